From an optimization exercise on the open Yosys and OpenROAD flow, aimed at small area; shortcuts taken in it are not production practice.
Only simulation tests tie the RTL to the original design; equivalence was not proved.
Order is by start time. A run may have started before the one above it ended, and the first run may already hold edits.
Some runs may be left out. An edit can pass the tests and still lose a function that they never use.
Power is estimated from default activity; no workload was simulated. The clock port is modelled as an ideal driver; clocking choices that lean on that would not hold on a real chip.

==> flow/design.v <==
package icache_pkg;
   localparam logic [1:0] S_IDLE = 2'd0;
   localparam logic [1:0] S_MISS = 2'd1;
   localparam logic [1:0] S_RESP = 2'd2;
endpackage
import icache_pkg::*;
module icache_victim_sel
#(
   parameter int WAYS  = 2,
   parameter int WAY_W = (WAYS > 1) ? $clog2(WAYS) : 1
) (
   input  logic [WAYS-1:0]  valid_i,
   input  logic [WAY_W-1:0] ptr_i,
   output logic [WAY_W-1:0] way_o,
   output logic             evict_o
);
   always_comb begin
      way_o   = ptr_i;
      evict_o = 1'b1;
      for (int w = WAYS - 1; w >= 0; w--) begin
         if (!valid_i[w]) begin
            way_o   = WAY_W'(w);
            evict_o = 1'b0;
         end
      end
      if (WAYS == 1) way_o = '0;
   end
endmodule
import icache_pkg::*;
module icache_sa
#(
   parameter int ADDR_W     = 32,
   parameter int LINE_BYTES = 16,
   parameter int SETS       = 4,
   parameter int WAYS       = 4,
   parameter int CNT_W      = 16
) (
   input  logic                                clk,
   input  logic                                reset,
   input  logic                                flush_i,
   input  logic                                cpu_req,
   input  logic [ADDR_W-1:0]                   cpu_addr,
   output logic [31:0]                         cpu_rdata,
   output logic                                cpu_valid,
   output logic                                cpu_stall,
   output logic                                mem_req,
   output logic [ADDR_W-$clog2(LINE_BYTES)-1:0] mem_addr,
   input  logic [LINE_BYTES*8-1:0]             mem_rdata,
   input  logic                                mem_ready,
   output logic [CNT_W-1:0]                    hit_cnt_o,
   output logic [CNT_W-1:0]                    miss_cnt_o
);
   localparam int OFF_W  = $clog2(LINE_BYTES);
   localparam int IDX_W  = $clog2(SETS);
   localparam int TAG_W  = ADDR_W - OFF_W - IDX_W;
   localparam int WAY_W  = (WAYS > 1) ? $clog2(WAYS) : 1;
   localparam int WPL    = LINE_BYTES / 4;
   localparam int WS_W   = (WPL > 1) ? $clog2(WPL) : 1;
   localparam int LINE_W = LINE_BYTES * 8;
   localparam int LINES  = SETS * WAYS;
   localparam int LN_W   = IDX_W + WAY_W;
   logic [IDX_W-1:0] a_idx;
   logic [TAG_W-1:0] a_tag;
   logic [WS_W-1:0]  a_ws;
   assign a_idx = cpu_addr[OFF_W +: IDX_W];
   assign a_tag = cpu_addr[ADDR_W-1 -: TAG_W];
   assign a_ws  = WS_W'(cpu_addr[OFF_W-1:0] >> 2);
   logic [LINES-1:0]           valid_q;
   logic [SETS-1:0][WAY_W-1:0] ptr_q;
   logic [TAG_W-1:0]           tags_q [LINES];
   logic [LINE_W-1:0]          data_q [LINES];
   logic             miss_q, resp_q, drop_q, cvalid_q;
   logic [IDX_W-1:0] lat_idx_q;
   logic [TAG_W-1:0] lat_tag_q;
   logic [WS_W-1:0]  lat_ws_q;
   logic [WAY_W-1:0] vic_way_q;
   logic             evict_q;
   logic [LN_W-1:0]  rline_q;
   logic [WS_W-1:0]  rws_q;
   logic [CNT_W-1:0] hit_cnt_q, miss_cnt_q;
   logic [WAYS-1:0]  match;
   logic [WAY_W-1:0] hit_way;
   logic             hit;
   always_comb begin
      hit_way = '0;
      for (int w = 0; w < WAYS; w++) begin
         match[w] = valid_q[a_idx*WAYS + w] && (tags_q[a_idx*WAYS + w] == a_tag);
         if (match[w]) hit_way = hit_way | WAY_W'(w);
      end
   end
   assign hit = |match;
   logic [WAY_W-1:0] vic_way;
   logic             evict;
   icache_victim_sel #(.WAYS(WAYS), .WAY_W(WAY_W)) u_vsel (
      .valid_i (valid_q[a_idx*WAYS +: WAYS]),
      .ptr_i   (ptr_q[a_idx]),
      .way_o   (vic_way),
      .evict_o (evict)
   );
   logic idle, accept, do_hit, do_miss, install;
   assign idle    = !miss_q && !resp_q;
   assign accept  = idle && cpu_req && !flush_i;
   assign do_hit  = accept && hit;
   assign do_miss = accept && !hit;
   assign install = miss_q && mem_ready && !drop_q && !flush_i;
   always_ff @(posedge clk) begin
      if (reset) begin
         miss_q     <= 1'b0;
         resp_q     <= 1'b0;
         drop_q     <= 1'b0;
         cvalid_q   <= 1'b0;
         valid_q    <= '0;
         ptr_q      <= '0;
         hit_cnt_q  <= '0;
         miss_cnt_q <= '0;
      end else begin
         miss_q   <= do_miss || (miss_q && !mem_ready);
         resp_q   <= install;
         drop_q   <= miss_q && !mem_ready && (drop_q || flush_i);
         cvalid_q <= do_hit || install;
         if (do_hit && ~&hit_cnt_q) hit_cnt_q <= hit_cnt_q + 1'b1;
         if (do_miss && ~&miss_cnt_q) miss_cnt_q <= miss_cnt_q + 1'b1;
         if (flush_i) begin
            valid_q <= '0;
         end else if (install) begin
            valid_q[lat_idx_q*WAYS + vic_way_q] <= 1'b1;
            if (evict_q) ptr_q[lat_idx_q] <= vic_way_q + 1'b1;
         end
      end
   end
   always_ff @(posedge clk) begin
      if (idle) begin
         lat_idx_q <= a_idx;
         lat_tag_q <= a_tag;
         lat_ws_q  <= a_ws;
         vic_way_q <= vic_way;
         evict_q   <= evict;
      end
   end
   always_ff @(posedge clk) begin
      if (miss_q) begin
         rline_q <= {lat_idx_q, vic_way_q};
         rws_q   <= lat_ws_q;
      end else begin
         rline_q <= {a_idx, hit_way};
         rws_q   <= a_ws;
      end
   end
   logic [LN_W-1:0]  vline;
   logic [LINES-1:0] clr, wr;
   assign vline = {lat_idx_q, vic_way_q};
   always_comb begin
      for (int l = 0; l < LINES; l++) begin
         clr[l] = miss_q && (vline == LN_W'(l));
         wr[l]  = install && (vline == LN_W'(l));
      end
   end
   always_ff @(posedge clk) begin
      for (int l = 0; l < LINES; l++) begin
         tags_q[l] <= (tags_q[l] & {TAG_W{!clr[l]}}) | (lat_tag_q & {TAG_W{wr[l]}});
         data_q[l] <= (data_q[l] & {LINE_W{!clr[l]}}) | (mem_rdata & {LINE_W{wr[l]}});
      end
   end
   assign cpu_rdata  = data_q[rline_q][32*rws_q +: 32];
   assign cpu_valid  = cvalid_q;
   assign cpu_stall  = !idle || (cpu_req && (flush_i || !hit));
   assign mem_req    = miss_q;
   assign mem_addr   = {lat_tag_q, lat_idx_q};
   assign hit_cnt_o  = hit_cnt_q;
   assign miss_cnt_o = miss_cnt_q;
endmodule
==> flow/run.sh <==
#!/bin/bash
# synth_recipe.tcl (not shown) runs the flow's synth.tcl, then flattens the netlist and writes it again
# the make line also repeats each setting of config.mk as NAME=value (left out here)
make -C /OpenROAD-flow-scripts/flow DESIGN_CONFIG=/design/flow/config.mk WORK_HOME=/design/flow/orfs CLKGATE_MAP_FILE= SYNTH_SCRIPT=/design/flow/synth_recipe.tcl finish
==> flow/config.mk <==
export PLATFORM = sky130hd
export DESIGN_NAME = icache_sa
export DESIGN_NICKNAME = icache_sa
export VERILOG_FILES = /design/flow/design.v
export SDC_FILE = /design/flow/constraint.sdc
export NUM_CORES = 4
export LEC_CHECK = 0
export CAP_MARGIN = 20
export CORE_MARGIN = 2
export CORE_UTILIZATION = 60
export CTS_BUF_LIST = sky130_fd_sc_hd__clkbuf_4 sky130_fd_sc_hd__clkbuf_8
export CTS_CLUSTER_SIZE = 30
export PLACE_DENSITY = 0.7
export SLEW_MARGIN = 20
==> flow/constraint.sdc <==
create_clock -name core_clock -period 6.0 [get_ports {clk}]
set_input_delay 1.2000 -clock core_clock [delete_from_list [all_inputs] [get_ports {clk}]]
set_output_delay 1.2000 -clock core_clock [all_outputs]
set_load 0.01 [all_outputs]
==> reports/results.ini, run 1 <==
[worst_setup_path]
worstPathMaxFanout=36
crit_slowest_cell=clkdlybuf4s50_1
path_class=reg -> out
path_cells=nand2_1 -> nor3_2 -> buf_12 -> buf_4 -> a22oi_1 -> nand4_1 -> o221ai_1 -> o21ai_1 -> o21a_1 -> clkdlybuf4s50_1
endpoint_kind=output port
cp.buffers_inverters=3
crit_family=buffers and inverters
cp-start-kind=flop
required_ns=4.80
r2r_start=lat_idx_q[0]
worstReg2RegEnd=data_q[2][89]
reg2regPathDepth=6
r2r_slack_ns=1.96
arrival_ns=4.75
cpPeakStageDelay_ns=0.60

[synth]
synth-edff-count=33
syn_area_mm2=0.0948
syn_nets=8653
synthCells=8472
yosys_warnings=4
synth_top_flop_cell=dfxtp_1
synth-seq-cells=2563
yosysSeqAreaShare_pct=54.4
synth.avg_cell_area_um2=11.2
async_reset_ff_share_pct=0
ys_types=63

[hold_path]
whs_path_depth=1
hold_start=tags_q[10][17]
hp-class=reg -> reg
min_to=tags_q[10][17]

[power_and_ir_drop]
seq_power_share_pct=49.8
p_leak_nw=41.6
p_sw_share_pct=24.8
power.switching_w=0.00923
powerDensity_mw_per_mm2=344
p_int_w=0.0280
clockPowerShare_pct=42.7
peakVddDrop_mv=0.271
pwr-share-comb_pct=7.6

[timing]
setup_viol=0
grt_setup_unrepaired=no
fin_skew_ns=0.0836
layout_min_cycle_time_ns=5.95
slew_viol_final=0
finalHoldViolCount=0
relSlewSlack_pct=17.0
tns_ns=0
timing.fmax_ghz=0.168
layout_setup_ws_ns=0.0474
worst_slew_pin_slew_ns=1.25
holdWs_ns=0.468
period_share_pct=99.2

[routing]
routedWlPerCell_um=36.0
drtPass1Iterations=7
ant_nets=0
wl_um=384000
viasPerCell=7.79
drc_errors=0
dr.first_iter.drc_count=12883
vias=82993

[cts]
cts_tree=built
worstSkewPairLatency_ns=1.10
root_buffer=clkbuf_8
clk_pin_slew_ns=0.07
clockBufferDepth=4
cts_max_level=5
cts_num_sinks=2563
cts-buffers-inserted=410
hold_buffers=0

[grt]
grt_max_degree=113
antenna_found_initial=49
grt_pass1_vias=79626
grt_pass1_wl_um=556000
grt.total_usage_pct=45.7
gr-total-overflow=0

[final_layout]
drive_gt1_share_pct=14.3
multi_input_area_mm2=0.0390
layout.nets=8461
fillers=11523
synthToLayoutAreaGrowth_pct=14.2
regArea_mm2=0.0517

[placed_design]
port_buffers=257
dpl_worst_slack_ns=0.0673
place_congestion=0.929
detailed_place_hpwl_um=202000

[die]
core_mm2=0.157
fp-row-count=145
ioPinCount=260
die_area_mm2=0.161
die_h_um=402
die_w_um=402
start_util_pct=60.6

[job]
max_cap_violations=0

[run_status]
outcome=complete, no violations

[synthesized netlist by cell type (13+ instances only)]
library cell | n | area [um2]
a21oi_1 | 164 | 821
a221oi_1 | 129 | 1130
a22o_1 | 2594 | 22700
a22oi_1 | 641 | 4810
and3_1 | 27 | 169
buf_1 | 271 | 1020
buf_2 | 14 | 70.1
buf_4 | 13 | 97.6
clkbuf_1 | 892 | 3350
dfxtp_1 | 2530 | 50600
edfxtp_1 | 33 | 991
ha_1 | 16 | 200
inv_1 | 16 | 60.1
mux2_2 | 22 | 248
mux2i_1 | 70 | 701
mux4_2 | 80 | 1800
nand2_1 | 45 | 169
nand3_1 | 170 | 851
nand4_1 | 157 | 982
nor2_1 | 88 | 330
nor2b_1 | 23 | 144
nor3_1 | 29 | 145
o211ai_1 | 33 | 248
o21a_1 | 32 | 240
o21ai_0 | 49 | 245
o221ai_1 | 66 | 578
o22ai_1 | 77 | 482
xnor2_1 | 88 | 771
[how the worst max path moves through the flow]
stage | startpoint | endpoint | slack, ns | depth (start not counted)
4_1_cts | rline_q[1] | cpu_rdata[9] | 0.001 | 10
2_1_floorplan | cpu_addr[4] | cpu_stall | 0.95 | 12
6_report | rline_q[1] | cpu_rdata[11] | 0.05 | 10
3_5_place_dp | cpu_addr[7] | cpu_stall | 0.07 | 10
3_3_place_gp | cpu_addr[7] | cpu_stall | 0.09 | 10
5_1_grt | rline_q[3] | cpu_rdata[14] | 0.02 | 10
[logic make-up (layout without fill, tap and decap cells)]
kind of cell / count (synthesis) / count (layout) / share of synthesized area [%]
buffers and inverters: 1212 / 1316 / 4.90
AND/OR/NAND/NOR: 590 / 590 / 3.33
other: 0 / 26 / 0
XOR/XNOR: 89 / 89 / 0.822
AO/OA/AOI/OAI: 3827 / 3827 / 33.3
adder cells (fa/ha/maj): 16 / 16 / 0.211
flip-flops: 2563 / 2563 / 54.4
multiplexers: 175 / 175 / 2.94
[power by group through the flow]
stage                     clock (W)  combinational, W  sequential, W
final                        0.0159           0.00282         0.0185
after global routing         0.0166           0.00292         0.0186
after CTS                    0.0158           0.00271         0.0185
after detailed placement          0           0.00266         0.0188
after global placement            0           0.00261         0.0188
after floorplan                   0           0.00172         0.0186
[worst reg2reg max path: cells and delay by family (launching register included)]
kind	cells	cell delay, ns
AOI/OAI and AO/OA	1	0.20
and+or+nand+nor	1	0.55
DFF	1	0.79
buffers and inverters	3	1.91
adders and majority gates	1	0.54
[flip-flops by register name, indices dropped and copies added (netlist names), 2 cells and up]
register and cells:
data_q 2048, tags_q 416, lat_tag_q 26, hit_cnt_q 16, miss_cnt_q 16, valid_q 16, ptr_q 8, rline_q 4
lat_idx_q 2, lat_ws_q 2, rws_q 2, vic_way_q 2
[stage by stage]
step | utilization (%) | cells | area, um2 | total power, W
after floorplan | - | 8472 | 94800 | 0.0204
after global placement | 63.4 | 9902 | 99200 | 0.0214
after detailed placement | 63.4 | 9903 | 99300 | 0.0215
after CTS | 69.1 | 10633 | 108000 | 0.0370
after global routing | 69.2 | 10654 | 108000 | 0.0381
final | 69.2 | 10660 | 108000 | 0.0373
[layout make-up]
cell class | count | share of cell area (%)
Antenna cell | 26 | 0.0601
Clock inverter | 66 | 0.528
Clock buffer | 642 | 7.41
Timing Repair Buffer | 591 | 5.83
Multi-Input combinational cell | 4697 | 36.0
Inverter | 17 | 0.0589
Sequential cell | 2563 | 47.7
Tap cell | 2058 | 2.38
[per-layer routing]
layer | share of wire, % | vias to the layer above | global-route usage, %
met2 | 42 | 7516 | 65.8
met4 | 5.9 | 34 | 24.2
li1 | - | 32926 | -
met1 | 37 | 40848 | 61.1
met5 | 0.064 | - | 0
met3 | 16 | 1669 | 14.8
[timing repair]
action / CTS / global route
gates resized for setup: 13 / 18
setup endpoints to repair: 32 / 32
endpoints found under the hold margin: 0 / 0
cloned: 2 / 0
pin swaps: 9 / 1
setup buffers: 20 / 0
[placed cells by master, fill, tap and decap left out, types with 26 or more instances in the layout]
| cell type | instances |
|---|---|
| a221oi_1 | 129 |
| o221ai_1 | 64 |
| mux2i_1 | 70 |
| a22o_1 | 2594 |
| clkbuf_4 | 129 |
| o22ai_1 | 76 |
| nand3_1 | 154 |
| edfxtp_1 | 33 |
| buf_12 | 90 |
| o21ai_0 | 41 |
| nor2_1 | 78 |
| dfxtp_1 | 2523 |
| o21a_1 | 32 |
| clkdlybuf4s50_1 | 253 |
| a22oi_1 | 641 |
| nand2_1 | 44 |
| clkbuf_8 | 513 |
| clkinv_2 | 50 |
| diode_2 | 26 |
| mux4_2 | 80 |
| a21oi_1 | 164 |
| xnor2_1 | 87 |
| o211ai_1 | 33 |
| nand4_1 | 157 |
| buf_4 | 239 |
==> run 2: changes to the inputs <==
--- a/flow/design.v
+++ b/flow/design.v
@@ -59,6 +59,9 @@
    localparam int LINE_W = LINE_BYTES * 8;
    localparam int LINES  = SETS * WAYS;
    localparam int LN_W   = IDX_W + WAY_W;
+   localparam int NW     = LINES * WPL;          
+   localparam int NG     = (NW + 2) / 3;         
+   localparam int NP     = (NG + 3) / 4;         
    logic [IDX_W-1:0] a_idx;
    logic [TAG_W-1:0] a_tag;
    logic [WS_W-1:0]  a_ws;
@@ -70,24 +73,31 @@
    logic [TAG_W-1:0]           tags_q [LINES];
    logic [LINE_W-1:0]          data_q [LINES];
    logic             miss_q, resp_q, drop_q, cvalid_q;
-   logic [IDX_W-1:0] lat_idx_q;
-   logic [TAG_W-1:0] lat_tag_q;
-   logic [WS_W-1:0]  lat_ws_q;
-   logic [WAY_W-1:0] vic_way_q;
-   logic             evict_q;
-   logic [LN_W-1:0]  rline_q;
-   logic [WS_W-1:0]  rws_q;
+   logic [LINES-1:0] rline_q;    
+   logic [WPL-1:0]   rws_q;      
    logic [CNT_W-1:0] hit_cnt_q, miss_cnt_q;
-   logic [WAYS-1:0]  match;
-   logic [WAY_W-1:0] hit_way;
-   logic             hit;
-   always_comb begin
-      hit_way = '0;
-      for (int w = 0; w < WAYS; w++) begin
-         match[w] = valid_q[a_idx*WAYS + w] && (tags_q[a_idx*WAYS + w] == a_tag);
-         if (match[w]) hit_way = hit_way | WAY_W'(w);
-      end
-   end
+   logic [SETS-1:0] set_oh;
+   always_comb begin
+      for (int s = 0; s < SETS; s++) set_oh[s] = (a_idx == IDX_W'(s));
+   end
+   logic [WAYS-1:0] match;
+   for (genvar w = 0; w < WAYS; w++) begin : g_way
+      logic [TAG_W-1:0] mm;      
+      logic [SETS-1:0]  vs;
+      for (genvar b = 0; b < TAG_W; b++) begin : g_bit
+         logic [SETS-1:0] t;
+         for (genvar s = 0; s < SETS; s++) begin : g_set
+            assign t[s] = tags_q[s*WAYS + w][b];
+         end
+         icache_tag_bit #(.SETS(SETS)) u_bit (.t(t), .sel(set_oh), .a(a_tag[b]), .mm(mm[b]));
+      end
+      for (genvar s = 0; s < SETS; s++) begin : g_vs
+         assign vs[s] = valid_q[s*WAYS + w];
+      end
+      icache_match #(.N(TAG_W), .SETS(SETS)) u_match (
+         .mm(mm), .v(vs), .sel(set_oh), .match(match[w]));
+   end
+   logic hit;
    assign hit = |match;
    logic [WAY_W-1:0] vic_way;
    logic             evict;
@@ -123,49 +133,91 @@
          if (flush_i) begin
             valid_q <= '0;
          end else if (install) begin
-            valid_q[lat_idx_q*WAYS + vic_way_q] <= 1'b1;
-            if (evict_q) ptr_q[lat_idx_q] <= vic_way_q + 1'b1;
+            valid_q[a_idx*WAYS + vic_way] <= 1'b1;
+            if (evict) ptr_q[a_idx] <= vic_way + 1'b1;
          end
       end
    end
-   always_ff @(posedge clk) begin
-      if (idle) begin
-         lat_idx_q <= a_idx;
-         lat_tag_q <= a_tag;
-         lat_ws_q  <= a_ws;
-         vic_way_q <= vic_way;
-         evict_q   <= evict;
-      end
-   end
-   always_ff @(posedge clk) begin
-      if (miss_q) begin
-         rline_q <= {lat_idx_q, vic_way_q};
-         rws_q   <= lat_ws_q;
-      end else begin
-         rline_q <= {a_idx, hit_way};
-         rws_q   <= a_ws;
-      end
-   end
-   logic [LN_W-1:0]  vline;
-   logic [LINES-1:0] clr, wr;
-   assign vline = {lat_idx_q, vic_way_q};
+   logic [LINES-1:0] vic_oh, clr, wr;
    always_comb begin
       for (int l = 0; l < LINES; l++) begin
-         clr[l] = miss_q && (vline == LN_W'(l));
-         wr[l]  = install && (vline == LN_W'(l));
+         vic_oh[l] = set_oh[l / WAYS] && (vic_way == WAY_W'(l % WAYS));
+         clr[l]    = miss_q && vic_oh[l];
+         wr[l]     = install && vic_oh[l];
       end
    end
    always_ff @(posedge clk) begin
       for (int l = 0; l < LINES; l++) begin
-         tags_q[l] <= (tags_q[l] & {TAG_W{!clr[l]}}) | (lat_tag_q & {TAG_W{wr[l]}});
+         tags_q[l] <= (tags_q[l] & {TAG_W{!clr[l]}}) | (a_tag & {TAG_W{wr[l]}});
          data_q[l] <= (data_q[l] & {LINE_W{!clr[l]}}) | (mem_rdata & {LINE_W{wr[l]}});
       end
    end
-   assign cpu_rdata  = data_q[rline_q][32*rws_q +: 32];
+   always_ff @(posedge clk) begin
+      for (int l = 0; l < LINES; l++)
+         rline_q[l] <= miss_q ? vic_oh[l] : set_oh[l / WAYS] && match[l % WAYS];
+      for (int k = 0; k < WPL; k++)
+         rws_q[k] <= (a_ws == WS_W'(k));
+   end
+   logic [NW-1:0] wsel;
+   always_comb begin
+      for (int i = 0; i < NW; i++) wsel[i] = rline_q[i / WPL] && rws_q[i % WPL];
+   end
+   for (genvar b = 0; b < 32; b++) begin : g_rd
+      logic [NW-1:0] t;
+      logic [NG-1:0] y;        
+      logic [NP-1:0] p;        
+      for (genvar i = 0; i < NW; i++) begin : g_t
+         assign t[i] = data_q[i / WPL][32*(i % WPL) + b];
+      end
+      for (genvar g = 0; g < NG; g++) begin : g_g
+         localparam int N = (3*g + 3 <= NW) ? 3 : NW - 3*g;
+         icache_aoi #(.N(N)) u_aoi (.d(t[3*g +: N]), .s(wsel[3*g +: N]), .y(y[g]));
+      end
+      for (genvar q = 0; q < NP; q++) begin : g_p
+         localparam int N = (4*q + 4 <= NG) ? 4 : NG - 4*q;
+         icache_nand #(.N(N)) u_nand (.a(y[4*q +: N]), .y(p[q]));
+      end
+      icache_or #(.N(NP)) u_or (.a(p), .y(cpu_rdata[b]));
+   end
    assign cpu_valid  = cvalid_q;
    assign cpu_stall  = !idle || (cpu_req && (flush_i || !hit));
    assign mem_req    = miss_q;
-   assign mem_addr   = {lat_tag_q, lat_idx_q};
+   assign mem_addr   = cpu_addr[ADDR_W-1:OFF_W];
    assign hit_cnt_o  = hit_cnt_q;
    assign miss_cnt_o = miss_cnt_q;
 endmodule
+module icache_tag_bit #(parameter int SETS = 4) (
+   input  logic [SETS-1:0] t,
+   input  logic [SETS-1:0] sel,
+   input  logic            a,
+   output logic            mm
+);
+   assign mm = a ^ |(t & sel);
+endmodule
+module icache_match #(parameter int N = 26, parameter int SETS = 4) (
+   input  logic [N-1:0]    mm,
+   input  logic [SETS-1:0] v,
+   input  logic [SETS-1:0] sel,
+   output logic            match
+);
+   assign match = |(v & sel) && !(|mm);
+endmodule
+module icache_aoi #(parameter int N = 3) (
+   input  logic [N-1:0] d,
+   input  logic [N-1:0] s,
+   output logic         y
+);
+   assign y = ~|(d & s);
+endmodule
+module icache_nand #(parameter int N = 4) (
+   input  logic [N-1:0] a,
+   output logic         y
+);
+   assign y = ~&a;
+endmodule
+module icache_or #(parameter int N = 6) (
+   input  logic [N-1:0] a,
+   output logic         y
+);
+   assign y = |a;
+endmodule
--- a/flow/config.mk
+++ b/flow/config.mk
@@ -8,7 +8,9 @@
 export CAP_MARGIN = 20
 export CORE_MARGIN = 2
 export CORE_UTILIZATION = 60
-export CTS_BUF_LIST = sky130_fd_sc_hd__clkbuf_4 sky130_fd_sc_hd__clkbuf_8
+export CTS_BUF_LIST = sky130_fd_sc_hd__clkbuf_16
+export CTS_CLUSTER_DIAMETER = 60
 export CTS_CLUSTER_SIZE = 30
 export PLACE_DENSITY = 0.7
 export SLEW_MARGIN = 20
+export SYNTH_HIERARCHICAL = 1
==> run 2 against run 1 <==
Sequential power is 4% lower. Sequential share of layout area is 2.3 points higher. Via count is 8.6% lower. Wire length is 11% lower. Non-clock buffer count is 14 higher. Die area is 4.0% lower. Global-route usage is 3.7 points lower. Count of clock-buffer cells in the layout is 489 lower. Final area is 6.0% lower. Critical path depth is 6 higher. Synthesized area is 4.1% lower. Clock power is 28% lower. Critical endpoint is now cpu_stall.
==> reports/results.ini, run 2 <==
[run_status]
outcome=complete, no violations

[synth]
synth_top_cell_area_share_pct=56.0  ; +2.6 points
async_reset_ff_share_pct=0  ; unchanged
synth_top_area_cell=dfxtp_1
synthCells=7672  ; -9.4%
yosys.area_share.simple_pct=3.90  ; +0.57 points
ys_types=54  ; -14%
yosysSeqAreaShare_pct=56.0  ; +1.5 points
synth_comb_area_leader=compound AO/OA/AOI/OAI gates
syn_area_mm2=0.0910  ; -4.1%
synthTopCellsByCount=2572 x a22o_1, 2544 x dfxtp_1, 672 x a222oi_1
synth.most_common_cell=a22o_1
synth_compound_area_share_pct=34.6  ; +1.2 points
synth_mux_area_share_pct=0.303  ; -2.6 points
synth_xor_area_share_pct=1.02  ; +0.20 points
synth_top_flop_cell=dfxtp_1
syn_nets=7851  ; -9.3%
synth-edff-count=0  ; -100%
synth_fa_ha_area_share_pct=0.193  ; -0.019 points
synth.avg_cell_area_um2=11.9  ; +5.9%
yosys-top-cells-area=dfxtp_1 56%, a22o_1 25%, a222oi_1 7.4%, clkbuf_1 2.5%, a221oi_2 1.7%
yosys_warnings=10  ; +6
synth-seq-cells=2544  ; -0.74%

[routing]
dr.first_iter.drc_count=13249  ; +2.8%
vias=75837  ; -8.6%
viasPerCell=7.85  ; +0.80%
routedWlPerCell_um=35.3  ; -2.0%
ant_nets=0  ; unchanged
drtPass1Iterations=13  ; +6
wl_um=341000  ; -11%
drc_errors=0  ; unchanged

[power_and_ir_drop]
pwr-share-comb_pct=4.7  ; -2.9 points
powerDensity_mw_per_mm2=300  ; -13%
p_leak_nw=38.3  ; -7.7%
power.switching_w=0.00734  ; -21%
clockPowerShare_pct=37.5  ; -5.2 points
seq_power_share_pct=57.9  ; +8.1 points
peakVddDrop_mv=0.296  ; +9.5%
p_sw_share_pct=24.0  ; -0.75 points
p_int_w=0.0232  ; -17%

[timing]
holdWs_ns=0.467  ; -0.000657 ns
timing.fmax_ghz=0.176  ; +4.5%
finalHoldViolCount=0  ; unchanged
worst_slew_pin_slew_ns=1.27  ; +0.0200 ns
slew_viol_final=0  ; unchanged
grt_setup_unrepaired=no
fin_skew_ns=0.0432  ; -0.0403 ns
layout_min_cycle_time_ns=5.69  ; -0.258 ns
period_share_pct=94.9  ; -4.3 points
setup_viol=0  ; unchanged
relSlewSlack_pct=15.7  ; -1.3 points

[grt]
grt_pass1_wl_um=496000  ; -11%
grt_max_degree=129  ; +14%
gr-total-overflow=0  ; unchanged
antenna_found_initial=39  ; -20%
grt_pass1_vias=72023  ; -9.5%
grt.total_usage_pct=42.0  ; -3.7 points

[placed_design]
detailed_place_hpwl_um=202000  ; about the same
place_congestion=0.908  ; -2.3%
port_buffers=257  ; unchanged
placed_area_mm2=0.0966  ; -2.7%

[final_layout]
final_common_cell=a22o_1
synthToLayoutAreaGrowth_pct=11.9
layout.nets=7695  ; -9.1%
max_flop_register=data_q
top_regs=data_q (2048), tags_q (416)
drive_gt1_share_pct=11.2  ; -3.1 points
design_area_mm2=0.102  ; -6.0%
largest_register_ffs=2048  ; unchanged
final_cell_mix=2572 x a22o_1, 2543 x dfxtp_1, 672 x a222oi_1

[worst_setup_path]
required_ns=4.80  ; about the same
endpoint_kind=output port
worstPathMaxFanout=8  ; -78%
cp-start-kind=input pin
arrival_ns=4.49  ; -0.26 ns
path_class=in -> out

[die]
ioPinCount=260  ; unchanged
fp-row-count=142  ; -2.1%
die_area_mm2=0.155  ; -4.0%
die_w_um=393  ; -2.0%
start_util_pct=60.6  ; about the same
core_mm2=0.150  ; -4.1%
die_h_um=393  ; -2.0%

[cts]
cts_max_level=4  ; -1
clk_pin_slew_ns=0.08  ; about the same
hold_buffers=0  ; unchanged
worstSkewPairLatency_ns=0.82  ; -0.28 ns
cts-buffers-inserted=145  ; -65%
cts_tree=built
clockBufferDepth=3  ; -1
cts_num_sinks=2544  ; -0.74%
root_buffer=clkbuf_16

[hold_path]
hp-class=reg -> reg

[job]
max_cap_violations=0  ; unchanged

[run 2: changes by cell type in the layout (fill, tap and decap cells not counted), moves of 77 or more]
cell	change
a222oi_1	+672
a22oi_1	-639
clkbuf_8	-513
clkbuf_16	+153
a21oi_1	-141
nand3_1	-141
clkbuf_4	-129
a221oi_1	-125
a221oi_2	+104
nand2_1	+77
[run 2: what timing repair did]
item / CTS / global route
setup buffers: 5 / 2
pin swaps: 9 / 15
gates resized for setup: 23 / 8
endpoints found under the setup margin: 1 / 1
[run 2: final timing paths]
kind | cells past startpoint | slack (ns) | end | from
max | 16 | 0.31 | cpu_stall | cpu_addr[5]
min | 2 | 0.47 | ptr_q[0] | ptr_q[0]
max reg2reg | 13 | 2.39 | hit_cnt_q[9] | tags_q[1][22]
min reg2reg | 2 | 0.47 | ptr_q[0] | ptr_q[0]
[run 2: power groups by stage]
| stage | clock (W) | sequential (W) | combinational, W |
|---|---|---|---|
| 6_report | 0.0114 | 0.0177 | 0.00142 |
| 5_1_grt | 0.0121 | 0.0177 | 0.00149 |
| 4_1_cts | 0.0115 | 0.0177 | 0.00139 |
| 3_5_place_dp | 0 | 0.0180 | 0.00137 |
| 3_3_place_gp | 0 | 0.0180 | 0.00134 |
| 2_1_floorplan | 0 | 0.0180 | 0.000878 |
[run 2: metrics by stage]
stage	util [%]	power [W]	worst slack, ns	std cells	setup TNS (ns)
detailed placement	64.3	0.0194	-0.742	9382	-0.746
global route	67.8	0.0313	0.130	9657	0
CTS	67.8	0.0305	0.0704	9650	0
finish	67.8	0.0305	0.305	9664	0
floorplan	-	0.0188	0.349	7672	0
global placement	64.3	0.0194	-0.736	9382	-0.736
[run 2: critical path, stage by stage]
cell and delay (ns):
dlygate4sd2_1 0.29, inv_2 0.11, ha_4 0.26, buf_4 0.20
a22o_1 0.21, a221oi_2 0.19, xnor2_1 0.09, nor4_1 0.52
buf_4 0.21, nand3_4 0.12, nor3_4 0.28, nor4_4 0.11
buf_4 0.15, o21ai_0 0.14, nand2_1 0.08, dlygate4sd2_1 0.28
[run 2: routing by layer]
layer / global-route usage (%) / part of all wire (%) / vias to the layer above
met2: 58.4 / 40 / 5998
met4: 20.6 / 5.8 / 36
met3: 13.6 / 15 / 1130
li1: - / - / 31143
met5: 0 / 0.063 / -
met1: 58.5 / 39 / 37530
[run 2: layout make-up]
| type | count | area [um2] |
|---|---|---|
| Antenna cell | 16 | 40.0 |
| Clock buffer | 153 | 3830 |
| Fill cell | 11091 | 48300 |
| Inverter | 13 | 48.8 |
| Tap cell | 2016 | 2520 |
| Sequential cell | 2544 | 50900 |
| Clock inverter | 110 | 1190 |
| Timing Repair Buffer | 605 | 6350 |
| Multi-Input combinational cell | 4207 | 36900 |
[run 2: logic make-up (layout without fill, tap and decap cells)]
group,count (synthesis),count (layout)
xor gates and xnor gates,106,106
AOI/OAI and AO/OA,3436,3436
and+or+nand+nor,632,632
muxes,19,19
buffers and inverters,921,881
DFF,2544,2544
other,0,16
adders and majority gates,14,14
==> run 3: changes to the inputs <==
==> flow/flow/run.sh (new file) <==
#!/bin/bash
# The standard layout (standard.sh, standard synthesis unchanged) with
# two different arguments: the clock tree is built from clkbuf_16 clusters
# without dummy loads, and the port buffers are buf_1 cells.
set -euo pipefail
export CTS_ARGS="-sink_clustering_enable -repair_clock_nets -dont_use_dummy_load -buf_list sky130_fd_sc_hd__clkbuf_16 -sink_clustering_size 30 -sink_clustering_max_diameter 60"
export BUFFER_PORTS_ARGS="-buffer_cell sky130_fd_sc_hd__buf_1"
bash standard.sh > standard.log 2>&1
==> flow/standard.sh (new file) <==
#!/bin/bash
# synth_recipe.tcl (not shown) runs the flow's synth.tcl, then flattens the netlist and writes it again
# the make line also repeats each setting of config.mk as NAME=value (left out here)
make -C /OpenROAD-flow-scripts/flow DESIGN_CONFIG=/design/flow/config.mk WORK_HOME=/design/flow/orfs CLKGATE_MAP_FILE= SYNTH_SCRIPT=/design/flow/synth_recipe.tcl "${@:-finish}"
removed: flow/run.sh
==> run 3 against run 2 <==
Total power is 6.3% lower. Largest power group unchanged. Global-route usage increased by 0.39 points. Highest routed layer unchanged. Clock power decreased by 15%. Cell count down 1.9%.
==> reports/results.ini, run 3 <==
[worst_setup_path]
crit_slowest_cell=ha_4
cpPeakStageDelay_ns=0.45  ; -0.07 ns
endpoint_kind=output port
worstReg2RegEnd=data_q[8][90]
worstPathMaxFanout=16  ; +8
r2r_slack_ns=2.07  ; -0.32 ns
r2r_start=valid_q[14]
required_ns=4.80  ; about the same
crit_family=simple AND/OR/NAND/NOR gates
cp.buffers_inverters=6  ; unchanged
crit_top_cell=buf_4
reg2regPathDepth=8  ; -5
path_cells=buf_1 -> inv_1 -> ha_4 -> buf_4 -> a22o_1 -> a221oi_2 -> xnor2_1 -> nor4_1 -> nand3_1 -> buf_4 -> nor3_1 -> buf_4 -> nor4_2 -> o21ai_0 -> nand2_1 -> buf_1
path_class=in -> out
arrival_ns=4.60  ; +0.11 ns
cp-start-kind=input pin

[grt]
grt_pass1_wl_um=498000  ; +0.49%
grt_pass1_vias=72120  ; +0.13%
antenna_found_initial=50  ; +28%
grt_max_degree=155  ; +20%
gr-total-overflow=0  ; unchanged
grt.total_usage_pct=42.4  ; +0.39 points

[placed_design]
place_congestion=0.885  ; -2.5%
port_buffers=257  ; unchanged
dpl_worst_slack_ns=0.0559  ; +0.798 ns
place_inst=9307  ; -0.80%
detailed_place_hpwl_um=196000  ; -2.8%

[die]
start_util_pct=60.6  ; unchanged
fp-row-count=142  ; unchanged
core_mm2=0.150  ; unchanged
die_h_um=393  ; unchanged
die_w_um=393  ; unchanged
ioPinCount=260  ; unchanged
die_area_mm2=0.155  ; unchanged

[routing]
drc_errors=0  ; unchanged
ant_nets=0  ; unchanged
viasPerCell=8.01  ; +2.1%
vias=75943  ; +0.14%
wl_um=345000  ; +1.1%
routedWlPerCell_um=36.3  ; +3.0%
dr.first_iter.drc_count=13388  ; +1.0%
drtPass1Iterations=13  ; unchanged

[hold_path]
hold_start=ptr_q[0]
whs_path_depth=2  ; unchanged
min_to=ptr_q[0]
hp-class=reg -> reg

[final_layout]
multi_input_area_mm2=0.0368  ; -0.34%
max_flop_register=data_q
fin_util_pct=65.2  ; -2.6 points
regArea_mm2=0.0509  ; unchanged
final_common_cell=a22o_1
final_cell_mix=2572 x a22o_1, 2543 x dfxtp_1, 672 x a222oi_1
layout.nets=7620  ; -0.97%
largest_register_ffs=2048  ; unchanged
synthToLayoutAreaGrowth_pct=7.66
top_regs=data_q (2048), tags_q (416)
finalNonFillerCells=9483  ; -1.9%
drive_gt1_share_pct=8.90  ; -2.3 points
fillers=11466  ; +3.4%

[power_and_ir_drop]
p_leak_nw=36.5  ; -4.8%
peakVddDrop_mv=0.327  ; +10%
powerDensity_mw_per_mm2=292  ; -2.5%

[synth]
ys_types=54  ; unchanged
synth_top_area_cell=dfxtp_1
synth.most_common_cell=a22o_1
syn_nets=7851  ; unchanged
synth_top_flop_cell=dfxtp_1
yosys-top-cells-area=dfxtp_1 56%, a22o_1 25%, a222oi_1 7.4%, clkbuf_1 2.5%, a221oi_2 1.7%
synth-seq-cells=2544  ; unchanged
yosys_warnings=10  ; unchanged
syn_area_mm2=0.0910  ; unchanged
synth_top_cell_area_share_pct=56.0  ; unchanged
async_reset_ff_share_pct=0  ; unchanged
synthCells=7672  ; unchanged
synth.avg_cell_area_um2=11.9  ; unchanged
yosysSeqAreaShare_pct=56.0  ; unchanged
synthTopCellsByCount=2572 x a22o_1, 2544 x dfxtp_1, 672 x a222oi_1
synth-edff-count=0  ; unchanged

[cts]
hold_buffers=0  ; unchanged
cts_num_sinks=2544  ; unchanged
worstSkewPairLatency_ns=0.82  ; about the same
cts_max_level=4  ; unchanged
clk_pin_slew_ns=0.06  ; -0.02 ns
clockBufferDepth=3  ; unchanged
cts_tree=built
root_buffer=clkbuf_16
cts-buffers-inserted=143  ; -1.4%

[timing]
setup_viol=0  ; unchanged
timing.fmax_ghz=0.172  ; -1.8%
grt_setup_unrepaired=no
layout_min_cycle_time_ns=5.80  ; +0.103 ns
fin_skew_ns=0.0587  ; +0.0154 ns
period_share_pct=96.6  ; +1.7 points
tns_ns=0  ; unchanged
finalHoldViolCount=0  ; unchanged
layout_setup_ws_ns=0.202  ; -0.103 ns
holdWs_ns=0.462  ; -0.00522 ns
relSlewSlack_pct=8.57  ; -7.1 points
worst_slew_pin_slew_ns=1.37  ; +0.106 ns
slew_viol_final=0  ; unchanged

[run_status]
outcome=complete, no violations

[job]
max_cap_violations=0  ; unchanged

run 3: cell counts after synthesis:
No cell type changed its count.
run 3: final cells by class:
| class | instances | area share (%) |
|---|---|---|
| Sequential cell | 2544 | 52.0 |
| Clock buffer | 143 | 3.65 |
| Inverter | 13 | 0.0498 |
| Antenna cell | 28 | 0.0715 |
| Multi-Input combinational cell | 4207 | 37.6 |
| Timing Repair Buffer | 532 | 4.08 |
| Tap cell | 2016 | 2.58 |
run 3: logic make-up (layout without fill, tap and decap cells):
group | after synthesis | count (layout) | synth area share [%]
adders and majority gates | 14 | 14 | 0.193
xor gates and xnor gates | 106 | 106 | 1.02
DFF | 2544 | 2544 | 56.0
buffers and inverters | 921 | 688 | 4.02
other | 0 | 28 | 0
muxes | 19 | 19 | 0.303
and+or+nand+nor | 632 | 632 | 3.90
AOI/OAI and AO/OA | 3436 | 3436 | 34.6
run 3: worst max path at each step:
stage,depth (start not counted),startpoint,to,slack [ns]
2_1_floorplan,12,cpu_addr[4],cpu_stall,0.35
6_report,16,cpu_addr[5],cpu_stall,0.20
3_5_place_dp,16,cpu_addr[4],cpu_stall,0.06
5_1_grt,16,cpu_addr[5],cpu_stall,0.04
3_3_place_gp,16,cpu_addr[4],cpu_stall,0.05
4_1_cts,16,cpu_addr[4],cpu_stall,0.05
run 3: routing by layer:
layer / global-route usage (%) / part of all wire (%)
met1: 57.0 / 38
met2: 60.1 / 41
met3: 14.1 / 15
met4: 22.9 / 6.1
met5: 0 / 0.052
run 3: repair_timing:
action,in CTS,in global routing
endpoints found under the setup margin,0,1
endpoints found under the hold margin,0,0
setup buffers,0,3
resized for setup,0,1
run 3: report_power, final:
part           total (W)  switching [W]  internal [W]
logic            0.00130       0.000774      0.000530
clock network    0.00965        0.00540       0.00425
registers         0.0177       0.000296        0.0174
total             0.0286        0.00647        0.0221
run 3: per-stage QoR:
stage	instance area, um2	total power [W]
2_1_floorplan	91000	0.0188
3_3_place_gp	94200	0.0192
3_5_place_dp	94200	0.0193
4_1_cts	97700	0.0285
5_1_grt	97900	0.0293
6_report	97900	0.0286
run 3: worst min-delay path, stage by stage, from the launching register on:
cell	delay, ns
dfxtp_1	0.31
nand2_1	0.05
a21oi_1	0.05
==> run 4: changes to the inputs <==
--- a/flow/design.v
+++ b/flow/design.v
@@ -76,6 +76,11 @@
    logic [LINES-1:0] rline_q;    
    logic [WPL-1:0]   rws_q;      
    logic [CNT_W-1:0] hit_cnt_q, miss_cnt_q;
+   logic [IDX_W-1:0] lat_idx_q;
+   logic [TAG_W-1:0] lat_tag_q;
+   logic [WS_W-1:0]  lat_ws_q;
+   logic [WAY_W-1:0] vic_way_q;
+   logic             evict_q;
    logic [SETS-1:0] set_oh;
    always_comb begin
       for (int s = 0; s < SETS; s++) set_oh[s] = (a_idx == IDX_W'(s));
@@ -84,18 +89,20 @@
    for (genvar w = 0; w < WAYS; w++) begin : g_way
       logic [TAG_W-1:0] mm;      
       logic [SETS-1:0]  vs;
+      logic [SETS-1:0]  sel;     
+      icache_dec #(.W(IDX_W)) u_dec (.a(a_idx), .y(sel));
       for (genvar b = 0; b < TAG_W; b++) begin : g_bit
          logic [SETS-1:0] t;
          for (genvar s = 0; s < SETS; s++) begin : g_set
             assign t[s] = tags_q[s*WAYS + w][b];
          end
-         icache_tag_bit #(.SETS(SETS)) u_bit (.t(t), .sel(set_oh), .a(a_tag[b]), .mm(mm[b]));
+         icache_tag_bit #(.SETS(SETS)) u_bit (.t(t), .sel(sel), .a(a_tag[b]), .mm(mm[b]));
       end
       for (genvar s = 0; s < SETS; s++) begin : g_vs
          assign vs[s] = valid_q[s*WAYS + w];
       end
       icache_match #(.N(TAG_W), .SETS(SETS)) u_match (
-         .mm(mm), .v(vs), .sel(set_oh), .match(match[w]));
+         .mm(mm), .v(vs), .sel(sel), .match(match[w]));
    end
    logic hit;
    assign hit = |match;
@@ -133,34 +140,45 @@
          if (flush_i) begin
             valid_q <= '0;
          end else if (install) begin
-            valid_q[a_idx*WAYS + vic_way] <= 1'b1;
-            if (evict) ptr_q[a_idx] <= vic_way + 1'b1;
+            valid_q[lat_idx_q*WAYS + vic_way_q] <= 1'b1;
+            if (evict_q) ptr_q[lat_idx_q] <= vic_way_q + 1'b1;
          end
       end
    end
    logic [LINES-1:0] vic_oh, clr, wr;
    always_comb begin
       for (int l = 0; l < LINES; l++) begin
-         vic_oh[l] = set_oh[l / WAYS] && (vic_way == WAY_W'(l % WAYS));
+         vic_oh[l] = (lat_idx_q == IDX_W'(l / WAYS)) && (vic_way_q == WAY_W'(l % WAYS));
          clr[l]    = miss_q && vic_oh[l];
          wr[l]     = install && vic_oh[l];
       end
    end
    always_ff @(posedge clk) begin
       for (int l = 0; l < LINES; l++) begin
-         tags_q[l] <= (tags_q[l] & {TAG_W{!clr[l]}}) | (a_tag & {TAG_W{wr[l]}});
+         tags_q[l] <= (tags_q[l] & {TAG_W{!clr[l]}}) | (lat_tag_q & {TAG_W{wr[l]}});
          data_q[l] <= (data_q[l] & {LINE_W{!clr[l]}}) | (mem_rdata & {LINE_W{wr[l]}});
+      end
+   end
+   always_ff @(posedge clk) begin
+      if (idle) begin
+         lat_idx_q <= a_idx;
+         lat_tag_q <= a_tag;
+         lat_ws_q  <= a_ws;
+         vic_way_q <= vic_way;
+         evict_q   <= evict;
       end
    end
    always_ff @(posedge clk) begin
       for (int l = 0; l < LINES; l++)
          rline_q[l] <= miss_q ? vic_oh[l] : set_oh[l / WAYS] && match[l % WAYS];
       for (int k = 0; k < WPL; k++)
-         rws_q[k] <= (a_ws == WS_W'(k));
-   end
-   logic [NW-1:0] wsel;
-   always_comb begin
-      for (int i = 0; i < NW; i++) wsel[i] = rline_q[i / WPL] && rws_q[i % WPL];
+         rws_q[k] <= ((miss_q ? lat_ws_q : a_ws) == WS_W'(k));
+   end
+   logic [1:0][NW-1:0] wsel;
+   for (genvar h = 0; h < 2; h++) begin : g_half
+      for (genvar i = 0; i < NW; i++) begin : g_ws
+         icache_and2 u_and (.a(rline_q[i / WPL]), .b(rws_q[i % WPL]), .y(wsel[h][i]));
+      end
    end
    for (genvar b = 0; b < 32; b++) begin : g_rd
       logic [NW-1:0] t;
@@ -171,7 +189,7 @@
       end
       for (genvar g = 0; g < NG; g++) begin : g_g
          localparam int N = (3*g + 3 <= NW) ? 3 : NW - 3*g;
-         icache_aoi #(.N(N)) u_aoi (.d(t[3*g +: N]), .s(wsel[3*g +: N]), .y(y[g]));
+         icache_aoi #(.N(N)) u_aoi (.d(t[3*g +: N]), .s(wsel[b / 16][3*g +: N]), .y(y[g]));
       end
       for (genvar q = 0; q < NP; q++) begin : g_p
          localparam int N = (4*q + 4 <= NG) ? 4 : NG - 4*q;
@@ -182,7 +200,7 @@
    assign cpu_valid  = cvalid_q;
    assign cpu_stall  = !idle || (cpu_req && (flush_i || !hit));
    assign mem_req    = miss_q;
-   assign mem_addr   = cpu_addr[ADDR_W-1:OFF_W];
+   assign mem_addr   = {lat_tag_q, lat_idx_q};
    assign hit_cnt_o  = hit_cnt_q;
    assign miss_cnt_o = miss_cnt_q;
 endmodule
@@ -192,7 +210,37 @@
    input  logic            a,
    output logic            mm
 );
-   assign mm = a ^ |(t & sel);
+   localparam int NGR = (SETS + 2) / 3;
+   logic [NGR-1:0] y;
+   logic           ts;
+   for (genvar g = 0; g < NGR; g++) begin : g_gr
+      localparam int N = (3*g + 3 <= SETS) ? 3 : SETS - 3*g;
+      icache_aoi #(.N(N)) u_aoi (.d(t[3*g +: N]), .s(sel[3*g +: N]), .y(y[g]));
+   end
+   icache_nand #(.N(NGR)) u_nand (.a(y), .y(ts));
+   icache_xor u_xor (.a(a), .b(ts), .y(mm));
+endmodule
+module icache_dec #(parameter int W = 2) (
+   input  logic [W-1:0]      a,
+   output logic [(1<<W)-1:0] y
+);
+   always_comb begin
+      for (int i = 0; i < (1 << W); i++) y[i] = (a == W'(i));
+   end
+endmodule
+module icache_and2 (
+   input  logic a,
+   input  logic b,
+   output logic y
+);
+   assign y = a & b;
+endmodule
+module icache_xor (
+   input  logic a,
+   input  logic b,
+   output logic y
+);
+   assign y = a ^ b;
 endmodule
 module icache_match #(parameter int N = 26, parameter int SETS = 4) (
    input  logic [N-1:0]    mm,
==> run 4 against run 3 <==
Critical endpoint unchanged. Worst setup slack about the same. Wire length down 0.68%. Critical path type unchanged. Final area about the same. Sequential cell count up 33. Synthesized cell count up 2.8%. Die area up 0.66%. Fmax about the same. Via count up 0.58%. Clock skew up 0.014 ns. Sequential power up 5%.
==> reports/results.ini, run 4 <==
[final_layout]
final_common_cell=dfxtp_1
largest_register_ffs=2048  ; unchanged
synthToLayoutAreaGrowth_pct=6.83
max_flop_register=data_q
layout.nets=7813  ; +2.5%
fillers=11720  ; +2.2%
drive_gt1_share_pct=6.41  ; -2.5 points
finalNonFillerCells=9681  ; +2.1%
top_regs=data_q (2048), tags_q (416), lat_tag_q (26)
final_cell_mix=2543 x dfxtp_1, 2468 x a22o_1, 776 x a222oi_1

[run_status]
outcome=complete, no violations

[timing]
layout_setup_ws_ns=0.203  ; +0.000457 ns
grt_setup_unrepaired=no
period_share_pct=96.6  ; about the same
tns_ns=0  ; unchanged
setup_viol=0  ; unchanged
holdWs_ns=0.451  ; -0.0108 ns
relSlewSlack_pct=12.2  ; +3.6 points
slew_viol_final=0  ; unchanged
finalHoldViolCount=0  ; unchanged
timing.fmax_ghz=0.172  ; about the same
worst_slew_pin_slew_ns=1.32  ; -0.0538 ns
layout_min_cycle_time_ns=5.80  ; -0.000457 ns
fin_skew_ns=0.0729  ; +0.0143 ns

[cts]
cts_resized=0  ; unchanged
cts-buffers-inserted=145  ; +1.4%
clk_pin_slew_ns=0.06  ; about the same
cts_max_level=4  ; unchanged
cts_tree=built
worstSkewPairLatency_ns=0.83  ; about the same
hold_buffers=0  ; unchanged
root_buffer=clkbuf_16
clockBufferDepth=3  ; unchanged
postCtsSetupBuffers=0  ; unchanged
cts_num_sinks=2577  ; +1.3%

[synth]
syn_nets=8067  ; +2.8%
synth_top_area_cell=dfxtp_1
async_reset_ff_share_pct=0  ; unchanged
yosys-top-cells-area=dfxtp_1 56%, a22o_1 24%, a222oi_1 8.5%, clkbuf_1 2.6%, nand2_1 1.5%
yosysSeqAreaShare_pct=56.7  ; +0.71 points
synthTopCellsByCount=2544 x dfxtp_1, 2468 x a22o_1, 776 x a222oi_1
synth.most_common_cell=dfxtp_1
synth.avg_cell_area_um2=11.6  ; -2.1%
ys_types=60  ; +11%
yosys_warnings=11  ; +1
syn_area_mm2=0.0916  ; +0.67%
synth-seq-cells=2577  ; +1.3%
synth-edff-count=33  ; +33
synth_top_cell_area_share_pct=55.6  ; -0.37 points
synthCells=7887  ; +2.8%
synth_top_flop_cell=dfxtp_1

[worst_setup_path]
worstPathMaxFanout=27  ; +11
r2r_slack_ns=2.16  ; +0.09 ns
cp-start-kind=input pin
endpoint_kind=output port
arrival_ns=4.60  ; about the same
path_class=in -> out
required_ns=4.80  ; about the same

[power_and_ir_drop]
p_total_w=0.0301  ; +5.0%
powerDensity_mw_per_mm2=307  ; +5.1%
peakVddDrop_mv=0.312  ; -4.5%
p_leak_nw=37.5  ; +2.7%

[placed_design]
detailed_place_hpwl_um=206000  ; +5.1%
dpl_worst_slack_ns=0.124  ; +0.0683 ns
place_congestion=0.944  ; +6.7%
port_buffers=257  ; unchanged
place_inst=9513  ; +2.2%

[die]
die_w_um=395  ; +0.33%
die_area_mm2=0.156  ; +0.66%
ioPinCount=260  ; unchanged
core_mm2=0.152  ; +1.1%
die_h_um=395  ; +0.33%
start_util_pct=60.4  ; -0.23 points
fp-row-count=143  ; +0.70%

[grt]
grt_pass1_vias=70970  ; -1.6%
grt_max_degree=156  ; +0.65%
gr-total-overflow=0  ; unchanged
grt.total_usage_pct=42.0  ; -0.40 points
grt_pass1_wl_um=496000  ; -0.53%
antenna_found_initial=42  ; -16%

[routing]
dr.first_iter.drc_count=14188  ; +6.0%
routedWlPerCell_um=35.3  ; -2.7%
ant_nets=0  ; unchanged
drc_errors=0  ; unchanged
wl_um=342000  ; -0.68%
viasPerCell=7.89  ; -1.5%
vias=76387  ; +0.58%
drtPass1Iterations=10  ; -3

[job]
max_cap_violations=0  ; unchanged

[hold_path]
hp-class=reg -> reg

## run 4: cell types whose count changed in the layout (fill, tap and decap cells not counted), sizes merged, moves of 16 or more
cell	before	now
nand2	125	366
a222oi	672	776
a22o	2572	2468
xnor2	105	1
xor2	1	105
a221oi	108	5
and2	72	138
buf	529	464
edfxtp	0	33
nor2b	28	8
clkbuf	146	162
## run 4: logic make-up (layout without fill, tap and decap cells)
group	Yosys count	count (layout)	share of synthesized area, %
flip-flops	2577	2577	56.7
AO/OA/AOI/OAI	3340	3340	32.8
AND/OR/NAND/NOR	940	940	5.37
buffers and inverters	899	643	3.70
multiplexers	10	10	0.197
other	0	20	0
adder cells (fa/ha/maj)	15	15	0.205
XOR/XNOR	106	106	1.01
## run 4: final cells by class
cell class | instances | area (um2) | share of cell area [%]
diodes | 20 | 50.0 | 0.0512
multi-input cells | 4411 | 36600 | 37.4
flip-flops and latches | 2577 | 51900 | 53.1
well taps | 2030 | 2540 | 2.60
inverters | 17 | 63.8 | 0.0652
clock buffers | 145 | 3630 | 3.71
repair buffers | 481 | 3010 | 3.08
## run 4: path summary, 6_finish.rpt
| path | start | cells past startpoint | to |
|---|---|---|---|
| min | ptr_q[1] | 2 | ptr_q[1] |
| max reg2reg | tags_q[2][14] | 12 | miss_cnt_q[15] |
| min reg2reg | ptr_q[1] | 2 | ptr_q[1] |
| max | cpu_addr[5] | 16 | cpu_stall |
## run 4: per-stage QoR
step | cell area, um2 | utilization, %
after global placement | 94000 | 62.0
after detailed placement | 94100 | 62.0
after CTS | 97700 | 64.4
final | 97800 | 64.5
after global routing | 97800 | 64.5
after floorplan | 91600 | -
## run 4: Yosys stat by module (local to each module, per instance), excerpt
module	flops+latches	copies in the design	cells
icache_sa	2577	1	6280
icache_xor	0	104	1
icache_and2	0	128	1
## run 4: power by group
group / switching [W] / total [W] / internal, W
clock network: 0.00546 / 0.00977 / 0.00430
logic: 0.000949 / 0.00170 / 0.000748
registers: 0.000589 / 0.0186 / 0.0180
## run 4: worst max-delay path, cell delays in order
cell      delay, ns
buf_1          0.07
buf_4          0.25
buf_4          0.33
and2b_2        0.61
a222oi_1       0.20
nand2_1        0.13
xor2_1         0.08
nor4_2         0.36
nand4_1        0.15
nor3_1         0.31
buf_4          0.24
nor4_1         0.07
buf_4          0.18
o21ai_0        0.14
nand2_1        0.10
buf_1          0.14
## run 4: layer usage
metal	global-route usage, %	routed length (um)
met1	57.8	133000
met2	58.5	139000
met3	15.0	51500
met4	19.8	18400
met5	1.23	410
==> run 5: changes to the inputs <==
--- a/flow/design.v
+++ b/flow/design.v
@@ -59,7 +59,8 @@
    localparam int LINE_W = LINE_BYTES * 8;
    localparam int LINES  = SETS * WAYS;
    localparam int LN_W   = IDX_W + WAY_W;
-   localparam int NW     = LINES * WPL;          
+   localparam int NPAIR  = WAYS / 2;             
+   localparam int NW     = LINES * WPL + WPL;    
    localparam int NG     = (NW + 2) / 3;         
    localparam int NP     = (NG + 3) / 4;         
    logic [IDX_W-1:0] a_idx;
@@ -72,8 +73,12 @@
    logic [SETS-1:0][WAY_W-1:0] ptr_q;
    logic [TAG_W-1:0]           tags_q [LINES];
    logic [LINE_W-1:0]          data_q [LINES];
+   logic                       rot_q;
+   logic                       pend_q;     
+   logic [LINE_W-1:0]          stg_q;
    logic             miss_q, resp_q, drop_q, cvalid_q;
    logic [LINES-1:0] rline_q;    
+   logic             rstg_q;     
    logic [WPL-1:0]   rws_q;      
    logic [CNT_W-1:0] hit_cnt_q, miss_cnt_q;
    logic [IDX_W-1:0] lat_idx_q;
@@ -99,7 +104,7 @@
          icache_tag_bit #(.SETS(SETS)) u_bit (.t(t), .sel(sel), .a(a_tag[b]), .mm(mm[b]));
       end
       for (genvar s = 0; s < SETS; s++) begin : g_vs
-         assign vs[s] = valid_q[s*WAYS + w];
+         assign vs[s] = rot_q ? valid_q[s*WAYS + (w ^ 1)] : valid_q[s*WAYS + w];
       end
       icache_match #(.N(TAG_W), .SETS(SETS)) u_match (
          .mm(mm), .v(vs), .sel(sel), .match(match[w]));
@@ -108,6 +113,8 @@
    assign hit = |match;
    logic [WAY_W-1:0] vic_way;
    logic             evict;
+   logic [TAG_W-1:0]  tag_e_d  [SETS*NPAIR];
+   logic [LINE_W-1:0] data_e_d [SETS*NPAIR];
    icache_victim_sel #(.WAYS(WAYS), .WAY_W(WAY_W)) u_vsel (
       .valid_i (valid_q[a_idx*WAYS +: WAYS]),
       .ptr_i   (ptr_q[a_idx]),
@@ -145,18 +152,42 @@
          end
       end
    end
-   logic [LINES-1:0] vic_oh, clr, wr;
+   logic              direct;
+   logic [LINE_W-1:0] newdata;
+   logic [SETS*NPAIR-1:0] wr;
+   assign direct  = vic_way_q[0] ^ rot_q;
+   assign newdata = pend_q ? stg_q : mem_rdata;
    always_comb begin
-      for (int l = 0; l < LINES; l++) begin
-         vic_oh[l] = (lat_idx_q == IDX_W'(l / WAYS)) && (vic_way_q == WAY_W'(l % WAYS));
-         clr[l]    = miss_q && vic_oh[l];
-         wr[l]     = install && vic_oh[l];
-      end
-   end
-   always_ff @(posedge clk) begin
-      for (int l = 0; l < LINES; l++) begin
-         tags_q[l] <= (tags_q[l] & {TAG_W{!clr[l]}}) | (lat_tag_q & {TAG_W{wr[l]}});
-         data_q[l] <= (data_q[l] & {LINE_W{!clr[l]}}) | (mem_rdata & {LINE_W{wr[l]}});
+      for (int r = 0; r < SETS*NPAIR; r++)
+         wr[r] = (lat_idx_q == IDX_W'(r / NPAIR)) && (vic_way_q[WAY_W-1:1] == (WAY_W-1)'(r % NPAIR))
+                 && ((install && direct) || pend_q);
+   end
+   always_ff @(posedge clk) begin
+      if (reset) begin
+         rot_q  <= 1'b0;
+         pend_q <= 1'b0;
+      end else begin
+         rot_q  <= !rot_q;
+         pend_q <= install && !direct;
+      end
+      stg_q <= mem_rdata;
+   end
+   for (genvar r = 0; r < SETS*NPAIR; r++) begin : g_pair
+      for (genvar b = 0; b < TAG_W; b++) begin : g_tb
+         icache_ao22 u_e (.a(tags_q[2*r+1][b]), .ea(!wr[r]), .b(lat_tag_q[b]), .eb(wr[r]),
+                          .y(tag_e_d[r][b]));
+      end
+      for (genvar b = 0; b < LINE_W; b++) begin : g_db
+         icache_ao22 u_e (.a(data_q[2*r+1][b]), .ea(!wr[r]), .b(newdata[b]), .eb(wr[r]),
+                          .y(data_e_d[r][b]));
+      end
+   end
+   always_ff @(posedge clk) begin
+      for (int r = 0; r < SETS*NPAIR; r++) begin
+         tags_q[2*r]   <= tag_e_d[r];
+         tags_q[2*r+1] <= tags_q[2*r];
+         data_q[2*r]   <= data_e_d[r];
+         data_q[2*r+1] <= data_q[2*r];
       end
    end
    always_ff @(posedge clk) begin
@@ -170,14 +201,16 @@
    end
    always_ff @(posedge clk) begin
       for (int l = 0; l < LINES; l++)
-         rline_q[l] <= miss_q ? vic_oh[l] : set_oh[l / WAYS] && match[l % WAYS];
+         rline_q[l] <= !miss_q && set_oh[l / WAYS] && match[(l % WAYS) ^ 1];
+      rstg_q <= miss_q;
       for (int k = 0; k < WPL; k++)
          rws_q[k] <= ((miss_q ? lat_ws_q : a_ws) == WS_W'(k));
    end
    logic [1:0][NW-1:0] wsel;
    for (genvar h = 0; h < 2; h++) begin : g_half
       for (genvar i = 0; i < NW; i++) begin : g_ws
-         icache_and2 u_and (.a(rline_q[i / WPL]), .b(rws_q[i % WPL]), .y(wsel[h][i]));
+         icache_and2 u_and (.a(i < LINES*WPL ? rline_q[(i / WPL) % LINES] : rstg_q),
+                            .b(rws_q[i % WPL]), .y(wsel[h][i]));
       end
    end
    for (genvar b = 0; b < 32; b++) begin : g_rd
@@ -185,7 +218,11 @@
       logic [NG-1:0] y;        
       logic [NP-1:0] p;        
       for (genvar i = 0; i < NW; i++) begin : g_t
-         assign t[i] = data_q[i / WPL][32*(i % WPL) + b];
+         if (i < LINES*WPL) begin : g_slot
+            assign t[i] = data_q[i / WPL][32*(i % WPL) + b];
+         end else begin : g_stg
+            assign t[i] = stg_q[32*(i % WPL) + b];
+         end
       end
       for (genvar g = 0; g < NG; g++) begin : g_g
          localparam int N = (3*g + 3 <= NW) ? 3 : NW - 3*g;
@@ -228,6 +265,15 @@
       for (int i = 0; i < (1 << W); i++) y[i] = (a == W'(i));
    end
 endmodule
+module icache_ao22 (
+   input  logic a,
+   input  logic ea,
+   input  logic b,
+   input  logic eb,
+   output logic y
+);
+   assign y = (a & ea) | (b & eb);
+endmodule
 module icache_and2 (
    input  logic a,
    input  logic b,
==> run 5 against run 4 <==
Still clean. Critical path depth is 3 lower. Core utilization is 2.4 points higher. Clock skew is 0.016 ns lower. Final area is 7.2% lower. Clock power is 0.7% lower. Combinational power is 31% lower. Synthesized area is 10% lower. Fmax hardly changed. Synthesized cell count is 23% lower. Wire length is 16% lower. Sequential cell count is 131 higher. Critical endpoint unchanged. Highest routed layer unchanged.
==> reports/results.ini, run 5 <==
[run_status]
outcome=complete, no violations

[placed_design]
place_congestion=0.900  ; -4.6%
placed_area_mm2=0.0872  ; -7.3%
detailed_place_hpwl_um=174000  ; -16%
port_buffers=257  ; unchanged
dpl_worst_slack_ns=-0.00620  ; -0.130 ns
place_inst=8287  ; -13%

[worst_setup_path]
path_class=in -> out
crit_family=simple AND/OR/NAND/NOR gates
cp-start-kind=input pin
required_ns=4.80  ; about the same
crit_slowest_cell=nor4_2
arrival_ns=4.60  ; about the same
cpPeakStageDelay_ns=0.43  ; -0.18 ns
cp.buffers_inverters=3  ; -3
worstPathMaxFanout=21  ; -22%
crit_top_cell=nand2_1
endpoint_kind=output port
path_cells=clkbuf_2 -> buf_4 -> and2b_2 -> a222oi_1 -> nand2_1 -> xor2_1 -> nor4_2 -> nand4_1 -> nor3_2 -> nor4_1 -> o21ai_0 -> nand2_1 -> buf_1

[cts]
cts-buffers-inserted=141  ; -2.8%
hold_buffers=0  ; unchanged
clockBufferDepth=3  ; unchanged
root_buffer=clkbuf_16
cts_tree=built
cts_max_level=4  ; unchanged
clk_pin_slew_ns=0.10  ; +0.04 ns
worstSkewPairLatency_ns=0.83  ; about the same
cts_num_sinks=2708  ; +5.1%

[synth]
synth.most_common_cell=dfxtp_1
synth_top_area_cell=dfxtp_1
synth-edff-count=33  ; unchanged
syn_nets=6274  ; -22%
yosys-top-cells-area=dfxtp_1 65%, a22o_1 13%, a222oi_1 9.8%, mux2_2 2.1%, nand4_1 1.3%
syn_area_mm2=0.0824  ; -10%
ys_types=57  ; -5.0%
synth_top_cell_area_share_pct=65.0  ; +9.4 points
async_reset_ff_share_pct=0  ; unchanged
synth-seq-cells=2708  ; +5.1%
synth_top_flop_cell=dfxtp_1
synthTopCellsByCount=2675 x dfxtp_1, 1238 x a22o_1, 808 x a222oi_1
yosys_warnings=15  ; +4
synth.avg_cell_area_um2=13.5  ; +16%
yosysSeqAreaShare_pct=66.2  ; +9.5 points
synthCells=6096  ; -23%

[routing]
dr.first_iter.drc_count=11294  ; -20%
ant_nets=0  ; unchanged
viasPerCell=7.52  ; -4.7%
drc_errors=0  ; unchanged
wl_um=286000  ; -16%
vias=63416  ; -17%
routedWlPerCell_um=33.9  ; -4.1%
drtPass1Iterations=13  ; +3

[die]
die_w_um=375  ; -5.1%
fp-row-count=135  ; -5.6%
ioPinCount=260  ; unchanged
start_util_pct=60.7  ; +0.31 points
die_h_um=375  ; -5.1%
die_area_mm2=0.140  ; -9.9%
core_mm2=0.136  ; -10%

[timing]
holdWs_ns=0.306  ; -0.145 ns
period_share_pct=96.6  ; about the same
finalHoldViolCount=0  ; unchanged
timing.fmax_ghz=0.172  ; about the same
worst_slew_pin_slew_ns=1.25  ; -0.0650 ns
setup_viol=0  ; unchanged
relSlewSlack_pct=16.5  ; +4.3 points
layout_min_cycle_time_ns=5.80  ; +0.000495 ns
fin_skew_ns=0.0566  ; -0.0163 ns
slew_viol_final=0  ; unchanged
layout_setup_ws_ns=0.202  ; -0.000495 ns

[power_and_ir_drop]
powerDensity_mw_per_mm2=334  ; +8.7%
p_total_w=0.0303  ; +0.88%
peakVddDrop_mv=0.296  ; -5.2%
p_leak_nw=34.5  ; -7.8%

[final_layout]
final_cell_mix=2674 x dfxtp_1, 1238 x a22o_1, 808 x a222oi_1
final_common_cell=dfxtp_1
regArea_mm2=0.0545  ; +5.1%
drive_gt1_share_pct=8.83  ; +2.4 points
max_flop_register=data_q
largest_register_ffs=2048  ; unchanged
top_regs=data_q (2048), tags_q (416), stg_q (128)
synthToLayoutAreaGrowth_pct=10.3
design_area_mm2=0.0908  ; -7.2%
fillers=10240  ; -13%
layout.nets=6830  ; -13%
finalNonFillerCells=8436  ; -13%
multi_input_area_mm2=0.0278  ; -24%

[grt]
grt.total_usage_pct=39.2  ; -2.8 points
grt_pass1_vias=62013  ; -13%
antenna_found_initial=10  ; -76%
grt_pass1_wl_um=413000  ; -17%
gr-total-overflow=0  ; unchanged
grt_max_degree=155  ; -0.64%

[hold_path]
hp-class=reg -> reg

[job]
max_cap_violations=0  ; unchanged

## run 5: cell types whose count changed after synthesis, sizes merged, moves of 9 or more
cell | previous run | this run
nand2 | 366 | 284
a41oi | 15 | 4
clkbuf | 637 | 29
a22o | 2468 | 1238
nand3 | 31 | 50
a22oi | 0 | 32
and2 | 138 | 153
dfxtp | 2544 | 2675
a222oi | 776 | 808
mux2 | 4 | 153
and3 | 16 | 4
nor3 | 12 | 21
buf | 245 | 6
## run 5: layout make-up
type | count | share of cell area [%]
clock buffer | 141 | 3.88
sequential | 2708 | 60.0
multi-input combinational | 3336 | 30.6
tap | 1781 | 2.45
inverter | 18 | 0.0744
timing repair buffer | 447 | 2.89
antenna | 5 | 0.0138
## run 5: path summary, 6_finish.rpt
kind | startpoint | endpoint | slack (ns) | depth (start not counted)
max | cpu_addr[5] | cpu_stall | 0.20 | 13
min | data_q[8][38] | data_q[9][38] | 0.31 | 0
min reg2reg | data_q[8][38] | data_q[9][38] | 0.31 | 0
max reg2reg | miss_q | data_q[10][86] | 2.05 | 7
## run 5: logic make-up (layout without fill, tap and decap cells)
group / Yosys count / after routing / synth area share [%]
AOI/OAI and AO/OA: 2165 / 2165 / 24.2
xor gates and xnor gates: 107 / 107 / 1.14
adders and majority gates: 13 / 13 / 0.197
buffers and inverters: 53 / 606 / 0.243
DFF: 2708 / 2708 / 66.2
muxes: 161 / 161 / 2.28
other: 0 / 5 / 0
and+or+nand+nor: 889 / 890 / 5.75
## run 5: per-module statistics from Yosys (local to each module, per instance), excerpt
module / flops+latches / times used / cell area (um2) / cells inside
icache_ao22: 0 / 1232 / 8.76 / 1
icache_sa: 2708 / 1 / 58400 / 3217
icache_and2: 0 / 136 / 6.26 / 1
icache_xor: 0 / 104 / 8.76 / 1
## run 5: where the power goes
part / internal [W] / switching [W] / leakage (nW)
clock: 0.00420 / 0.00550 / 1.74
combinational: 0.000530 / 0.000649 / 10.8
sequential: 0.0189 / 0.000555 / 22.0
total: 0.0236 / 0.00671 / 34.5
## run 5: repair_timing
item	in CTS	in global routing
gates cloned	0	1
endpoints found under the setup margin	1	1
pin swaps	0	0
setup buffers	0	2
resized for setup	1	8
## run 5: worst reg2reg max path, cell delays in order (launching register included)
cell and delay [ns]:
dfxtp_1 0.82, nor4bb_1 0.36, buf_4 0.21, a21oi_1 0.09
nor2_1 0.78, and2_4 0.77, buf_4 0.61, a22o_1 0.26
## run 5: per-stage QoR
stage,setup TNS (ns),utilization [%]
5_1_grt,-0.00209,66.9
2_1_floorplan,0,-
6_report,0,66.9
3_3_place_gp,0,64.2
3_5_place_dp,-0.00620,64.2
4_1_cts,0,66.8
## run 5: metal layers
layer  vias to the layer above  wire, um  share of wire, %  track usage [%]
met5                         -       115             0.040            0.412
met4                        10     16100               5.6             20.0
met3                       941     39700                14             11.7
met2                      4757    121000                42             57.5
met1                     31347    110000                38             52.7
li1                      26361         -                 -                -
==> run 6: changes to the inputs <==
==> flow/config.mk (replaced) <==
export PLATFORM = sky130hd
export DESIGN_NAME = icache_sa
export DESIGN_NICKNAME = icache_sa
export VERILOG_FILES = /design/flow/design.v
export SDC_FILE = /design/flow/constraint.sdc
export NUM_CORES = 4
export LEC_CHECK = 0
export CAP_MARGIN = 20
export CORE_MARGIN = 2
export CORE_UTILIZATION = 70
export PLACE_DENSITY = 0.8
export SLEW_MARGIN = 20
export SYNTH_HIERARCHICAL = 1
==> run 6 against run 5 <==
Still clean on timing, DRC and antenna. Sequential power hardly changed. Via count is 0.59% higher. First-iteration DRC count is 7.3% higher. Cell count is 3.7% lower. Critical endpoint unchanged.
==> reports/results.ini, run 6 <==
[power_and_ir_drop]
p_leak_nw=34.2  ; -0.96%
p_total_w=0.0302  ; -0.41%
peakVddDrop_mv=0.306  ; +3.4%
powerDensity_mw_per_mm2=335  ; +0.41%

[placed_design]
detailed_place_hpwl_um=167000  ; -4.1%
placed_area_mm2=0.0865  ; -0.84%
port_buffers=257  ; unchanged
place_inst=7975  ; -3.8%
place_congestion=0.930  ; +3.3%

[final_layout]
design_area_mm2=0.0901  ; -0.82%
synthToLayoutAreaGrowth_pct=9.35
fillers=7290  ; -29%
max_flop_register=data_q
final_common_cell=dfxtp_1
multi_input_area_mm2=0.0278  ; about the same
top_regs=data_q (2048), tags_q (416), stg_q (128)
layout.nets=6772  ; -0.85%
final_cell_mix=2674 x dfxtp_1, 1238 x a22o_1, 808 x a222oi_1
drive_gt1_share_pct=8.15  ; -0.68 points
fin_util_pct=77.3  ; +10 points
regArea_mm2=0.0545  ; unchanged
largest_register_ffs=2048  ; unchanged
finalNonFillerCells=8127  ; -3.7%

[job]
max_cap_violations=0  ; unchanged

[worst_setup_path]
worstPathMaxFanout=14  ; -33%
required_ns=4.80  ; about the same
path_class=in -> out
endpoint_kind=output port
cp-start-kind=input pin
arrival_ns=4.74  ; +0.14 ns

[synth]
synth_top_cell_area_share_pct=65.0  ; unchanged
yosys_warnings=15  ; unchanged
yosysSeqAreaShare_pct=66.2  ; unchanged
synth.most_common_cell=dfxtp_1
synth-edff-count=33  ; unchanged
syn_area_mm2=0.0824  ; unchanged
synthTopCellsByCount=2675 x dfxtp_1, 1238 x a22o_1, 808 x a222oi_1
synthCells=6096  ; unchanged
synth_top_area_cell=dfxtp_1
async_reset_ff_share_pct=0  ; unchanged
ys_types=57  ; unchanged
yosys-top-cells-area=dfxtp_1 65%, a22o_1 13%, a222oi_1 9.8%, mux2_2 2.1%, nand4_1 1.3%
syn_nets=6274  ; unchanged
synth.avg_cell_area_um2=13.5  ; unchanged
synth-seq-cells=2708  ; unchanged
synth_top_flop_cell=dfxtp_1

[routing]
dr.first_iter.drc_count=12117  ; +7.3%
ant_nets=0  ; unchanged
wl_um=270000  ; -5.4%
viasPerCell=7.85  ; +4.4%
vias=63790  ; +0.59%
drc_errors=0  ; unchanged
routedWlPerCell_um=33.3  ; -1.8%
drtPass1Iterations=12  ; -1

[timing]
slew_viol_final=0  ; unchanged
layout_min_cycle_time_ns=5.94  ; +0.142 ns
tns_ns=0  ; unchanged
period_share_pct=99.0  ; +2.4 points
worst_slew_pin_slew_ns=1.34  ; +0.0910 ns
fin_skew_ns=0.0646  ; +0.00803 ns
grt_setup_unrepaired=no
relSlewSlack_pct=10.4  ; -6.1 points
timing.fmax_ghz=0.168  ; -2.4%
finalHoldViolCount=0  ; unchanged
setup_viol=0  ; unchanged

[cts]
root_buffer=clkbuf_16
worstSkewPairLatency_ns=0.80  ; -0.03 ns
clk_pin_slew_ns=0.09  ; about the same
cts-buffers-inserted=140  ; -0.71%
cts_tree=built
cts_max_level=4  ; unchanged
cts_num_sinks=2708  ; unchanged
clockBufferDepth=3  ; unchanged

[hold_path]
hp-class=reg -> reg

[run_status]
outcome=complete, no violations

[grt]
grt_max_degree=105  ; -32%
grt.total_usage_pct=43.2  ; +3.9 points
antenna_found_initial=18  ; +8
grt_pass1_wl_um=395000  ; -4.3%
gr-total-overflow=0  ; unchanged
grt_pass1_vias=62507  ; +0.80%

[die]
die_w_um=347  ; -7.3%
die_area_mm2=0.120  ; -14%
start_util_pct=70.7  ; +10 points
die_h_um=347  ; -7.3%
fp-row-count=125  ; -7.4%
core_mm2=0.117  ; -14%
ioPinCount=260  ; unchanged

==> run 6: worst paths after layout <==
path / start / endpoint / slack [ns] / cells past startpoint
max reg2reg: miss_q / data_q[14][81] / 2.04 / 7
min: data_q[0][42] / data_q[1][42] / 0.31 / 0
max: cpu_addr[4] / cpu_stall / 0.06 / 15
min reg2reg: data_q[0][42] / data_q[1][42] / 0.31 / 0
==> run 6: layer usage <==
layer / vias to the layer above / share of wire (%) / GRT usage [%]
met5: - / 0.059 / 0.360
met4: 18 / 5.9 / 22.1
met3: 1058 / 16 / 15.0
met2: 5302 / 42 / 62.0
met1: 31155 / 37 / 57.7
li1: 26257 / - / -
==> run 6: metrics by stage <==
step | setup WS [ns] | hold slack, ns
2_1_floorplan | 0.699 | 0.330
3_3_place_gp | 0.183 | 0.331
3_5_place_dp | 0.134 | 0.336
4_1_cts | 0.0926 | 0.316
5_1_grt | 0.0745 | 0.325
6_report | 0.0607 | 0.312
==> run 6: power by group <==
group | total [W] | switching [W] | internal, W
Combinational | 0.00116 | 0.000634 | 0.000528
Sequential | 0.0195 | 0.000576 | 0.0189
Clock | 0.00957 | 0.00540 | 0.00417
Total | 0.0302 | 0.00661 | 0.0236
==> run 6: kinds of logic (layout without fill, tap and decap cells) <==
group / count (synthesis) / count (layout) / share of synthesized area, %
DFF: 2708 / 2708 / 66.2
AOI/OAI and AO/OA: 2165 / 2165 / 24.2
and+or+nand+nor: 889 / 889 / 5.75
muxes: 161 / 161 / 2.28
xor gates and xnor gates: 107 / 107 / 1.14
buffers and inverters: 53 / 549 / 0.243
adders and majority gates: 13 / 13 / 0.197
other: 0 / 11 / 0
==> run 6: cell type report <==
| cell class | instances | area share [%] |
|---|---|---|
| Tap cell | 1524 | 2.12 |
| Antenna cell | 11 | 0.0306 |
| Sequential cell | 2708 | 60.5 |
| Timing Repair Buffer | 391 | 2.46 |
| Multi-Input combinational cell | 3335 | 30.9 |
| Inverter | 18 | 0.0750 |
| Clock buffer | 140 | 3.89 |
==> run 6: critical path: stages <==
cell      delay, ns
buf_1          0.24
buf_4          0.27
and2b_2        0.32
buf_4          0.23
a222oi_1       0.50
nand2_1        0.13
xor2_1         0.20
nor4_2         0.37
nand4_1        0.26
nor3_1         0.30
buf_4          0.16
nor4_1         0.08
o21ai_0        0.19
nand2_1        0.10
buf_1          0.16
==> run 6: repair_timing <==
item / in CTS / in global routing
setup buffers: 0 / 0
endpoints found under the setup margin: 0 / 1
hold buffers: 0 / 0
resized for setup: 0 / 4
==> run 6: Yosys stat by module (local to each module, per instance), excerpt <==
| module | cells | times used |
|---|---|---|
| icache_sa | 3217 | 1 |
| icache_and2 | 1 | 136 |
| icache_xor | 1 | 104 |
| icache_ao22 | 1 | 1232 |
==> run 7: changes to the inputs <==
--- a/flow/design.v
+++ b/flow/design.v
@@ -60,8 +60,10 @@
    localparam int LINES  = SETS * WAYS;
    localparam int LN_W   = IDX_W + WAY_W;
    localparam int NPAIR  = WAYS / 2;             
+   localparam logic [WAYS-1:0] EVEN = {(WAYS/2){2'b01}};    
    localparam int NW     = LINES * WPL + WPL;    
-   localparam int NG     = (NW + 2) / 3;         
+   localparam int NG3    = NW / 3;               
+   localparam int NG     = NG3 + NW % 3;         
    localparam int NP     = (NG + 3) / 4;         
    logic [IDX_W-1:0] a_idx;
    logic [TAG_W-1:0] a_tag;
@@ -73,12 +75,20 @@
    logic [SETS-1:0][WAY_W-1:0] ptr_q;
    logic [TAG_W-1:0]           tags_q [LINES];
    logic [LINE_W-1:0]          data_q [LINES];
-   logic                       rot_q;
+   logic [1:0]                 ph_q;
+   logic                       rot;        
+   logic [1:0]                 spol;       
+   logic                       wpol;       
+   assign rot     = ph_q[0];
+   assign spol[0] = ph_q[1];
+   assign spol[1] = !(ph_q[1] ^ ph_q[0]);
+   assign wpol    = !(ph_q[1] ^ ph_q[0]);
    logic                       pend_q;     
    logic [LINE_W-1:0]          stg_q;
    logic             miss_q, resp_q, drop_q, cvalid_q;
    logic [LINES-1:0] rline_q;    
    logic             rstg_q;     
+   logic             rpol_q;     
    logic [WPL-1:0]   rws_q;      
    logic [CNT_W-1:0] hit_cnt_q, miss_cnt_q;
    logic [IDX_W-1:0] lat_idx_q;
@@ -91,6 +101,9 @@
       for (int s = 0; s < SETS; s++) set_oh[s] = (a_idx == IDX_W'(s));
    end
    logic [WAYS-1:0] match;
+   logic [1:0][TAG_W-1:0] a_pol;    
+   assign a_pol[0] = a_tag ^ {TAG_W{spol[0]}};
+   assign a_pol[1] = a_tag ^ {TAG_W{spol[1]}};
    for (genvar w = 0; w < WAYS; w++) begin : g_way
       logic [TAG_W-1:0] mm;      
       logic [SETS-1:0]  vs;
@@ -101,10 +114,10 @@
          for (genvar s = 0; s < SETS; s++) begin : g_set
             assign t[s] = tags_q[s*WAYS + w][b];
          end
-         icache_tag_bit #(.SETS(SETS)) u_bit (.t(t), .sel(sel), .a(a_tag[b]), .mm(mm[b]));
+         icache_tag_bit #(.SETS(SETS)) u_bit (.t(t), .sel(sel), .a(a_pol[w % 2][b]), .mm(mm[b]));
       end
       for (genvar s = 0; s < SETS; s++) begin : g_vs
-         assign vs[s] = rot_q ? valid_q[s*WAYS + (w ^ 1)] : valid_q[s*WAYS + w];
+         assign vs[s] = rot ? valid_q[s*WAYS + (w ^ 1)] : valid_q[s*WAYS + w];
       end
       icache_match #(.N(TAG_W), .SETS(SETS)) u_match (
          .mm(mm), .v(vs), .sel(sel), .match(match[w]));
@@ -155,8 +168,8 @@
    logic              direct;
    logic [LINE_W-1:0] newdata;
    logic [SETS*NPAIR-1:0] wr;
-   assign direct  = vic_way_q[0] ^ rot_q;
-   assign newdata = pend_q ? stg_q : mem_rdata;
+   assign direct  = vic_way_q[0] ^ rot;
+   assign newdata = (pend_q ? stg_q : mem_rdata) ^ {LINE_W{wpol}};
    always_comb begin
       for (int r = 0; r < SETS*NPAIR; r++)
          wr[r] = (lat_idx_q == IDX_W'(r / NPAIR)) && (vic_way_q[WAY_W-1:1] == (WAY_W-1)'(r % NPAIR))
@@ -164,22 +177,22 @@
    end
    always_ff @(posedge clk) begin
       if (reset) begin
-         rot_q  <= 1'b0;
+         ph_q   <= '0;
          pend_q <= 1'b0;
       end else begin
-         rot_q  <= !rot_q;
+         ph_q   <= ph_q + 1'b1;
          pend_q <= install && !direct;
       end
       stg_q <= mem_rdata;
    end
    for (genvar r = 0; r < SETS*NPAIR; r++) begin : g_pair
       for (genvar b = 0; b < TAG_W; b++) begin : g_tb
-         icache_ao22 u_e (.a(tags_q[2*r+1][b]), .ea(!wr[r]), .b(lat_tag_q[b]), .eb(wr[r]),
-                          .y(tag_e_d[r][b]));
+         icache_oai22 u_e (.a(tags_q[2*r+1][b]), .b(wr[r]), .c(lat_tag_q[b] ^ wpol), .d(!wr[r]),
+                           .y(tag_e_d[r][b]));
       end
       for (genvar b = 0; b < LINE_W; b++) begin : g_db
-         icache_ao22 u_e (.a(data_q[2*r+1][b]), .ea(!wr[r]), .b(newdata[b]), .eb(wr[r]),
-                          .y(data_e_d[r][b]));
+         icache_oai22 u_e (.a(data_q[2*r+1][b]), .b(wr[r]), .c(newdata[b]), .d(!wr[r]),
+                           .y(data_e_d[r][b]));
       end
    end
    always_ff @(posedge clk) begin
@@ -203,6 +216,7 @@
       for (int l = 0; l < LINES; l++)
          rline_q[l] <= !miss_q && set_oh[l / WAYS] && match[(l % WAYS) ^ 1];
       rstg_q <= miss_q;
+      rpol_q <= !miss_q && (|(match & EVEN) ? ph_q[1] : ph_q[1] ^ ph_q[0]);
       for (int k = 0; k < WPL; k++)
          rws_q[k] <= ((miss_q ? lat_ws_q : a_ws) == WS_W'(k));
    end
@@ -225,14 +239,15 @@
          end
       end
       for (genvar g = 0; g < NG; g++) begin : g_g
-         localparam int N = (3*g + 3 <= NW) ? 3 : NW - 3*g;
-         icache_aoi #(.N(N)) u_aoi (.d(t[3*g +: N]), .s(wsel[b / 16][3*g +: N]), .y(y[g]));
+         localparam int N  = (g < NG3) ? 3 : 1;
+         localparam int O  = (g < NG3) ? 3*g : 3*NG3 + (g - NG3);
+         icache_aoi #(.N(N)) u_aoi (.d(t[O +: N]), .s(wsel[b / 16][O +: N]), .y(y[g]));
       end
       for (genvar q = 0; q < NP; q++) begin : g_p
          localparam int N = (4*q + 4 <= NG) ? 4 : NG - 4*q;
          icache_nand #(.N(N)) u_nand (.a(y[4*q +: N]), .y(p[q]));
       end
-      icache_or #(.N(NP)) u_or (.a(p), .y(cpu_rdata[b]));
+      icache_orx #(.N(NP)) u_or (.a(p), .x(rpol_q), .y(cpu_rdata[b]));
    end
    assign cpu_valid  = cvalid_q;
    assign cpu_stall  = !idle || (cpu_req && (flush_i || !hit));
@@ -265,14 +280,14 @@
       for (int i = 0; i < (1 << W); i++) y[i] = (a == W'(i));
    end
 endmodule
-module icache_ao22 (
+module icache_oai22 (
    input  logic a,
-   input  logic ea,
    input  logic b,
-   input  logic eb,
+   input  logic c,
+   input  logic d,
    output logic y
 );
-   assign y = (a & ea) | (b & eb);
+   assign y = !((a | b) & (c | d));
 endmodule
 module icache_and2 (
    input  logic a,
@@ -309,9 +324,10 @@
 );
    assign y = ~&a;
 endmodule
-module icache_or #(parameter int N = 6) (
+module icache_orx #(parameter int N = 6) (
    input  logic [N-1:0] a,
+   input  logic         x,
    output logic         y
 );
-   assign y = |a;
+   assign y = (|a) ^ x;
 endmodule
==> flow/flow/run.sh (replaced) <==
#!/bin/bash
# The standard layout (standard.sh, standard synthesis unchanged) with
# two different arguments: the clock tree is built from clkbuf_16 clusters of
# at most 28 flip-flops without dummy loads, and the port buffers are buf_1
# cells.
set -euo pipefail
export CTS_ARGS="-sink_clustering_enable -repair_clock_nets -dont_use_dummy_load -sink_buffer_max_cap_derate 1.0 -buf_list sky130_fd_sc_hd__clkbuf_16 -sink_clustering_size 28 -sink_clustering_max_diameter 100"
export BUFFER_PORTS_ARGS="-buffer_cell sky130_fd_sc_hd__buf_1"
bash standard.sh > standard.log 2>&1
==> run 7 against run 6 <==
Largest power group unchanged. Cell count grew 3.5%. Non-clock buffer count grew 65. Clock skew shrank 0.016 ns. Clock power shrank 12%. Worst setup slack gained 0.070 ns. Count of clock-buffer cells in the layout shrank 34. Fmax grew 1.2%. Highest routed layer unchanged. Critical path type unchanged. Combinational power grew 140%.
==> reports/results.ini, run 7 <==
[grt]
grt_max_degree=95  ; -9.5%
grt_pass1_vias=64885  ; +3.8%
gr-total-overflow=0  ; unchanged
antenna_found_initial=19  ; +1
grt_pass1_wl_um=418000  ; +5.7%
grt.total_usage_pct=46.7  ; +3.6 points

[final_layout]
regArea_mm2=0.0546  ; about the same
top_regs=data_q (2048), tags_q (416), stg_q (128)
synthToLayoutAreaGrowth_pct=8.93
layout.nets=7045  ; +4.0%
multi_input_area_mm2=0.0268  ; -3.6%
final_cell_mix=2674 x dfxtp_1, 1234 x o22ai_1, 808 x a222oi_1
fillers=7469  ; +2.5%
final_common_cell=dfxtp_1
design_area_mm2=0.0888  ; -1.5%
max_flop_register=data_q
largest_register_ffs=2048  ; unchanged
drive_gt1_share_pct=6.54  ; -1.6 points

[die]
die_w_um=345  ; -0.54%
core_mm2=0.116  ; -0.54%
die_area_mm2=0.119  ; -1.1%
start_util_pct=70.3  ; -0.40 points
die_h_um=345  ; -0.54%
ioPinCount=260  ; unchanged
fp-row-count=125  ; unchanged

[timing]
tns_ns=0  ; unchanged
timing.fmax_ghz=0.170  ; +1.2%
slew_viol_final=0  ; unchanged
grt_setup_unrepaired=no
period_share_pct=97.8  ; -1.2 points
finalHoldViolCount=0  ; unchanged
fin_skew_ns=0.0484  ; -0.0162 ns
setup_viol=0  ; unchanged
layout_min_cycle_time_ns=5.87  ; -0.0699 ns
relSlewSlack_pct=6.75  ; -3.7 points
worst_slew_pin_slew_ns=1.39  ; +0.0450 ns

[placed_design]
placed_area_mm2=0.0860  ; -0.59%
place_congestion=0.951  ; +2.2%
port_buffers=257  ; unchanged
detailed_place_hpwl_um=176000  ; +5.6%

[cts]
cts_max_level=3  ; -1
cts_tree=built
clockBufferDepth=3  ; unchanged
cts-buffers-inserted=106  ; -24%
postCtsSetupBuffers=0  ; unchanged
cts_num_sinks=2710  ; +0.074%
hold_buffers=0  ; unchanged
worstSkewPairLatency_ns=0.76  ; -0.04 ns
clk_pin_slew_ns=0.10  ; about the same
root_buffer=clkbuf_16

[worst_setup_path]
reg2regPathDepth=12  ; +5
worstPathMaxFanout=27  ; +13
path_class=in -> out
cp-start-kind=input pin
arrival_ns=4.67  ; -0.07 ns
required_ns=4.80  ; about the same
endpoint_kind=output port

[power_and_ir_drop]
p_leak_nw=34.3  ; +0.24%
peakVddDrop_mv=0.301  ; -1.5%
p_total_w=0.0313  ; +3.7%
powerDensity_mw_per_mm2=353  ; +5.3%

[run_status]
outcome=complete, no violations

[synth]
synthTopCellsByCount=2677 x dfxtp_1, 1234 x o22ai_1, 808 x a222oi_1
yosys_warnings=15  ; unchanged
synth-seq-cells=2710  ; +0.074%
async_reset_ff_share_pct=0  ; unchanged
synth.most_common_cell=dfxtp_1
yosysSeqAreaShare_pct=67.0  ; +0.78 points
syn_nets=6536  ; +4.2%
synth-edff-count=33  ; unchanged
synth_top_area_cell=dfxtp_1
syn_area_mm2=0.0815  ; -1.1%
synthCells=6358  ; +4.3%
synth.avg_cell_area_um2=12.8  ; -5.2%
synth_top_cell_area_share_pct=65.8  ; +0.77 points
synth_top_flop_cell=dfxtp_1
yosys-top-cells-area=dfxtp_1 66%, a222oi_1 9.9%, o22ai_1 9.5%, xor2_1 2.0%, xnor2_1 1.7%
ys_types=63  ; +11%

[routing]
drc_errors=0  ; unchanged
drtPass1Iterations=15  ; +3
dr.first_iter.drc_count=13339  ; +10%
viasPerCell=7.91  ; +0.79%
routedWlPerCell_um=34.6  ; +4.1%
vias=66528  ; +4.3%
ant_nets=0  ; unchanged
wl_um=291000  ; +7.7%

[job]
max_cap_violations=0  ; unchanged

[hold_path]
whs_path_depth=0  ; unchanged
hp-class=reg -> reg

==> run 7: cell count changes after synthesis, sizes merged, moves of 34 or more <==
| cell | previous run | this run |
|---|---|---|
| o22ai | 2 | 1234 |
| xnor2 | 1 | 162 |
| xor2 | 106 | 185 |
| nor2 | 74 | 40 |
| nand4 | 174 | 209 |
| mux2i | 2 | 129 |
| a22o | 1238 | 6 |
| mux2 | 153 | 23 |
==> run 7: repair_timing <==
item / in CTS / in global routing
gates resized for setup: 0 / 1
setup endpoints to repair: 0 / 1
hold endpoints to repair: 0 / 0
==> run 7: power by group <==
part           switching, W  internal (W)
logic               0.00183      0.000936
clock network       0.00526       0.00318
registers          0.000791        0.0193
total               0.00788        0.0234
==> run 7: metrics by stage <==
| stage | instances | setup WS [ns] | utilization (%) | hold WS, ns |
|---|---|---|---|---|
| after floorplan | 6358 | 0.979 | - | 0.330 |
| after global placement | 8279 | 0.283 | 74.1 | 0.332 |
| after detailed placement | 8280 | 0.230 | 74.2 | 0.336 |
| after CTS | 8386 | 0.175 | 76.5 | 0.320 |
| after global routing | 8393 | 0.0207 | 76.6 | 0.325 |
| final | 8409 | 0.131 | 76.6 | 0.318 |
==> run 7: area by class of cell <==
cell class,instances,share of cell area (%)
Antenna cell,20,0.0564
Clock buffer,106,2.99
Inverter,13,0.0550
Multi-Input combinational cell,3580,30.2
Sequential cell,2710,61.5
Tap cell,1524,2.15
Timing Repair Buffer,456,3.04
==> run 7: path summary, 6_finish.rpt <==
kind                            slack [ns]          start             to
worst max-delay path                  0.13    cpu_addr[5]      cpu_stall
worst min-delay path                  0.32  data_q[0][93]  data_q[1][93]
worst max register to register        1.65        ph_q[0]  hit_cnt_q[15]
worst min register to register        0.32  data_q[0][93]  data_q[1][93]
==> run 7: critical path, stage by stage <==
cell and delay, ns:
buf_1 0.06, buf_4 0.26, buf_4 0.31, and2b_2 0.77, a222oi_1 0.21, nand2_1 0.14, xor2_1 0.08, nor4_2 0.47
nand4_1 0.28, nor3_1 0.26, buf_4 0.17, nor4_4 0.06, o21ai_0 0.14, nand2_1 0.09, buf_1 0.14
==> run 7: per-module statistics from Yosys (local to each module, per instance), a selection <==
| module | cell area, um2 | flip-flops and latches |
|---|---|---|
| icache_sa | 60300 | 2710 |
| icache_xor | 8.76 | 0 |
| icache_and2 | 6.26 | 0 |
| icache_oai22 | 6.26 | 0 |
==> run 7: cells by family after synthesis <==
| group | count (synthesis) | share of synthesized area, % |
|---|---|---|
| compound gates | 2139 | 20.2 |
| simple gates | 923 | 6.45 |
| flops | 2710 | 67.0 |
| mux | 158 | 2.07 |
| buf+inv | 68 | 0.350 |
| fa+ha+maj | 13 | 0.200 |
| xor+xnor | 347 | 3.73 |
==> run 7: metal layers <==
metal	global-route usage (%)	wire length, um	vias up
met2	64.5	116000	5923
met3	20.2	50600	1395
met5	1.72	338	-
met4	28.4	21900	23
li1	-	-	27151
met1	60.3	103000	32036
==> run 8: changes to the inputs <==
--- a/flow/design.v
+++ b/flow/design.v
@@ -77,11 +77,8 @@
    logic [LINE_W-1:0]          data_q [LINES];
    logic [1:0]                 ph_q;
    logic                       rot;        
-   logic [1:0]                 spol;       
    logic                       wpol;       
    assign rot     = ph_q[0];
-   assign spol[0] = ph_q[1];
-   assign spol[1] = !(ph_q[1] ^ ph_q[0]);
    assign wpol    = !(ph_q[1] ^ ph_q[0]);
    logic                       pend_q;     
    logic [LINE_W-1:0]          stg_q;
@@ -101,9 +98,6 @@
       for (int s = 0; s < SETS; s++) set_oh[s] = (a_idx == IDX_W'(s));
    end
    logic [WAYS-1:0] match;
-   logic [1:0][TAG_W-1:0] a_pol;    
-   assign a_pol[0] = a_tag ^ {TAG_W{spol[0]}};
-   assign a_pol[1] = a_tag ^ {TAG_W{spol[1]}};
    for (genvar w = 0; w < WAYS; w++) begin : g_way
       logic [TAG_W-1:0] mm;      
       logic [SETS-1:0]  vs;
@@ -114,7 +108,7 @@
          for (genvar s = 0; s < SETS; s++) begin : g_set
             assign t[s] = tags_q[s*WAYS + w][b];
          end
-         icache_tag_bit #(.SETS(SETS)) u_bit (.t(t), .sel(sel), .a(a_pol[w % 2][b]), .mm(mm[b]));
+         icache_tag_bit #(.SETS(SETS)) u_bit (.t(t), .sel(sel), .a(a_tag[b]), .mm(mm[b]));
       end
       for (genvar s = 0; s < SETS; s++) begin : g_vs
          assign vs[s] = rot ? valid_q[s*WAYS + (w ^ 1)] : valid_q[s*WAYS + w];
@@ -187,8 +181,8 @@
    end
    for (genvar r = 0; r < SETS*NPAIR; r++) begin : g_pair
       for (genvar b = 0; b < TAG_W; b++) begin : g_tb
-         icache_oai22 u_e (.a(tags_q[2*r+1][b]), .b(wr[r]), .c(lat_tag_q[b] ^ wpol), .d(!wr[r]),
-                           .y(tag_e_d[r][b]));
+         icache_ao22 u_e (.a(tags_q[2*r+1][b]), .ea(!wr[r]), .b(lat_tag_q[b]), .eb(wr[r]),
+                          .y(tag_e_d[r][b]));
       end
       for (genvar b = 0; b < LINE_W; b++) begin : g_db
          icache_oai22 u_e (.a(data_q[2*r+1][b]), .b(wr[r]), .c(newdata[b]), .d(!wr[r]),
@@ -280,6 +274,15 @@
       for (int i = 0; i < (1 << W); i++) y[i] = (a == W'(i));
    end
 endmodule
+module icache_ao22 (
+   input  logic a,
+   input  logic ea,
+   input  logic b,
+   input  logic eb,
+   output logic y
+);
+   assign y = (a & ea) | (b & eb);
+endmodule
 module icache_oai22 (
    input  logic a,
    input  logic b,
--- a/flow/config.mk
+++ b/flow/config.mk
@@ -9,5 +9,6 @@
 export CORE_MARGIN = 2
 export CORE_UTILIZATION = 70
 export PLACE_DENSITY = 0.8
+export SETUP_SLACK_MARGIN = 0.1
 export SLEW_MARGIN = 20
 export SYNTH_HIERARCHICAL = 1
==> run 8 against run 7 <==
Critical endpoint unchanged. Still clean. Wire length fell by 1.6%. Die area is 0.21% lower. Via count down 1.3%. Worst hold slack improved by 0.014 ns. Worst setup slack improved by 0.23 ns. Sequential power barely moved. First-iteration DRC count rose by 2.4%.
==> reports/results.ini, run 8 <==
[run_status]
outcome=complete, no violations

[cts]
clockBufferDepth=3  ; unchanged
clk_pin_slew_ns=0.10  ; about the same
cts_max_level=3  ; unchanged
cts-buffers-inserted=106  ; unchanged
cts_resized=0  ; unchanged
worstSkewPairLatency_ns=0.77  ; about the same
root_buffer=clkbuf_16
cts_tree=built
cts_num_sinks=2710  ; unchanged
hold_buffers=0  ; unchanged
postCtsSetupBuffers=0  ; unchanged

[synth]
synth.most_common_cell=dfxtp_1
synth-edff-count=33  ; unchanged
synth_top_cell_area_share_pct=65.9  ; +0.14 points
yosys_warnings=15  ; unchanged
ys_types=63  ; unchanged
synth_top_area_cell=dfxtp_1
yosys-top-cells-area=dfxtp_1 66%, a222oi_1 9.9%, o22ai_1 7.9%, a22o_1 2.3%, xnor2_1 1.7%
async_reset_ff_share_pct=0  ; unchanged
syn_area_mm2=0.0813  ; -0.21%
synth_top_flop_cell=dfxtp_1
synthTopCellsByCount=2677 x dfxtp_1, 1026 x o22ai_1, 808 x a222oi_1
syn_nets=6495  ; -0.63%
yosysSeqAreaShare_pct=67.1  ; +0.14 points
synthCells=6317  ; -0.64%
synth-seq-cells=2710  ; unchanged
synth.avg_cell_area_um2=12.9  ; +0.44%

[grt]
grt.total_usage_pct=46.5  ; -0.25 points
grt_pass1_wl_um=411000  ; -1.7%
grt_max_degree=129  ; +36%
grt_pass1_vias=63672  ; -1.9%
antenna_found_initial=14  ; -5
gr-total-overflow=0  ; unchanged

[worst_setup_path]
r2r_slack_ns=1.71  ; +0.06 ns
cpPeakStageDelay_ns=0.54  ; -0.23 ns
path_class=in -> out
cp.buffers_inverters=3  ; -2
endpoint_kind=output port
crit_slowest_cell=nor4_1
cp_num_cells=13  ; -2
worstPathMaxFanout=30  ; +11%
path_cells=buf_1 -> buf_12 -> and2b_2 -> a222oi_1 -> nand2_1 -> xor2_1 -> nor4_1 -> nand3_1 -> nor3_1 -> nor4_1 -> o21ai_0 -> nand2_1 -> buf_1
required_ns=4.80  ; about the same
crit_family=simple AND/OR/NAND/NOR gates
arrival_ns=4.44  ; -0.23 ns
reg2regPathDepth=8  ; -4
cp-start-kind=input pin

[hold_path]
whs_path_depth=0  ; unchanged
hp-class=reg -> reg

[job]
max_cap_violations=0  ; unchanged

[die]
die_h_um=345  ; -0.10%
fp-row-count=125  ; unchanged
die_area_mm2=0.119  ; -0.21%
core_mm2=0.116  ; -0.13%
ioPinCount=260  ; unchanged
die_w_um=345  ; -0.10%
start_util_pct=70.3  ; about the same

[timing]
tns_ns=0  ; unchanged
setup_viol=0  ; unchanged
layout_min_cycle_time_ns=5.64  ; -0.230 ns
holdWs_ns=0.332  ; +0.0136 ns
slew_viol_final=0  ; unchanged
period_share_pct=94.0  ; -3.8 points
fin_skew_ns=0.0458  ; -0.00261 ns
relSlewSlack_pct=13.0  ; +6.3 points
layout_setup_ws_ns=0.361  ; +0.230 ns
grt_setup_unrepaired=no
timing.fmax_ghz=0.177  ; +4.1%
worst_slew_pin_slew_ns=1.30  ; -0.0933 ns
finalHoldViolCount=0  ; unchanged

[final_layout]
final_cell_mix=2675 x dfxtp_1, 1026 x o22ai_1, 808 x a222oi_1
final_common_cell=dfxtp_1
layout.nets=7024  ; -0.30%
drive_gt1_share_pct=6.65  ; +0.11 points
largest_register_ffs=2048  ; unchanged
top_regs=data_q (2048), tags_q (416), stg_q (128)
synthToLayoutAreaGrowth_pct=9.15
max_flop_register=data_q
fillers=7476  ; +0.094%

[routing]
highest_layer=met5
routedWlPerCell_um=34.2  ; -1.3%
wl_um=287000  ; -1.6%
route.met2.wl_um=118000  ; +1.7%
met1_length_um=99700  ; -2.9%
drtPass1Iterations=14  ; -1
drc_errors=0  ; unchanged
wl_met3_um=44200  ; -13%
viasPerCell=7.84  ; -0.91%
vias=65694  ; -1.3%
dr.first_iter.drc_count=13653  ; +2.4%
ant_nets=0  ; unchanged

[placed_design]
port_buffers=257  ; unchanged
detailed_place_hpwl_um=170000  ; -3.6%
place_congestion=0.950  ; -0.13%
dpl_worst_slack_ns=0.443  ; +0.213 ns

[power_and_ir_drop]
p_leak_nw=34.6  ; +0.99%
peakVddDrop_mv=0.248  ; -18%
powerDensity_mw_per_mm2=346  ; -1.8%

-- run 8: changes by cell type in the layout (fill, tap and decap cells not counted), moves of 9 or more --
cell / delta
o21a_1: -10
nand4_1: +11
buf_4: +18
a22o_1: +206
nor2_1: +23
and2_2: -11
o22ai_1: -208
and2_1: +9
xor2_1: -79
inv_1: +11
-- run 8: stage by stage --
step                utilization (%)  total power [W]  cell area, um2  std cells
finish                         76.7           0.0308           88800       8380
global route                   76.7           0.0315           88700       8370
CTS                            76.6           0.0305           88600       8368
detailed placement             74.3           0.0226           86000       8262
global placement               74.3           0.0225           85900       8262
floorplan                         -           0.0215           81300       6317
-- run 8: report_power, final --
group          total (W)  switching (W)  internal [W]
Sequential        0.0201       0.000799        0.0193
Combinational    0.00228        0.00150      0.000780
Clock            0.00841        0.00524       0.00317
-- run 8: layout make-up --
| class | instances | area (um2) | area share (%) |
|---|---|---|---|
| diodes | 12 | 30.0 | 0.0338 |
| clock buffers | 106 | 2650 | 2.99 |
| inverters | 24 | 90.1 | 0.102 |
| multi-input cells | 3533 | 26700 | 30.1 |
| flip-flops and latches | 2710 | 54600 | 61.5 |
| well taps | 1524 | 1910 | 2.15 |
| repair buffers | 471 | 2800 | 3.15 |
-- run 8: per-layer routing --
metal / up-vias / GRT usage (%)
met2: 5568 / 66.6
met5: - / 2.00
met3: 1473 / 16.8
met1: 31603 / 58.9
met4: 18 / 31.0
li1: 27032 / -
-- run 8: worst paths after layout --
| path | start | endpoint |
|---|---|---|
| min | data_q[0][99] | data_q[1][99] |
| max reg2reg | miss_q | data_q[2][48] |
| min reg2reg | data_q[0][99] | data_q[1][99] |
| max | cpu_addr[4] | cpu_stall |
-- run 8: cell families after synthesis --
family / share of synthesized area, %
DFF: 67.1
AOI/OAI and AO/OA: 20.9
adders and majority gates: 0.200
xor gates and xnor gates: 2.89
and+or+nand+nor: 6.52
muxes: 2.06
buffers and inverters: 0.345
-- run 8: Yosys stat by module, one instance, submodules excluded, excerpt --
| module | cells inside | area (um2) | times used |
|---|---|---|---|
| icache_xor | 1 | 8.76 | 104 |
| icache_sa | 3406 | 59600 | 1 |
| icache_and2 | 1 | 6.26 | 136 |
| icache_ao22 | 1 | 8.76 | 208 |
| icache_oai22 | 1 | 6.26 | 1024 |
==> run 9: changes to the inputs <==
--- a/flow/design.v
+++ b/flow/design.v
@@ -214,8 +214,8 @@
       for (int k = 0; k < WPL; k++)
          rws_q[k] <= ((miss_q ? lat_ws_q : a_ws) == WS_W'(k));
    end
-   logic [1:0][NW-1:0] wsel;
-   for (genvar h = 0; h < 2; h++) begin : g_half
+   logic [3:0][NW-1:0] wsel;
+   for (genvar h = 0; h < 4; h++) begin : g_half
       for (genvar i = 0; i < NW; i++) begin : g_ws
          icache_and2 u_and (.a(i < LINES*WPL ? rline_q[(i / WPL) % LINES] : rstg_q),
                             .b(rws_q[i % WPL]), .y(wsel[h][i]));
@@ -235,7 +235,7 @@
       for (genvar g = 0; g < NG; g++) begin : g_g
          localparam int N  = (g < NG3) ? 3 : 1;
          localparam int O  = (g < NG3) ? 3*g : 3*NG3 + (g - NG3);
-         icache_aoi #(.N(N)) u_aoi (.d(t[O +: N]), .s(wsel[b / 16][O +: N]), .y(y[g]));
+         icache_aoi #(.N(N)) u_aoi (.d(t[O +: N]), .s(wsel[b / 8][O +: N]), .y(y[g]));
       end
       for (genvar q = 0; q < NP; q++) begin : g_p
          localparam int N = (4*q + 4 <= NG) ? 4 : NG - 4*q;
==> run 9 against run 8 <==
Still clean on timing, DRC and antenna. Cell count grew 0.66%. Sequential share of layout area shrank 0.50 points. Worst hold slack lost 0.0086 ns. Register-to-register slack gained 0.20 ns. Sequential power is essentially flat. Clock skew shrank 0.010 ns. Non-clock buffer count shrank 82. Fmax shrank 2.5%. Count of clock-buffer cells in the layout is the same. Clock power is essentially flat. Largest power group unchanged.
==> reports/results.ini, run 9 <==
[hold_path]
min_to=data_q[7][67]
hp-class=reg -> reg
whs_path_depth=0  ; unchanged
hold_start=data_q[6][67]

[synth]
ys_types=63  ; unchanged
yosysSeqAreaShare_pct=66.4  ; -0.70 points
syn_nets=6631  ; +2.1%
yosys-top-cells-area=dfxtp_1 65%, a222oi_1 9.8%, o22ai_1 7.8%, a22o_1 2.3%, and2_1 2.1%
synth-edff-count=33  ; unchanged
synth-seq-cells=2710  ; unchanged
synthCells=6453  ; +2.2%
synth.most_common_cell=dfxtp_1
synth_top_cell_area_share_pct=65.2  ; -0.68 points
yosys_warnings=15  ; unchanged
synthTopCellsByCount=2677 x dfxtp_1, 1026 x o22ai_1, 808 x a222oi_1
synth_top_area_cell=dfxtp_1
async_reset_ff_share_pct=0  ; unchanged
syn_area_mm2=0.0822  ; +1.0%
synth_top_flop_cell=dfxtp_1
synth.avg_cell_area_um2=12.7  ; -1.1%

[final_layout]
largest_register_ffs=2048  ; unchanged
finalNonFillerCells=8435  ; +0.66%
final_cell_mix=2669 x dfxtp_1, 1026 x o22ai_1, 808 x a222oi_1
multi_input_area_mm2=0.0280  ; +4.9%
fillers=7582  ; +1.4%
top_regs=data_q (2048), tags_q (416), stg_q (128)
final_common_cell=dfxtp_1
drive_gt1_share_pct=6.31  ; -0.34 points
synthToLayoutAreaGrowth_pct=8.91
max_flop_register=data_q
layout.nets=7078  ; +0.77%
regArea_mm2=0.0546  ; about the same

[cts]
cts_resized=0  ; unchanged
postCtsSetupBuffers=0  ; unchanged
worstSkewPairLatency_ns=0.75  ; -0.02 ns
clockBufferDepth=3  ; unchanged
root_buffer=clkbuf_16
hold_buffers=0  ; unchanged
cts_tree=built
clk_pin_slew_ns=0.10  ; about the same
cts_max_level=3  ; unchanged
cts_num_sinks=2710  ; unchanged
cts-buffers-inserted=106  ; unchanged

[routing]
routedWlPerCell_um=31.9  ; -6.8%
vias=64890  ; -1.2%
ant_nets=0  ; unchanged
wl_um=269000  ; -6.2%
drtPass1Iterations=14  ; unchanged
drc_errors=0  ; unchanged
dr.first_iter.drc_count=12301  ; -9.9%
viasPerCell=7.69  ; -1.9%

[placed_design]
place_inst=8315  ; +0.64%
place_congestion=0.952  ; +0.21%
port_buffers=257  ; unchanged
detailed_place_hpwl_um=174000  ; +2.3%

[worst_setup_path]
required_ns=4.80  ; about the same
endpoint_kind=output port
arrival_ns=4.59  ; +0.15 ns
r2r_start=ph_q[0]
path_class=in -> out
r2r_slack_ns=1.91  ; +0.20 ns
cp-start-kind=input pin
crit_slowest_cell=nor4_1
cpPeakStageDelay_ns=0.63  ; +0.09 ns
worstReg2RegEnd=miss_cnt_q[7]
path_cells=buf_1 -> buf_12 -> and2b_2 -> a222oi_1 -> nand2_1 -> xor2_1 -> nor2_1 -> nand4_1 -> nor3_1 -> buf_4 -> nor4_1 -> o21ai_0 -> nand2_1 -> buf_1
worstPathMaxFanout=30  ; unchanged
reg2regPathDepth=9  ; +1

[die]
core_mm2=0.116  ; +0.54%
die_area_mm2=0.120  ; +1.0%
fp-row-count=125  ; unchanged
ioPinCount=260  ; unchanged
die_h_um=347  ; +0.51%
start_util_pct=70.6  ; +0.35 points
die_w_um=347  ; +0.51%

[grt]
antenna_found_initial=12  ; -2
gr-total-overflow=0  ; unchanged
grt_pass1_vias=62981  ; -1.1%
grt_pass1_wl_um=395000  ; -3.8%
grt_max_degree=122  ; -5.4%
grt.total_usage_pct=42.9  ; -3.5 points

[power_and_ir_drop]
p_leak_nw=34.9  ; +0.86%
p_total_w=0.0314  ; +2.2%
peakVddDrop_mv=0.307  ; +24%
powerDensity_mw_per_mm2=351  ; +1.4%

[timing]
period_share_pct=96.4  ; +2.4 points
relSlewSlack_pct=15.6  ; +2.6 points
fin_skew_ns=0.0355  ; -0.0104 ns
timing.fmax_ghz=0.173  ; -2.5%
slew_viol_final=0  ; unchanged
worst_slew_pin_slew_ns=1.26  ; -0.0313 ns
finalHoldViolCount=0  ; unchanged
setup_viol=0  ; unchanged
grt_setup_unrepaired=no
layout_min_cycle_time_ns=5.79  ; +0.146 ns
tns_ns=0  ; unchanged

[job]
max_cap_violations=0  ; unchanged

[run_status]
outcome=complete, no violations

## run 9: power by group
part	internal [W]	switching (W)
Sequential	0.0193	0.000791
Clock	0.00318	0.00523
Combinational	0.000932	0.00204
## run 9: layout make-up
type,count,share of cell area (%)
Tap cell,1524,2.13
Clock buffer,106,2.96
Timing Repair Buffer,389,2.48
Multi-Input combinational cell,3669,31.3
Inverter,24,0.101
Antenna cell,13,0.0364
Sequential cell,2710,61.0
## run 9: per-stage QoR
step	worst slack (ns)	util, %	hold slack [ns]	instance area (um2)
final	0.214	76.9	0.323	89500
after global routing	0.122	76.9	0.326	89500
after CTS	0.180	76.8	0.320	89400
after detailed placement	0.216	74.5	0.334	86700
after global placement	0.249	74.5	0.332	86700
after floorplan	0.570	-	0.330	82200
## run 9: worst max path at each step
stage                     to   startpoint  depth (start not counted)
2_1_floorplan  data_q[12][0]      flush_i                          5
3_3_place_gp       cpu_stall  cpu_addr[4]                         13
3_5_place_dp       cpu_stall  cpu_addr[4]                         13
4_1_cts            cpu_stall  cpu_addr[4]                         13
5_1_grt            cpu_stall  cpu_addr[4]                         14
6_report           cpu_stall  cpu_addr[4]                         14
## run 9: logic make-up after synthesis
group / Yosys count / synth area share, %
mux: 157 / 2.04
flops: 2710 / 66.4
buf+inv: 74 / 0.341
xor+xnor: 268 / 2.86
fa+ha+maj: 13 / 0.198
compound gates: 2137 / 20.6
simple gates: 1094 / 7.49
## run 9: critical path, delay by kind of cell
kind	cells	cell delay, ns
buffers and inverters	4	0.67
AOI/OAI and AO/OA	2	0.67
xor gates and xnor gates	1	0.21
and+or+nand+nor	7	1.80
## run 9: per-module statistics from Yosys (local to each module, per instance), a selection
module,cells,flops+latches,copies in the design
icache_xor,1,0,104
icache_sa,3406,2710,1
icache_oai22,1,0,1024
icache_ao22,1,0,208
icache_and2,1,0,272
## run 9: layer usage
metal | track usage [%] | vias up | part of all wire (%) | routed length [um]
li1 | - | 27386 | - | -
met2 | 63.6 | 5002 | 43 | 115000
met3 | 10.9 | 1005 | 14 | 36400
met4 | 24.2 | 2 | 6.9 | 18400
met5 | 0 | - | 0.0056 | 15
met1 | 57.6 | 31495 | 37 | 99100
==> run 10: changes to the inputs <==
--- a/flow/design.v
+++ b/flow/design.v
@@ -214,8 +214,8 @@
       for (int k = 0; k < WPL; k++)
          rws_q[k] <= ((miss_q ? lat_ws_q : a_ws) == WS_W'(k));
    end
-   logic [3:0][NW-1:0] wsel;
-   for (genvar h = 0; h < 4; h++) begin : g_half
+   logic [1:0][NW-1:0] wsel;
+   for (genvar h = 0; h < 2; h++) begin : g_half
       for (genvar i = 0; i < NW; i++) begin : g_ws
          icache_and2 u_and (.a(i < LINES*WPL ? rline_q[(i / WPL) % LINES] : rstg_q),
                             .b(rws_q[i % WPL]), .y(wsel[h][i]));
@@ -235,7 +235,7 @@
       for (genvar g = 0; g < NG; g++) begin : g_g
          localparam int N  = (g < NG3) ? 3 : 1;
          localparam int O  = (g < NG3) ? 3*g : 3*NG3 + (g - NG3);
-         icache_aoi #(.N(N)) u_aoi (.d(t[O +: N]), .s(wsel[b / 8][O +: N]), .y(y[g]));
+         icache_aoi #(.N(N)) u_aoi (.d(t[O +: N]), .s(wsel[b / 16][O +: N]), .y(y[g]));
       end
       for (genvar q = 0; q < NP; q++) begin : g_p
          localparam int N = (4*q + 4 <= NG) ? 4 : NG - 4*q;
--- a/flow/config.mk
+++ b/flow/config.mk
@@ -8,6 +8,7 @@
 export CAP_MARGIN = 20
 export CORE_MARGIN = 2
 export CORE_UTILIZATION = 70
+export GPL_TIMING_DRIVEN = 0
 export PLACE_DENSITY = 0.8
 export SETUP_SLACK_MARGIN = 0.1
 export SLEW_MARGIN = 20
==> run 10 against run 9 <==
Synthesized area decreased by 1.0%. Core utilization decreased by 0.13 points. Wire length increased by 9.7%. Total power decreased by 1.9%. Via count increased by 3.4%. Clock skew increased by 0.0076 ns. Critical path type unchanged. Critical endpoint unchanged. Largest cell class unchanged. Largest power group unchanged.
==> reports/results.ini, run 10 <==
[worst_setup_path]
worstReg2RegEnd=miss_cnt_q[9]
cp-start-kind=input pin
endpoint_kind=output port
path_class=in -> out
r2r_start=ph_q[0]
cpPeakStageDelay_ns=0.79  ; +0.16 ns
arrival_ns=4.68  ; +0.09 ns
crit_top_cell=nand2_1
reg2regPathDepth=11  ; +2
worstPathMaxFanout=27  ; -10%
path_cells=buf_4 -> and2_2 -> nand2_1 -> nand2_1 -> xor2_1 -> nor4_2 -> nand4_1 -> nor3_2 -> nor4_2 -> o21ai_0 -> nand2_1 -> buf_1
required_ns=4.80  ; about the same
r2r_slack_ns=1.40  ; -0.51 ns
crit_slowest_cell=and2_2

[final_layout]
design_area_mm2=0.0889  ; -0.70%
final_common_cell=dfxtp_1
layout.nets=6924  ; -2.2%
synthToLayoutAreaGrowth_pct=9.28
top_regs=data_q (2048), tags_q (416), stg_q (128)
drive_gt1_share_pct=6.76  ; +0.46 points
max_flop_register=data_q
finalNonFillerCells=8295  ; -1.7%
fillers=7476  ; -1.4%
largest_register_ffs=2048  ; unchanged
final_cell_mix=2676 x dfxtp_1, 1026 x o22ai_1, 808 x a222oi_1

[power_and_ir_drop]
peakVddDrop_mv=0.311  ; +1.3%
seq_power_share_pct=64.9  ; +1.1 points
pwr-share-comb_pct=7.7  ; -1.8 points
clockPowerShare_pct=27.4  ; +0.7 points
p_int_w=0.0232  ; -0.66%
p_leak_nw=34.3  ; -1.7%
p_total_w=0.0308  ; -1.9%
powerDensity_mw_per_mm2=347  ; -1.2%
p_sw_share_pct=24.7  ; -0.93 points
power.switching_w=0.00762  ; -5.5%

[die]
ioPinCount=260  ; unchanged
die_w_um=345  ; -0.51%
start_util_pct=70.3  ; -0.35 points
fp-row-count=125  ; unchanged
core_mm2=0.116  ; -0.54%
die_area_mm2=0.119  ; -1.0%
die_h_um=345  ; -0.51%

[synth]
synth_top_area_cell=dfxtp_1
yosys.area_share.simple_pct=6.52  ; -0.97 points
yosys_warnings=15  ; unchanged
synth-edff-count=33  ; unchanged
ys_types=63  ; unchanged
synthCells=6317  ; -2.1%
synth.avg_cell_area_um2=12.9  ; +1.1%
synth_mux_area_share_pct=2.06  ; +0.021 points
synth_comb_area_leader=compound AO/OA/AOI/OAI gates
synth_fa_ha_area_share_pct=0.200  ; +0.0021 points
synth_xor_area_share_pct=2.89  ; +0.030 points
synth_top_cell_area_share_pct=65.9  ; +0.68 points
syn_area_mm2=0.0813  ; -1.0%
yosys-top-cells-area=dfxtp_1 66%, a222oi_1 9.9%, o22ai_1 7.9%, a22o_1 2.3%, xnor2_1 1.7%
synthTopCellsByCount=2677 x dfxtp_1, 1026 x o22ai_1, 808 x a222oi_1
synth_top_flop_cell=dfxtp_1
synth.most_common_cell=dfxtp_1
yosysSeqAreaShare_pct=67.1  ; +0.70 points
syn_nets=6495  ; -2.1%
synth-seq-cells=2710  ; unchanged
synth_compound_area_share_pct=20.9  ; +0.22 points
async_reset_ff_share_pct=0  ; unchanged

[hold_path]
hp-class=reg -> reg
min_to=data_q[5][16]
whs_path_depth=0  ; unchanged
hold_start=data_q[4][16]

[timing]
finalHoldViolCount=0  ; unchanged
layout_min_cycle_time_ns=5.88  ; +0.0958 ns
holdWs_ns=0.330  ; +0.00630 ns
slew_viol_final=0  ; unchanged
setup_viol=0  ; unchanged
timing.fmax_ghz=0.170  ; -1.6%
fin_skew_ns=0.0431  ; +0.00760 ns
period_share_pct=98.0  ; +1.6 points
worst_slew_pin_slew_ns=1.37  ; +0.107 ns
grt_setup_unrepaired=no
relSlewSlack_pct=8.56  ; -7.0 points

[placed_design]
placed_area_mm2=0.0860  ; -0.88%
port_buffers=257  ; unchanged
place_congestion=0.931  ; -2.2%
detailed_place_hpwl_um=175000  ; +0.88%
place_inst=8158  ; -1.9%

[grt]
grt.total_usage_pct=47.7  ; +4.8 points
grt_max_degree=61  ; -50%
gr-total-overflow=0  ; unchanged
antenna_found_initial=21  ; +9
grt_pass1_wl_um=418000  ; +5.9%
grt_pass1_vias=64185  ; +1.9%

[cts]
cts_tree=built
cts-buffers-inserted=106  ; unchanged
worstSkewPairLatency_ns=0.77  ; +0.02 ns
root_buffer=clkbuf_16
cts_num_sinks=2710  ; unchanged
cts_max_level=3  ; unchanged
hold_buffers=0  ; unchanged
clk_pin_slew_ns=0.10  ; about the same
clockBufferDepth=3  ; unchanged

[routing]
met1_length_um=101000  ; +2.1%
wl_met3_um=50400  ; +38%
highest_layer=met5
dr.first_iter.drc_count=14568  ; +18%
wl_um=295000  ; +9.7%
routedWlPerCell_um=35.6  ; +12%
drtPass1Iterations=13  ; -1
ant_nets=0  ; unchanged
vias=67067  ; +3.4%
drc_errors=0  ; unchanged
viasPerCell=8.09  ; +5.1%
route.met2.wl_um=118000  ; +2.9%

[run_status]
outcome=complete, no violations

[job]
max_cap_violations=0  ; unchanged

## run 10: how the worst max path moves through the flow
stage	to	slack (ns)	cells past startpoint	startpoint
2_1_floorplan	data_q[12][0]	0.57	5	flush_i
3_3_place_gp	data_q[4][119]	-3.53	6	flush_i
3_5_place_dp	cpu_stall	-0.85	12	cpu_addr[4]
4_1_cts	cpu_stall	0.22	13	cpu_addr[4]
5_1_grt	cpu_stall	0.11	12	cpu_addr[5]
6_report	cpu_stall	0.12	12	cpu_addr[5]
## run 10: stage by stage
stage / setup WS (ns) / TNS (ns) / util, %
after global routing: 0.107 / 0 / 76.7
final: 0.119 / 0 / 76.8
after CTS: 0.219 / 0 / 76.6
after floorplan: 0.570 / 0 / -
after global placement: -3.53 / -3928.23 / 72.7
after detailed placement: -0.845 / -11.33 / 74.3
## run 10: repair_timing
item                       4_1_cts  5_1_grt
pin swaps                        0        0
setup endpoints to repair        2        1
gates resized for setup         15        3
setup buffers                    0        1
## run 10: critical path, delay by kind of cell
kind | cells | cell delay [ns]
and+or+nand+nor | 8 | 2.71
buffers and inverters | 2 | 0.47
AOI/OAI and AO/OA | 1 | 0.19
xor gates and xnor gates | 1 | 0.09
## run 10: per-layer routing
layer  GRT usage, %  vias up
met5           1.28        -
met4           32.3       16
met3           19.9     1582
met2           66.0     6354
met1           60.6    32246
li1               -    26869
## run 10: area by class of cell
type	count	area, um2	area share, %
inverter	24	90.1	0.101
timing repair buffer	321	2470	2.78
sequential	2710	54600	61.4
multi-input combinational	3533	26900	30.2
tap	1524	1910	2.15
antenna	27	67.6	0.0760
buffer	50	223	0.251
clock buffer	106	2650	2.99
## run 10: power groups by stage
| stage | combinational [W] | sequential, W | clock [W] |
|---|---|---|---|
| after global routing | 0.00241 | 0.0201 | 0.00898 |
| after detailed placement | 0.00224 | 0.0204 | 0 |
| final | 0.00238 | 0.0200 | 0.00844 |
| after CTS | 0.00225 | 0.0200 | 0.00838 |
| after floorplan | 0.00133 | 0.0201 | 0 |
| after global placement | 0.00214 | 0.0203 | 0 |
## run 10: cell families (layout without fill, tap and decap cells)
family / count (synthesis) / count (layout)
AOI/OAI and AO/OA: 2137 / 2137
xor gates and xnor gates: 268 / 268
and+or+nand+nor: 958 / 958
other: 0 / 27
adders and majority gates: 13 / 13
buffers and inverters: 74 / 501
muxes: 157 / 157
DFF: 2710 / 2710
## run 10: Yosys stat by module (local to each module, per instance), a selection
| module | copies in the design | cells | flops+latches |
|---|---|---|---|
| icache_and2 | 136 | 1 | 0 |
| icache_ao22 | 208 | 1 | 0 |
| icache_oai22 | 1024 | 1 | 0 |
| icache_xor | 104 | 1 | 0 |
| icache_sa | 1 | 3406 | 2710 |

[port drivers added, routing unchanged]
The results above use ideal ports. As a check the final layouts listed here were re-extracted and re-timed, cells and wires unchanged.
Step 1 sets driving cells, clkbuf_16 on the clock port and buf_2 on the other inputs (assumed; they add their load-dependent delay and slew).
Step 2 adds t to the input delays and takes it off the output delays; t is the mean of the earliest and latest rising clock arrival at the registers after step 1. Input paths then give back, and output paths get back, about the clock's delay inside the block.
Three values: no drivers, after step 1, after step 2; two values: the first two.
run	t, ns	slack for setup (ns)	worst setup path at the end
run 1	1.147	0.047 / -0.046 / 0.074	input to output
run 2	0.893	0.305 / 0.255 / 0.267	input to output
run 3	0.873	0.202 / 0.162 / 0.162	input to output
run 4	0.871	0.203 / 0.181 / 0.181	input to output
run 5	0.880	0.202 / 0.156 / 0.156	input to output
run 6	0.847	0.061 / 0.020 / 0.020	input to output
run 7	0.821	0.131 / 0.101 / 0.101	input to output
run 8	0.826	0.361 / 0.336 / 0.243	input to register
run 9	0.807	0.214 / 0.190 / 0.190	input to output
run 10	0.830	0.119 / 0.027 / -0.033	input to register
Met with ideal ports but missed after step 2: setup timing in run 10. The setup slack of run 10, which loses most, moves by -0.092 ns with the drivers and by -0.152 ns with both steps.
